Context: an optimization exercise on an open-source flow, tuned for small area, a short achievable clock period and few clock cycles. The choices shown serve that exercise and are no tape-out recipe. Function was checked by simulation only, so behaviour that the tests miss may differ from the original. Order is by start time. A run may have started before the one above it ended, and the first run may already hold edits. Some runs may be left out. An edit can pass the tests and still lose a function that they never use.

$ cat design.v
`timescale 1ns / 1ps
`default_nettype none
module pss_ram #(
  parameter int unsigned Width = 32,
  parameter int unsigned Depth = 64
) (
  input  wire logic                     clk_i,
  input  wire logic                     we_i,
  input  wire logic [$clog2(Depth)-1:0] waddr_i,
  input  wire logic [Width-1:0]         wdata_i,
  input  wire logic [$clog2(Depth)-1:0] raddr_i,
  output logic      [Width-1:0]         rdata_o
);
  logic [Width-1:0] mem_q [Depth];
  always_ff @(posedge clk_i) begin
    if (we_i) begin
      mem_q[waddr_i] <= wdata_i;
    end
    rdata_o <= mem_q[raddr_i];
  end
endmodule
`default_nettype wire
`timescale 1ns / 1ps
`default_nettype none
module positional_sequence_store_core (
  input  wire logic         clk_i,
  input  wire logic         rst_ni,
  input  wire logic         s_axis_tvalid_i,
  output logic              s_axis_tready_o,
  input  wire logic [39:0]  s_axis_tdata_i,   
  input  wire logic [2:0]   s_axis_tuser_i,   
  output logic              m_axis_tvalid_o,
  input  wire logic         m_axis_tready_i,
  output logic      [111:0] m_axis_tdata_o,   
  output logic      [1:0]   m_axis_tuser_o    
);
  localparam int unsigned Capacity  = 64;
  localparam int unsigned DataWidth = 32;
  localparam int unsigned AddrW     = $clog2(Capacity);
  localparam int unsigned CountW    = AddrW + 1;
  localparam logic [2:0] KIND_INSERT  = 3'd0;
  localparam logic [2:0] KIND_REMOVE  = 3'd1;
  localparam logic [2:0] KIND_READ    = 3'd2;
  localparam logic [2:0] KIND_SEARCH  = 3'd3;
  localparam logic [2:0] KIND_REVERSE = 3'd4;
  localparam logic [2:0] KIND_SUMMARY = 3'd5;
  localparam logic [1:0] ST_OK    = 2'd0;
  localparam logic [1:0] ST_EMPTY = 2'd1;
  localparam logic [1:0] ST_FULL  = 2'd2;
  localparam logic [1:0] ST_RANGE = 2'd3;
  function automatic logic [AddrW-1:0] phys(input logic [AddrW-1:0] head,
                                            input logic rev,
                                            input logic [AddrW-1:0] idx);
    phys = rev ? head - idx : head + idx;
  endfunction
  typedef enum logic [3:0] {
    S_IDLE = 4'b0001,
    S_WALK = 4'b0010,
    S_FILL = 4'b0100,
    S_OUT  = 4'b1000
  } state_e;
  state_e state_q, state_d;
  logic [AddrW-1:0]     head_q, head_d;
  logic [CountW-1:0]    count_q, count_d;
  logic                 rev_q, rev_d;
  logic [2:0]           kind_q, kind_d;
  logic [CountW-1:0]    pos_q, pos_d, end_q, end_d, rp_q, rp_d, dp_q, dp_d;
  logic                 down_q, down_d, iss_q, iss_d, dv_q, dv_d;
  logic [DataWidth-1:0] val_q, val_d, vout_q, vout_d, mn_q, mn_d, mx_q, mx_d, prev_q, prev_d;
  logic                 found_q, found_d, ndec_q, ndec_d, ninc_q, ninc_d;
  logic [1:0]           status_q, status_d;
  logic                 we;
  logic [AddrW-1:0]     waddr, raddr;
  logic [DataWidth-1:0] wdata, rdata;
  logic [2:0]           in_kind;
  logic [CountW-1:0]    in_pos, cnt_m1, rm_p;
  logic [DataWidth-1:0] in_val;
  logic                 accept;
  assign in_kind = s_axis_tuser_i;
  assign in_pos  = s_axis_tdata_i[6:0];
  assign in_val  = s_axis_tdata_i[38:7];
  assign accept  = s_axis_tvalid_i && s_axis_tready_o;
  assign cnt_m1  = count_q - CountW'(1);
  assign rm_p    = (in_pos == '0) ? '0 : ((in_pos >= cnt_m1) ? cnt_m1 : in_pos);
  assign s_axis_tready_o = (state_q == S_IDLE);
  assign m_axis_tvalid_o = (state_q == S_OUT);
  assign m_axis_tuser_o  = status_q;
  assign m_axis_tdata_o  = {6'b0, ninc_q, ndec_q, mx_q, mn_q, count_q, found_q, vout_q};
  assign raddr = phys(head_q, rev_q, rp_q[AddrW-1:0]);
  pss_ram #(.Width(DataWidth), .Depth(Capacity)) u_store (
    .clk_i  (clk_i),
    .we_i   (we),
    .waddr_i(waddr),
    .wdata_i(wdata),
    .raddr_i(raddr),
    .rdata_o(rdata)
  );
  always_comb begin
    state_d  = state_q;
    head_d   = head_q;
    count_d  = count_q;
    rev_d    = rev_q;
    kind_d   = kind_q;
    pos_d    = pos_q;
    end_d    = end_q;
    down_d   = down_q;
    val_d    = val_q;
    vout_d   = vout_q;
    mn_d     = mn_q;
    mx_d     = mx_q;
    prev_d   = prev_q;
    found_d  = found_q;
    ndec_d   = ndec_q;
    ninc_d   = ninc_q;
    status_d = status_q;
    rp_d     = rp_q;
    iss_d    = 1'b0;
    dv_d     = 1'b0;
    dp_d     = rp_q;
    we       = 1'b0;
    waddr    = '0;
    wdata    = val_q;
    unique case (state_q)
      S_IDLE: begin
        if (accept) begin
          kind_d   = in_kind;
          val_d    = in_val;
          pos_d    = in_pos;
          vout_d   = '0;
          mn_d     = '0;
          mx_d     = '0;
          found_d  = 1'b0;
          ndec_d   = 1'b0;
          ninc_d   = 1'b0;
          status_d = ST_OK;
          down_d   = 1'b0;
          state_d  = S_OUT;
          unique case (in_kind)
            KIND_INSERT: begin
              if (count_q >= CountW'(Capacity)) begin
                status_d = ST_FULL;
              end else if (in_pos == '0) begin
                head_d  = rev_q ? head_q + AddrW'(1) : head_q - AddrW'(1);
                we      = 1'b1;
                waddr   = head_d;
                wdata   = in_val;
                count_d = count_q + CountW'(1);
              end else if (in_pos >= count_q) begin
                we      = 1'b1;
                waddr   = phys(head_q, rev_q, count_q[AddrW-1:0]);
                wdata   = in_val;
                count_d = count_q + CountW'(1);
              end else begin
                rp_d    = cnt_m1;
                end_d   = in_pos;
                down_d  = 1'b1;
                iss_d   = 1'b1;
                state_d = S_WALK;
              end
            end
            KIND_REMOVE: begin
              if (count_q == '0) begin
                status_d = ST_EMPTY;
              end else begin
                pos_d   = rm_p;
                rp_d    = rm_p;
                end_d   = (rm_p == '0) ? '0 : cnt_m1;
                iss_d   = 1'b1;
                state_d = S_WALK;
              end
            end
            KIND_READ: begin
              if (count_q == '0) begin
                status_d = ST_EMPTY;
              end else if (in_pos >= count_q) begin
                status_d = ST_RANGE;
              end else begin
                rp_d    = in_pos;
                end_d   = in_pos;
                iss_d   = 1'b1;
                state_d = S_WALK;
              end
            end
            KIND_SEARCH: begin
              if (count_q != '0) begin
                rp_d    = '0;
                end_d   = cnt_m1;
                iss_d   = 1'b1;
                state_d = S_WALK;
              end
            end
            KIND_REVERSE: begin
              if (count_q != '0) begin
                head_d = phys(head_q, rev_q, cnt_m1[AddrW-1:0]);
              end
              rev_d = !rev_q;
            end
            KIND_SUMMARY: begin
              ndec_d = 1'b1;
              ninc_d = 1'b1;
              if (count_q == '0) begin
                status_d = ST_EMPTY;
              end else begin
                rp_d    = '0;
                end_d   = cnt_m1;
                iss_d   = 1'b1;
                state_d = S_WALK;
              end
            end
            default: ;
          endcase
        end
      end
      S_WALK: begin
        iss_d = iss_q && (rp_q != end_q);
        if (iss_q) begin
          rp_d = down_q ? rp_q - CountW'(1) : rp_q + CountW'(1);
        end
        dv_d = iss_q;
        dp_d = rp_q;
        if (dv_q) begin
          unique case (kind_q)
            KIND_INSERT: begin
              we    = 1'b1;
              waddr = phys(head_q, rev_q, dp_q[AddrW-1:0] + AddrW'(1));
              wdata = rdata;
              if (dp_q == end_q) state_d = S_FILL;
            end
            KIND_REMOVE: begin
              if (dp_q == pos_q) begin
                vout_d = rdata;
              end else begin
                we    = 1'b1;
                waddr = phys(head_q, rev_q, dp_q[AddrW-1:0] - AddrW'(1));
                wdata = rdata;
              end
              if (dp_q == end_q) begin
                count_d = cnt_m1;
                if (pos_q == '0) begin
                  head_d = rev_q ? head_q - AddrW'(1) : head_q + AddrW'(1);
                end
                state_d = S_OUT;
              end
            end
            KIND_READ: begin
              vout_d  = rdata;
              state_d = S_OUT;
            end
            KIND_SEARCH: begin
              if (rdata == val_q) found_d = 1'b1;
              if (dp_q == end_q) state_d = S_OUT;
            end
            default: begin
              prev_d = rdata;
              if (dp_q == '0) begin
                mn_d = rdata;
                mx_d = rdata;
              end else begin
                if ($signed(rdata) < $signed(mn_q)) mn_d = rdata;
                if ($signed(rdata) > $signed(mx_q)) mx_d = rdata;
                if ($signed(rdata) < $signed(prev_q)) ndec_d = 1'b0;
                if ($signed(rdata) > $signed(prev_q)) ninc_d = 1'b0;
              end
              if (dp_q == end_q) state_d = S_OUT;
            end
          endcase
        end
      end
      S_FILL: begin
        we      = 1'b1;
        waddr   = phys(head_q, rev_q, pos_q[AddrW-1:0]);
        wdata   = val_q;
        count_d = count_q + CountW'(1);
        state_d = S_OUT;
      end
      S_OUT: begin
        if (m_axis_tready_i) state_d = S_IDLE;
      end
      default: state_d = S_IDLE;
    endcase
  end
  always_ff @(posedge clk_i or negedge rst_ni) begin
    if (!rst_ni) begin
      state_q <= S_IDLE;
      head_q  <= '0;
      count_q <= '0;
      rev_q   <= 1'b0;
      iss_q   <= 1'b0;
      dv_q    <= 1'b0;
    end else begin
      state_q <= state_d;
      head_q  <= head_d;
      count_q <= count_d;
      rev_q   <= rev_d;
      iss_q   <= iss_d;
      dv_q    <= dv_d;
    end
  end
  always_ff @(posedge clk_i) begin
    kind_q   <= kind_d;
    pos_q    <= pos_d;
    end_q    <= end_d;
    down_q   <= down_d;
    rp_q     <= rp_d;
    dp_q     <= dp_d;
    val_q    <= val_d;
    vout_q   <= vout_d;
    mn_q     <= mn_d;
    mx_q     <= mx_d;
    prev_q   <= prev_d;
    found_q  <= found_d;
    ndec_q   <= ndec_d;
    ninc_q   <= ninc_d;
    status_q <= status_d;
  end
endmodule
`default_nettype wire
$ cat config.mk
export PLATFORM = sky130hd
export DESIGN_NAME = positional_sequence_store_core
export DESIGN_NICKNAME = positional_sequence_store_core
export VERILOG_FILES = /design/flow/design.v
export SDC_FILE = /design/flow/constraint.sdc
export NUM_CORES = 4
export LEC_CHECK = 0
export CAP_MARGIN = 20
export CORE_MARGIN = 2
export CORE_UTILIZATION = 40
export SLEW_MARGIN = 20
$ cat constraint.sdc
create_clock -name core_clock -period 6.0 [get_ports {clk_i}]
set_input_delay 1.2000 -clock core_clock [delete_from_list [all_inputs] [get_ports {clk_i}]]
set_output_delay 1.2000 -clock core_clock [all_outputs]
set_load 0.01 [all_outputs]
$ cat run.sh
#!/bin/bash
# synth_recipe.tcl (not shown) runs the flow's synth.tcl, then flattens the netlist and writes it again
# the make line also repeats each setting of config.mk as NAME=value (left out here)
make -C /OpenROAD-flow-scripts/flow DESIGN_CONFIG=/design/flow/config.mk WORK_HOME=/design/flow/orfs CLKGATE_MAP_FILE= SYNTH_SCRIPT=/design/flow/synth_recipe.tcl finish
==> qor.yml, run 1 <==
cts_sinks: 2297
syn_area_um2: 93500
path_cells: "buf_4 -> mux2i_1 -> ha_1 -> nor2b_1 -> o31ai_1 -> a21oi_1 -> xnor2_1 -> nor2_1 -> nor4_2 -> buf_4 -> buf_4 -> nor3_2 -> buf_12"
numCtsBuffers: 217
synth_largest_area_cell: "edfxtp_1"
crit_cells: 13
yosysSeqAreaShare_pct: 73.3
crit_slowest_cell: "nor4_2"
grt_pass1_wl_um: 339000
first_pass_iters: 6
antenna_left: 0
clk_latency_ps: 870
synthesis.instances: 4484
synth_area_leaders: "edfxtp_1 72%, mux4_2 15%, ha_1 2.0%, mux2i_1 1.2%, dfxtp_1 0.84%"
clk_pin_slew_ps: 60
period_minus_slack_ps: 5050
routed_wl_um: 239000
pin_count: 163
final-hold-violation-count: 0
slew_violations: 0
rrSetupSlack_ps: 950
worst-setup-path-type: "flip-flop to flip-flop"
synth-seq-cells: 2297
required_ps: 6560
grt_max_degree: 77
final_nets: 5085
area_growth_pct: 16.0
synth_top_area_share_pct: 71.9
cp_max_fo: 32
grt_pass1_vias: 46349
rsz0062_at_grt: "false"
period_share_pct: 84.2
synth_most_common_cell: "edfxtp_1"
slowest_delay_ps: 930
start_kind: "flip-flop"
cts_tree: "built"
ys_types: 85
synth.avg_cell_area_um2: 20.8
cts_setup_buffers: 0
cts-root-buf: "clkbuf_16"
setup_viol: 0
worst-r2r-cell-count: 13
initial_core_util_pct: 40.2
worst_slew_pin_slew_ps: 1090
synth_ff_type: "edfxtp_1"
gp_congestion: 0.845
clockBufferDepth: 3
grt-ovfl-total: 0
arrival_ps: 5610
post-route-drc-count: 0
io_buffers: 155
cp-end-kind: "flip-flop"
dieArea_um2: 238000
r2r-start: "rev_q$_DFFE_PN0P_"
status: "timing/DRC/antenna clean"
relSlewSlack_pct: 26.9
cts.repair.resized: 0
ys_top_cells_by_count: "2238 x edfxtp_1, 640 x mux4_2, 153 x ha_1"
die_x_um: 487
dp_hpwl_um: 139000
viasPerCell: 5.71
path_delay_family: "simple AND/OR/NAND/NOR gates"
wl_per_cell_um: 29.5
holdBufCountCts: 0
async_flop_share_pct: 0.871
vias: 46326
synth_edf_count: 2238
ys_warn_count: 2
setup_tns_ps: 0
max_clock_freq_mhz: 198
cts_max_level: 4
maxCapViolations: 0
hold_class: "primary input to async pin"
skew_ps: 59.0
grt_usage_pct: 20.0
path_common_cell: "buf_4"
grt_antenna_before_repair: 15
dieHeight_um: 487
drive_gt1_share_pct: 26.1
num_rows: 177
drt-initial-drc-count: 5364
rr_endpoint: "u_store.mem_q[50][0]$_DFFE_PP_"
critPathBufInv: 4
coreArea_um2: 233000
whs_ps: 348
## cell families after synthesis
group	Yosys count	synth area share, %
AOI/OAI and AO/OA	282	2.04
adders and majority gates	160	2.20
DFF	2297	73.3
and+or+nand+nor	487	2.86
xor gates and xnor gates	132	1.25
buffers and inverters	360	1.59
muxes	765	16.8
other	1	0.00401
## placed cells by master (no fill, tap or decap), types with 56 or more instances in the layout
cell	instances
ha_1	152
mux2i_1	110
edfxtp_1	2238
buf_4	137
nor2_1	86
inv_1	138
xnor2_1	81
mux4_2	640
buf_12	98
a21oi_1	66
clkdlybuf4s50_1	154
clkbuf_16	219
nand2_1	89
clkbuf_1	56
## sequential cells by signal, indices dropped and copies added, names as in the netlist, 2 cells and up
signal / cells
u_store.mem_q: 2048
mn_q: 32
mx_q: 32
prev_q: 32
u_store.rdata_o: 32
val_q: 32
vout_q: 32
count_q: 7
dp_q: 7
end_q: 7
pos_q: 7
rp_q: 7
head_q: 6
state_q: 4
kind_q: 3
status_q: 2
## layout make-up
class	instances	area, um^2
sequential	2297	68500
multi-input combinational	1832	24100
clock buffer	276	5700
inverter	140	526
timing repair buffer	390	4540
antenna	11	27.5
tap	3043	3810
fill	19117	124000
clock inverter	119	1280
## worst max path at each step
stage                                 endpoint               from  slack (ps)
5_1_grt         u_store.mem_q[51][0]$_DFFE_PP_  rev_q$_DFFE_PN0P_         750
3_5_place_dp   u_store.mem_q[43][20]$_DFFE_PP_  s_axis_tdata_i[0]         310
3_3_place_gp    u_store.mem_q[43][5]$_DFFE_PP_  s_axis_tdata_i[0]         440
4_1_cts         u_store.mem_q[51][0]$_DFFE_PP_  rev_q$_DFFE_PN0P_        1010
6_report        u_store.mem_q[50][0]$_DFFE_PP_  rev_q$_DFFE_PN0P_         950
2_1_floorplan    u_store.mem_q[0][0]$_DFFE_PP_  rev_q$_DFFE_PN0P_          60
## worst register-to-register path: stages, from the launching register on
cell and delay [ps]:
dfrtp_1 720, buf_4 360, mux2i_1 460, ha_1 320
nor2b_1 140, o31ai_1 270, a21oi_1 130, xnor2_1 250
nor2_1 110, nor4_2 930, buf_4 390, buf_4 340
nor3_2 120, buf_12 210
## through the flow
stage          instances  area, um^2  utilization (%)  worst slack (ps)
2_1_floorplan       4489       93500                -              59.9
6_report            8108      108000             46.6               948
3_5_place_dp        7702      101000             43.6               314
3_3_place_gp        7701      101000             43.6               441
4_1_cts             8097      108000             46.6              1010
5_1_grt             8098      108000             46.6               751
## layer usage
layer  track usage (%)  routed length (um)  share of wire [%]
met5                 0                  48              0.020
met4              5.80                6520                2.7
met1              28.1              101000                 42
met2              32.5              116000                 49
met3              2.93               15600                6.5
Testbench counts, summed over its fixed seeds: cycles 221,647.
Power of run 1 is not shown: the default activity estimate is doubtful for this run.
==> run 2: changes to the inputs <==
==> design.v (replaced) <==
`timescale 1ns / 1ps
`default_nettype none
module pss_ram #(
  parameter int unsigned Width = 32,
  parameter int unsigned Depth = 64
) (
  input  wire logic                   clk_i,
  input  wire logic [Depth-1:0]       en_i,      
  input  wire logic [Depth-1:0]       ld_i,      
  input  wire logic [Width-1:0]       wdata_i,
  output logic      [Depth*Width-1:0] q_o
);
  for (genvar i = 0; i < Depth; i++) begin : g_ent
    localparam int unsigned Lo = (i == 0) ? Depth - 1 : i - 1;
    logic [Width-1:0] q;
    always_ff @(posedge clk_i) begin
      if (en_i[i]) q <= ld_i[i] ? wdata_i : q_o[Lo*Width +: Width];
    end
    assign q_o[i*Width +: Width] = q;
  end
endmodule
`default_nettype wire
`timescale 1ns / 1ps
`default_nettype none
module positional_sequence_store_core (
  input  wire logic         clk_i,
  input  wire logic         rst_ni,
  input  wire logic         s_axis_tvalid_i,
  output logic              s_axis_tready_o,
  input  wire logic [39:0]  s_axis_tdata_i,   
  input  wire logic [2:0]   s_axis_tuser_i,   
  output logic              m_axis_tvalid_o,
  input  wire logic         m_axis_tready_i,
  output logic      [111:0] m_axis_tdata_o,   
  output logic      [1:0]   m_axis_tuser_o    
);
  localparam int unsigned N  = 64;
  localparam int unsigned DW = 32;
  localparam logic [2:0] KIND_INSERT  = 3'd0;
  localparam logic [2:0] KIND_REMOVE  = 3'd1;
  localparam logic [2:0] KIND_READ    = 3'd2;
  localparam logic [2:0] KIND_SEARCH  = 3'd3;
  localparam logic [2:0] KIND_REVERSE = 3'd4;
  localparam logic [2:0] KIND_SUMMARY = 3'd5;
  localparam logic [1:0] ST_OK    = 2'd0;
  localparam logic [1:0] ST_EMPTY = 2'd1;
  localparam logic [1:0] ST_FULL  = 2'd2;
  localparam logic [1:0] ST_RANGE = 2'd3;
  function automatic logic [N-1:0] therm(input logic [5:0] x);
    for (int i = 0; i < N; i++) therm[i] = (6'(i) >= x);
  endfunction
  function automatic logic [N-1:0] ring_range(input logic [5:0] x, input logic [5:0] y,
                                              input logic wrap);
    logic [N-1:0] gx, gy;
    gx = therm(x);
    gy = therm(y);
    ring_range = wrap ? (gx | ~gy) : (gx & ~gy);
  endfunction
  logic [5:0]  base_q, tail_q;
  logic [6:0]  n_q;
  logic        rev_q;
  logic        av_q;
  logic [31:0] aval_q;
  logic [1:0]  ast_q;
  logic [5:0]  aa_q, ax_q, ay_q;
  logic        aw_q;
  logic        ains_q, arem_q, ard_q, asrch_q, asum_q, asume_q, arev_q;
  logic [3:0]  ag_q;
  logic        rv_q;
  logic [1:0]  rst_q;
  logic [31:0] rval_q, rmin_q, rmax_q;
  logic        rfound_q, rnd_q, rni_q;
  logic        scan_q;
  logic [2:0]  grp_q;
  logic [3:0]  left_q;
  logic [31:0] prev_q;
  logic        s1v_q, s1last_q;
  logic [3:0][31:0] mn1_q, mx1_q;
  logic [3:0]  v1_q;
  logic        s2v_q, s2last_q, v2_q;
  logic [31:0] mn2_q, mx2_q;
  logic        accv_q;
  logic [N*DW-1:0] q;
  logic [N-1:0]    en, ld;
  pss_ram #(.Width(DW), .Depth(N)) u_store (
    .clk_i  (clk_i),
    .en_i   (en),
    .ld_i   (ld),
    .wdata_i(aval_q),
    .q_o    (q)
  );
  logic busy, exec, accept;
  assign busy   = scan_q | s1v_q | s2v_q;
  assign exec   = av_q & ~busy & (~rv_q | m_axis_tready_i);
  assign s_axis_tready_o = ~av_q | exec;
  assign accept = s_axis_tvalid_i & s_axis_tready_o;
  assign m_axis_tvalid_o = rv_q;
  assign m_axis_tuser_o  = rst_q;
  assign m_axis_tdata_o  = {6'b0, rni_q, rnd_q, rmax_q, rmin_q, n_q, rfound_q, rval_q};
  logic [5:0] base_x, tail_x;
  logic [6:0] n_x;
  logic       rev_x;
  always_comb begin
    base_x = base_q;
    tail_x = tail_q;
    n_x    = n_q;
    rev_x  = rev_q;
    if (exec) begin
      if (ains_q) begin
        tail_x = tail_q + 6'd1;
        n_x    = n_q + 7'd1;
      end
      if (arem_q) begin
        base_x = base_q + 6'd1;
        n_x    = n_q - 7'd1;
      end
      if (arev_q) rev_x = ~rev_q;
    end
  end
  logic [2:0]  in_kind;
  logic [6:0]  in_pos;
  logic [1:0]  d_st;
  logic [5:0]  d_off, d_a, d_x, d_y;
  logic [6:0]  d_g;
  logic        d_ins, d_rem, d_rd, d_sum, d_empty, d_ge, d_ge1;
  assign in_kind = s_axis_tuser_i;
  assign in_pos  = s_axis_tdata_i[6:0];
  always_comb begin
    d_empty = (n_x == 7'd0);
    d_ge    = (in_pos >= n_x);
    d_ge1   = ({1'b0, in_pos} + 8'd1 >= {1'b0, n_x});
    d_ins   = (in_kind == KIND_INSERT) && !n_x[6];
    d_rem   = (in_kind == KIND_REMOVE) && !d_empty;
    d_rd    = (in_kind == KIND_READ) && !d_empty && !d_ge;
    d_sum   = (in_kind == KIND_SUMMARY) && !d_empty;
    d_st    = ST_OK;
    unique case (in_kind)
      KIND_INSERT:  if (n_x[6]) d_st = ST_FULL;
      KIND_REMOVE:  if (d_empty) d_st = ST_EMPTY;
      KIND_READ:    if (d_empty) d_st = ST_EMPTY; else if (d_ge) d_st = ST_RANGE;
      KIND_SUMMARY: if (d_empty) d_st = ST_EMPTY;
      default: ;
    endcase
    if (in_kind == KIND_INSERT)      d_off = d_ge ? n_x[5:0] : in_pos[5:0];
    else if (in_kind == KIND_REMOVE) d_off = (in_pos == 7'd0) ? 6'd0 :
                                             (d_ge1 ? 6'(n_x - 7'd1) : in_pos[5:0]);
    else                             d_off = in_pos[5:0];
    if (in_kind == KIND_SUMMARY)     d_a = base_x;
    else if (rev_x)                  d_a = tail_x - d_off - ((in_kind == KIND_INSERT) ? 6'd0 : 6'd1);
    else                             d_a = base_x + d_off;
    if (in_kind == KIND_INSERT) begin
      d_x = d_a + 6'd1;
      d_y = tail_x + 6'd1;
    end else begin
      d_x = base_x + 6'd1;
      d_y = d_a + 6'd1;
    end
    d_g = (7'({4'd0, base_x[2:0]}) + n_x - 7'd1) >> 3;
  end
  always_ff @(posedge clk_i) begin
    if (accept) begin
      aval_q  <= s_axis_tdata_i[38:7];
      ast_q   <= d_st;
      aa_q    <= d_a;
      ax_q    <= d_x;
      ay_q    <= d_y;
      aw_q    <= (d_x > d_y);
      ains_q  <= d_ins;
      arem_q  <= d_rem;
      ard_q   <= d_rd;
      asrch_q <= (in_kind == KIND_SEARCH);
      asum_q  <= d_sum;
      asume_q <= (in_kind == KIND_SUMMARY) && d_empty;
      arev_q  <= (in_kind == KIND_REVERSE);
      ag_q    <= d_g[3:0];
    end
  end
  logic [N-1:0] valid, pvalid, upd, hit;
  always_comb begin
    valid = n_q[6] ? '1 : ring_range(base_q, tail_q, base_q > tail_q);
    for (int i = 0; i < N; i++) begin
      pvalid[i] = valid[i] && valid[(i + N - 1) % N] && (6'(i) != base_q);
      hit[i]    = (q[i*DW +: DW] == aval_q);
    end
    upd = ring_range(ax_q, ay_q, aw_q);
    for (int i = 0; i < N; i++) begin
      ld[i] = ains_q && (6'(i) == aa_q);
      en[i] = exec && ((ains_q && ((6'(i) == aa_q) || upd[i])) || (arem_q && upd[i]));
    end
  end
  logic [2:0]  gsel;
  logic [7:0][31:0] x;
  logic [7:0]  vm, pv;
  logic [31:0] rdval;
  always_comb begin
    gsel = scan_q ? grp_q : aa_q[5:3];
    for (int j = 0; j < 8; j++) begin
      x[j]  = q[(gsel * 8 + j) * DW +: DW];
      vm[j] = valid[gsel * 8 + j];
      pv[j] = pvalid[gsel * 8 + j];
    end
    rdval = x[aa_q[2:0]];
  end
  logic        s1_go, s1_first, s1_last;
  logic [7:0]  lt, gt;
  logic        viol_nd, viol_ni;
  logic [3:0][31:0] mn1_d, mx1_d;
  logic [3:0]  v1_d;
  always_comb begin
    s1_go    = (exec && asum_q) || scan_q;
    s1_first = !scan_q;
    s1_last  = scan_q ? (left_q == 4'd1) : (ag_q == 4'd0);
    for (int j = 0; j < 8; j++) begin
      logic [31:0] pr;
      pr    = (j == 0) ? prev_q : x[(j + 7) % 8];
      lt[j] = $signed(x[j]) < $signed(pr);
      gt[j] = $signed(x[j]) > $signed(pr);
    end
    if (s1_first) begin
      lt[0] = 1'b0;
      gt[0] = 1'b0;
    end
    viol_nd = |(pv & (rev_q ? gt : lt));
    viol_ni = |(pv & (rev_q ? lt : gt));
    for (int k = 0; k < 4; k++) begin
      mn1_d[k] = (vm[2*k+1] && (!vm[2*k] || lt[2*k+1])) ? x[2*k+1] : x[2*k];
      mx1_d[k] = (vm[2*k+1] && (!vm[2*k] || gt[2*k+1])) ? x[2*k+1] : x[2*k];
      v1_d[k]  = vm[2*k] | vm[2*k+1];
    end
  end
  logic [31:0] mna, mnb, mxa, mxb, mn2_d, mx2_d;
  logic        va, vb;
  always_comb begin
    mna = (v1_q[1] && (!v1_q[0] || $signed(mn1_q[1]) < $signed(mn1_q[0]))) ? mn1_q[1] : mn1_q[0];
    mxa = (v1_q[1] && (!v1_q[0] || $signed(mx1_q[1]) > $signed(mx1_q[0]))) ? mx1_q[1] : mx1_q[0];
    va  = v1_q[0] | v1_q[1];
    mnb = (v1_q[3] && (!v1_q[2] || $signed(mn1_q[3]) < $signed(mn1_q[2]))) ? mn1_q[3] : mn1_q[2];
    mxb = (v1_q[3] && (!v1_q[2] || $signed(mx1_q[3]) > $signed(mx1_q[2]))) ? mx1_q[3] : mx1_q[2];
    vb  = v1_q[2] | v1_q[3];
    mn2_d = (vb && (!va || $signed(mnb) < $signed(mna))) ? mnb : mna;
    mx2_d = (vb && (!va || $signed(mxb) > $signed(mxa))) ? mxb : mxa;
  end
  always_ff @(posedge clk_i) begin
    if (s1_go) begin
      prev_q   <= x[7];
      s1last_q <= s1_last;
      mn1_q    <= mn1_d;
      mx1_q    <= mx1_d;
      v1_q     <= v1_d;
    end
    if (exec && asum_q) begin
      grp_q  <= aa_q[5:3] + 3'd1;
      left_q <= ag_q;
    end else if (scan_q) begin
      grp_q  <= grp_q + 3'd1;
      left_q <= left_q - 4'd1;
    end
    if (s1v_q) begin
      s2last_q <= s1last_q;
      mn2_q    <= mn2_d;
      mx2_q    <= mx2_d;
      v2_q     <= va | vb;
    end
  end
  always_ff @(posedge clk_i) begin
    if (exec) begin
      rst_q    <= ast_q;
      rval_q   <= (ard_q || arem_q) ? rdval : 32'd0;
      rfound_q <= asrch_q && |(hit & valid);
      rmin_q   <= 32'd0;
      rmax_q   <= 32'd0;
      rnd_q    <= asume_q || (asum_q && !viol_nd);
      rni_q    <= asume_q || (asum_q && !viol_ni);
      accv_q   <= 1'b0;
    end else begin
      if (scan_q) begin
        rnd_q <= rnd_q && !viol_nd;
        rni_q <= rni_q && !viol_ni;
      end
      if (s2v_q && v2_q) begin
        accv_q <= 1'b1;
        if (!accv_q || $signed(mn2_q) < $signed(rmin_q)) rmin_q <= mn2_q;
        if (!accv_q || $signed(mx2_q) > $signed(rmax_q)) rmax_q <= mx2_q;
      end
    end
  end
  always_ff @(posedge clk_i or negedge rst_ni) begin
    if (!rst_ni) begin
      base_q <= '0;
      tail_q <= '0;
      n_q    <= '0;
      rev_q  <= 1'b0;
      av_q   <= 1'b0;
      rv_q   <= 1'b0;
      scan_q <= 1'b0;
      s1v_q  <= 1'b0;
      s2v_q  <= 1'b0;
    end else begin
      base_q <= base_x;
      tail_q <= tail_x;
      n_q    <= n_x;
      rev_q  <= rev_x;
      av_q   <= accept || (av_q && !exec);
      if (exec) rv_q <= !asum_q;
      else if (s2v_q && s2last_q) rv_q <= 1'b1;
      else if (m_axis_tready_i) rv_q <= 1'b0;
      if (exec && asum_q) scan_q <= (ag_q != 4'd0);
      else if (scan_q && left_q == 4'd1) scan_q <= 1'b0;
      s1v_q <= s1_go;
      s2v_q <= s1v_q;
    end
  end
endmodule
`default_nettype wire
==> run 2 against run 1 <==
Now fails the layout checks on negative setup slack; flip-flop and latch count up 308; synthesized cell count rose to 3.0 times the previous value; clock skew up 22 ps; die area up 83%; routed wire length rose to 4.7 times the previous value; global-route usage up 29 points; sequential share of layout area down 26 points; critical path depth up 12; via count rose to 3.1 times the previous value; non-clock buffer count up 1571; final area up 91%.
==> qor.yml, run 2 <==
status: "complete, but fails checks"
violatedChecks: "negative setup slack"
dp_hpwl_um: 869000  # +530%
io_buffers: 155  # unchanged
grt_usage_pct: 49.5  # +29 points
grt-ovfl-total: 0  # unchanged
synth-seq-cells: 2605  # +13%
syn_area_um2: 172000  # +84%
wl_per_cell_um: 53.8  # +83%
routed_wl_um: 1120000  # +370%
cts_sinks: 2605  # +13%
initial_core_util_pct: 40.2  # about the same
cts-root-buf: "clkbuf_16"
setup_ws_ps: -514  # -1460 ps
numCtsBuffers: 316  # +46%
period_minus_slack_ps: 6510  # +1460 ps
critPathBufInv: 11  # +7
synth_xor_area_share_pct: 10.7  # +9.5 points
dieArea_um2: 435000  # +83%
coreArea_um2: 427000  # +84%
async_flop_share_pct: 0.960  # +0.089 points
rsz0062_at_grt: "true"
post-route-drc-count: 0  # unchanged
yosysSeqAreaShare_pct: 45.1  # -28 points
cts_tree: "built"
slowest_delay_ps: 610  # -320 ps
drive_gt1_share_pct: 36.2  # +10 points
grt_max_degree: 70  # -9.1%
vias: 144341  # +210%
r2r-start: "scan_q$_DFFE_PN0P_"
period_share_pct: 109  # +24 points
path_delay_family: "multiplexers"
max_clock_freq_mhz: 154  # -22%
layout_commonest_cell: "edfxtp_1"
worst_slew_pin_slew_ps: 1290  # +200 ps
clk_pin_slew_ps: 60  # about the same
muxShareOfSynthArea_pct: 25.7  # +8.9 points
grt_antenna_before_repair: 160  # +145
clockBufferDepth: 4  # +1
arrival_ps: 7260  # +1650 ps
maxCapViolations: 0  # unchanged
seqCellArea_um2: 77500  # +13%
num_rows: 240  # +36%
holdBufCountCts: 0  # unchanged
multi_input_area_um2: 91000  # +280%
cp-end-kind: "flip-flop"
final-hold-violation-count: 0  # unchanged
synthAdderAreaFrac_pct: 4.71  # +2.5 points
antenna_left: 0  # unchanged
synth_top_area_share_pct: 44.0  # -28 points
clk_latency_ps: 1060  # +190 ps
final_nets: 15321  # +200%
skew_ps: 81.5  # +22.4 ps
ys_warn_count: 2  # unchanged
synth_most_common_cell: "edfxtp_1"
first_pass_iters: 7  # +1
whs_ps: 425  # +77.3 ps
synth_comb_area_leader: "multiplexers"
largest_reg_flops: 2048  # unchanged
synth_area_leaders: "edfxtp_1 44%, mux2_2 14%, mux4_2 7.6%, xor2_1 6.6%, mux2i_1 4.4%"
ys_top_cells_by_count: "2515 x edfxtp_1, 2093 x mux2_2, 1290 x xor2_1"
cp_max_fo: 9  # -72%
cp-startpoint: "scan_q$_DFFE_PN0P_"
path_common_cell: "buf_6"
drt-initial-drc-count: 24030  # +350%
cts_max_level: 5  # +1
required_ps: 6750  # +190 ps
crit_slowest_cell: "mux4_2"
final_cell_mix: "2515 x edfxtp_1, 2090 x mux2_2, 1508 x buf_4"
hold_class: "flip-flop to flip-flop"
slew_violations: 0  # unchanged
grt_pass1_vias: 132237  # +190%
ys_types: 98  # +15%
yosys.area_share.simple_pct: 5.92  # +3.1 points
synth.avg_cell_area_um2: 12.8  # -39%
hold_start: "s1last_q$_DFFE_PP_"
synth_largest_area_cell: "edfxtp_1"
nFillCells: 38036  # +99%
largest-register: "u_store.g_ent.q"
dieHeight_um: 659  # +35%
setup_viol: 156  # +156
pin_count: 163  # unchanged
synthesis.instances: 13460  # +200%
worst-setup-path-type: "flip-flop to flip-flop"
grt_pass1_wl_um: 1390000  # +310%
synth_compound_area_share_pct: 4.04  # +2.0 points
viasPerCell: 6.95  # +22%
synth_ff_type: "edfxtp_1"
synth_edf_count: 2515  # +12%
reg_top3: "u_store.g_ent.q (2048), mn1_q (128), mx1_q (128)"
gp_congestion: 1.11  # +32%
area_growth_pct: 20.4
start_kind: "flip-flop"
die_x_um: 659  # +35%
relSlewSlack_pct: 13.2  # -14 points
-- run 2: worst paths after layout --
check / end / slack, ps / cells past startpoint
max: rnd_q$_DFFE_PP_ / -510 / 25
min: s2last_q$_DFFE_PP_ / 420 / 0
max reg2reg: rnd_q$_DFFE_PP_ / -510 / 25
min reg2reg: s2last_q$_DFFE_PP_ / 420 / 0
max in group asynchronous: s1v_q$_DFF_PN0_ / 5040 / 2
min in group asynchronous: tail_q[2]$_DFF_PN0_ / 560 / 2
-- run 2: final cells by class --
class / instances / area share, %
Multi-Input combinational cell: 9190 / 44.0
Sequential cell: 2605 / 37.4
Timing Repair Buffer: 1961 / 8.87
Clock buffer: 381 / 4.03
Tap cell: 5687 / 3.44
Inverter: 626 / 1.14
Clock inverter: 191 / 0.904
Antenna cell: 124 / 0.150
-- run 2: logic make-up (layout without fill, tap and decap cells) --
logic type	Yosys count	count (layout)
DFF	2605	2605
and+or+nand+nor	1921	1921
adders and majority gates	664	664
muxes	3429	3430
other	1	130
xor gates and xnor gates	2099	2099
AOI/OAI and AO/OA	1070	1070
buffers and inverters	1671	3159
-- run 2: what timing repair did --
action,CTS,global route
endpoints found under the hold margin,0,0
gates resized for setup,101,374
setup buffers,25,110
pin swaps,40,77
gates cloned,0,14
endpoints found under the setup margin,306,271
-- run 2: metrics by stage --
step	setup TNS [ps]	cells	setup WS, ps	instance area, um^2	util [%]
after global routing	-17240	20665	-517	207000	48.3
final	-19870	20765	-514	207000	48.4
after floorplan	-181	13465	-181	172000	-
after detailed placement	-56630	19923	-1220	192000	45.0
after CTS	-484	20519	-182	203000	47.6
after global placement	-40730	19921	-1360	192000	45.0
-- run 2: routing by layer --
layer | wire length [um] | up-vias | global-route usage [%]
met5 | 1710 | - | 2.46
met4 | 144000 | 66 | 49.4
met3 | 162000 | 4532 | 24.1
met2 | 447000 | 13454 | 69.2
met1 | 362000 | 73014 | 53.3
li1 | - | 53275 | -
Testbench counts for the RTL of run 2, summed over its fixed seeds: cycles 17,625.
Power of run 2 is not shown: the default activity estimate is doubtful for this run.
==> run 3: changes to the inputs <==
==> design.v (replaced) <==
`timescale 1ns / 1ps
`default_nettype none
module pss_ram #(
  parameter int unsigned Width = 32,
  parameter int unsigned Depth = 64
) (
  input  wire logic                   clk_i,
  input  wire logic [Depth-1:0]       hold_i,    
  input  wire logic [Depth-1:0]       up_i,      
  input  wire logic [Depth-1:0]       ld_i,      
  input  wire logic [Width-1:0]       wdata_i,
  output logic      [Depth*Width-1:0] q_o
);
  for (genvar i = 0; i < Depth; i++) begin : g_ent
    localparam int unsigned Lo = (i == 0) ? Depth - 1 : i - 1;
    logic [Width-1:0] q;
    always_ff @(posedge clk_i) begin
      q <= ({Width{hold_i[i]}} & q) | ({Width{up_i[i]}} & q_o[Lo*Width +: Width]) |
           ({Width{ld_i[i]}} & wdata_i);
    end
    assign q_o[i*Width +: Width] = q;
  end
endmodule
`default_nettype wire
`timescale 1ns / 1ps
`default_nettype none
module positional_sequence_store_core (
  input  wire logic         clk_i,
  input  wire logic         rst_ni,
  input  wire logic         s_axis_tvalid_i,
  output logic              s_axis_tready_o,
  input  wire logic [39:0]  s_axis_tdata_i,   
  input  wire logic [2:0]   s_axis_tuser_i,   
  output logic              m_axis_tvalid_o,
  input  wire logic         m_axis_tready_i,
  output logic      [111:0] m_axis_tdata_o,   
  output logic      [1:0]   m_axis_tuser_o    
);
  localparam int unsigned N  = 64;
  localparam int unsigned DW = 32;
  localparam int unsigned QD = 5;    
  localparam logic [2:0] KIND_INSERT  = 3'd0;
  localparam logic [2:0] KIND_REMOVE  = 3'd1;
  localparam logic [2:0] KIND_READ    = 3'd2;
  localparam logic [2:0] KIND_SEARCH  = 3'd3;
  localparam logic [2:0] KIND_REVERSE = 3'd4;
  localparam logic [2:0] KIND_SUMMARY = 3'd5;
  localparam logic [1:0] ST_OK    = 2'd0;
  localparam logic [1:0] ST_EMPTY = 2'd1;
  localparam logic [1:0] ST_FULL  = 2'd2;
  localparam logic [1:0] ST_RANGE = 2'd3;
  function automatic logic [N-1:0] therm(input logic [5:0] x);
    for (int i = 0; i < N; i++) begin
      logic r;
      r = 1'b1;
      for (int b = 0; b < 6; b++) r = ((i >> b) & 1) ? (r | ~x[b]) : (r & ~x[b]);
      therm[i] = r;
    end
  endfunction
  function automatic logic [N-1:0] onehot(input logic [5:0] x);
    for (int i = 0; i < N; i++) onehot[i] = (6'(i) == x);
  endfunction
  function automatic logic [7:0] dec8(input logic [2:0] x);
    for (int i = 0; i < 8; i++) dec8[i] = (3'(i) == x);
  endfunction
  function automatic logic slt(input logic [31:0] a, input logic [31:0] b);
    slt = $signed(a) < $signed(b);
  endfunction
  function automatic logic [31:0] pick(input logic [31:0] a, input logic va,
                                      input logic [31:0] b, input logic vb,
                                      input logic b_wins);
    pick = (vb && (!va || b_wins)) ? b : a;
  endfunction
  logic [5:0]  base_q, tail_q;
  logic [6:0]  n_q;
  logic        rev_q;
  logic        av_q;
  logic [31:0] aval_q;
  logic [1:0]  ast_q;
  logic [5:0]  aa_q, as_q, at_q;
  logic [7:0]  agoh_q, aloh_q;
  logic        ains_q, arem_q, ard_q, asrch_q, asum_q, asume_q, arev_q;
  logic [3:0]  ag_q;
  logic [QD-1:0]       qv_q, qsum_q, qfound_q;
  logic [QD-1:0][1:0]  qst_q;
  logic [QD-1:0][31:0] qval_q;
  logic [QD-1:0][6:0]  qcnt_q;
  logic [31:0] accmin_q, accmax_q;
  logic        accnd_q, accni_q, accv_q, sdone_q;
  logic        scan_q;
  logic [7:0]  sgoh_q;
  logic [3:0]  left_q;
  logic        l0v_q, l0first_q, l0last_q;
  logic [7:0][31:0] x0_q;
  logic [7:0]  v0_q, pv0_q;
  logic [31:0] prev_q;
  logic        l1v_q, l1last_q;
  logic [3:0][31:0] mn1_q, mx1_q;
  logic [3:0]  v1_q;
  logic        l2v_q, l2last_q;
  logic [1:0][31:0] mn2_q, mx2_q;
  logic [1:0]  v2_q;
  logic        l3v_q, l3last_q, v3_q;
  logic [31:0] mn3_q, mx3_q;
  logic [N*DW-1:0] q;
  logic [N-1:0]    en, ld, hold, up, ldg;
  pss_ram #(.Width(DW), .Depth(N)) u_store (
    .clk_i  (clk_i),
    .hold_i (hold),
    .up_i   (up),
    .ld_i   (ldg),
    .wdata_i(aval_q),
    .q_o    (q)
  );
  logic pop, qfree, sumfree, exec, accept;
  logic [$clog2(QD+1)-1:0] qc;
  always_comb begin
    qc = '0;
    for (int i = 0; i < QD; i++) qc = qc + qv_q[i];
  end
  assign m_axis_tvalid_o = qv_q[0] && (!qsum_q[0] || sdone_q);
  assign m_axis_tuser_o  = qst_q[0];
  assign m_axis_tdata_o  = {6'b0, accni_q & qsum_q[0], accnd_q & qsum_q[0],
                            accmax_q & {32{qsum_q[0]}}, accmin_q & {32{qsum_q[0]}},
                            qcnt_q[0], qfound_q[0], qval_q[0]};
  assign pop     = m_axis_tvalid_o && m_axis_tready_i;
  assign qfree   = !qv_q[QD-1] || pop;
  assign sumfree = !(|(qv_q & qsum_q)) || (pop && qsum_q[0]);
  assign exec    = av_q && !scan_q && qfree && (!asum_q || sumfree) && (!asume_q || sumfree);
  assign s_axis_tready_o = !av_q || exec;
  assign accept  = s_axis_tvalid_i && s_axis_tready_o;
  logic [5:0] base_x, tail_x, tm1_x;
  logic [6:0] n_x, nm1_x;
  logic       rev_x;
  always_comb begin
    base_x = base_q;
    tail_x = tail_q;
    n_x    = n_q;
    rev_x  = rev_q;
    if (av_q) begin
      if (ains_q) begin
        tail_x = tail_q + 6'd1;
        n_x    = n_q + 7'd1;
      end
      if (arem_q) begin
        base_x = base_q + 6'd1;
        n_x    = n_q - 7'd1;
      end
      if (arev_q) rev_x = ~rev_q;
    end
    tm1_x = tail_x - 6'd1;
    nm1_x = n_x - 7'd1;
  end
  logic [2:0]  in_kind;
  logic [6:0]  in_pos;
  logic [1:0]  d_st;
  logic [5:0]  d_a, d_s, d_t, bp, tp, tp1;
  logic [6:0]  d_g;
  logic        d_ins, d_rem, d_rd, d_sum, d_empty, d_ge, d_ge1, d_p0;
  assign in_kind = s_axis_tuser_i;
  assign in_pos  = s_axis_tdata_i[6:0];
  always_comb begin
    d_empty = (n_x == 7'd0);
    d_ge    = (in_pos >= n_x);
    d_ge1   = (in_pos >= nm1_x);
    d_p0    = (in_pos == 7'd0);
    d_ins   = (in_kind == KIND_INSERT) && !n_x[6];
    d_rem   = (in_kind == KIND_REMOVE) && !d_empty;
    d_rd    = (in_kind == KIND_READ) && !d_empty && !d_ge;
    d_sum   = (in_kind == KIND_SUMMARY) && !d_empty;
    d_st    = ST_OK;
    unique case (in_kind)
      KIND_INSERT:  if (n_x[6]) d_st = ST_FULL;
      KIND_REMOVE:  if (d_empty) d_st = ST_EMPTY;
      KIND_READ:    if (d_empty) d_st = ST_EMPTY; else if (d_ge) d_st = ST_RANGE;
      KIND_SUMMARY: if (d_empty) d_st = ST_EMPTY;
      default: ;
    endcase
    bp  = base_x + in_pos[5:0];
    tp  = tail_x - in_pos[5:0];
    tp1 = tail_x + ~in_pos[5:0];
    unique case (in_kind)
      KIND_INSERT: d_a = d_ge ? (rev_x ? base_x : tail_x) : (rev_x ? tp : bp);
      KIND_REMOVE: d_a = d_p0 ? (rev_x ? tm1_x : base_x) :
                         d_ge1 ? (rev_x ? base_x : tm1_x) : (rev_x ? tp1 : bp);
      KIND_SUMMARY: d_a = base_x;
      default:     d_a = rev_x ? tp1 : bp;
    endcase
    if (in_kind == KIND_INSERT) begin
      d_s = d_a;
      d_t = tail_x;
    end else begin
      d_s = base_x;
      d_t = d_a;
    end
    d_g = (7'({4'd0, base_x[2:0]}) + nm1_x) >> 3;
  end
  always_ff @(posedge clk_i) begin
    if (accept) begin
      aval_q  <= s_axis_tdata_i[38:7];
      ast_q   <= d_st;
      aa_q    <= d_a;
      as_q    <= d_s;
      at_q    <= d_t;
      agoh_q  <= dec8(d_a[5:3]);
      aloh_q  <= dec8(d_a[2:0]);
      ains_q  <= d_ins;
      arem_q  <= d_rem;
      ard_q   <= d_rd;
      asrch_q <= (in_kind == KIND_SEARCH);
      asum_q  <= d_sum;
      asume_q <= (in_kind == KIND_SUMMARY) && d_empty;
      arev_q  <= (in_kind == KIND_REVERSE);
      ag_q    <= d_g[3:0];
    end
  end
  logic [N-1:0] valid, pvalid, upd, hit;
  always_comb begin
    valid = n_q[6] ? '1 : ((base_q <= tail_q) ? (therm(base_q) & ~therm(tail_q))
                                              : (therm(base_q) | ~therm(tail_q)));
    for (int i = 0; i < N; i++) begin
      pvalid[i] = valid[i] && valid[(i + N - 1) % N] && (6'(i) != base_q);
      hit[i]    = (q[i*DW +: DW] == aval_q);
    end
    begin
      logic [N-1:0] le_s, le_t;
      le_s = ~therm(as_q) | onehot(as_q);    
      le_t = ~therm(at_q) | onehot(at_q);    
      if (as_q < at_q)      upd = ~le_s & le_t;
      else if (as_q > at_q) upd = ~le_s | le_t;
      else                  upd = '0;
    end
    for (int i = 0; i < N; i++) begin
      ld[i] = ains_q && (6'(i) == aa_q);
      en[i] = exec && ((ains_q && ((6'(i) == aa_q) || upd[i])) || (arem_q && upd[i]));
    end
    hold = ~en;
    up   = en & ~ld;
    ldg  = en & ld;
  end
  logic [7:0]       goh;
  logic [7:0][31:0] x;
  logic [7:0]       vm, pv;
  logic [31:0]      rdval;
  always_comb begin
    goh = scan_q ? sgoh_q : agoh_q;
    x   = '0;
    vm  = '0;
    pv  = '0;
    for (int g = 0; g < 8; g++) begin
      for (int j = 0; j < 8; j++) begin
        x[j]  = x[j]  | (q[(g * 8 + j) * DW +: DW] & {DW{goh[g]}});
        vm[j] = vm[j] | (valid[g * 8 + j] & goh[g]);
        pv[j] = pv[j] | (pvalid[g * 8 + j] & goh[g]);
      end
    end
    rdval = '0;
    for (int j = 0; j < 8; j++) rdval = rdval | (x[j] & {DW{aloh_q[j]}});
  end
  logic scan_go;
  assign scan_go = (exec && asum_q) || scan_q;
  logic [7:0]  lt, gt;
  logic        viol_nd, viol_ni;
  logic [3:0][31:0] mn1_d, mx1_d;
  logic [3:0]  v1_d;
  always_comb begin
    for (int j = 0; j < 8; j++) begin
      lt[j] = slt(x0_q[j], (j == 0) ? prev_q : x0_q[(j + 7) % 8]);
      gt[j] = slt((j == 0) ? prev_q : x0_q[(j + 7) % 8], x0_q[j]);
    end
    viol_nd = |(pv0_q & (rev_q ? gt : lt));
    viol_ni = |(pv0_q & (rev_q ? lt : gt));
    for (int k = 0; k < 4; k++) begin
      mn1_d[k] = pick(x0_q[2*k], v0_q[2*k], x0_q[2*k+1], v0_q[2*k+1], lt[2*k+1]);
      mx1_d[k] = pick(x0_q[2*k], v0_q[2*k], x0_q[2*k+1], v0_q[2*k+1], gt[2*k+1]);
      v1_d[k]  = v0_q[2*k] | v0_q[2*k+1];
    end
  end
  always_ff @(posedge clk_i) begin
    if (scan_go) begin
      x0_q      <= x;
      v0_q      <= vm;
      prev_q    <= x0_q[7];
      l0first_q <= !scan_q;
      l0last_q  <= scan_q ? (left_q == 4'd1) : (ag_q == 4'd0);
      pv0_q     <= pv & {7'h7f, scan_q};
    end
    if (exec && asum_q) begin
      sgoh_q <= {agoh_q[6:0], agoh_q[7]};
      left_q <= ag_q;
    end else if (scan_q) begin
      sgoh_q <= {sgoh_q[6:0], sgoh_q[7]};
      left_q <= left_q - 4'd1;
    end
    mn1_q    <= mn1_d;
    mx1_q    <= mx1_d;
    v1_q     <= v1_d & {4{l0v_q}};
    l1last_q <= l0last_q;
    for (int k = 0; k < 2; k++) begin
      mn2_q[k] <= pick(mn1_q[2*k], v1_q[2*k], mn1_q[2*k+1], v1_q[2*k+1],
                       slt(mn1_q[2*k+1], mn1_q[2*k]));
      mx2_q[k] <= pick(mx1_q[2*k], v1_q[2*k], mx1_q[2*k+1], v1_q[2*k+1],
                       slt(mx1_q[2*k], mx1_q[2*k+1]));
      v2_q[k]  <= v1_q[2*k] | v1_q[2*k+1];
    end
    l2last_q <= l1last_q;
    mn3_q    <= pick(mn2_q[0], v2_q[0], mn2_q[1], v2_q[1], slt(mn2_q[1], mn2_q[0]));
    mx3_q    <= pick(mx2_q[0], v2_q[0], mx2_q[1], v2_q[1], slt(mx2_q[0], mx2_q[1]));
    v3_q     <= v2_q[0] | v2_q[1];
    l3last_q <= l2last_q;
  end
  logic [1:0]  r_st;
  logic [31:0] r_val;
  logic        r_found, r_sum;
  logic [6:0]  r_cnt;
  always_comb begin
    r_st    = ast_q;
    r_val   = (ard_q || arem_q) ? rdval : 32'd0;
    r_found = asrch_q && |(hit & valid);
    r_sum   = asum_q || asume_q;
    r_cnt   = ains_q ? n_q + 7'd1 : (arem_q ? n_q - 7'd1 : n_q);
  end
  always_ff @(posedge clk_i) begin
    for (int i = 0; i < QD; i++) begin
      logic take_new, take_next;
      take_new  = exec && ((pop ? qc - 1 : qc) == i);
      take_next = pop && (i < QD - 1);
      if (take_new) begin
        qsum_q[i]   <= r_sum;
        qfound_q[i] <= r_found;
        qst_q[i]    <= r_st;
        qval_q[i]   <= r_val;
        qcnt_q[i]   <= r_cnt;
      end else if (take_next) begin
        qsum_q[i]   <= qsum_q[i+1];
        qfound_q[i] <= qfound_q[i+1];
        qst_q[i]    <= qst_q[i+1];
        qval_q[i]   <= qval_q[i+1];
        qcnt_q[i]   <= qcnt_q[i+1];
      end
    end
  end
  always_ff @(posedge clk_i or negedge rst_ni) begin
    if (!rst_ni) begin
      base_q   <= '0;
      tail_q   <= '0;
      n_q      <= '0;
      rev_q    <= 1'b0;
      av_q     <= 1'b0;
      qv_q     <= '0;
      scan_q   <= 1'b0;
      l0v_q    <= 1'b0;
      l1v_q    <= 1'b0;
      l2v_q    <= 1'b0;
      l3v_q    <= 1'b0;
      sdone_q  <= 1'b0;
      accmin_q <= '0;
      accmax_q <= '0;
      accnd_q  <= 1'b0;
      accni_q  <= 1'b0;
      accv_q   <= 1'b0;
    end else begin
      if (exec) begin
        base_q <= base_x;
        tail_q <= tail_x;
        n_q    <= n_x;
        rev_q  <= rev_x;
      end
      av_q <= accept || (av_q && !exec);
      begin
        logic [QD-1:0] nv;
        nv = pop ? (qv_q >> 1) : qv_q;
        if (exec) nv = {nv[QD-2:0], 1'b1};
        qv_q <= nv;
      end
      if (exec && asum_q) scan_q <= (ag_q != 4'd0);
      else if (scan_q && left_q == 4'd1) scan_q <= 1'b0;
      l0v_q <= scan_go;
      l1v_q <= l0v_q;
      l2v_q <= l1v_q;
      l3v_q <= l2v_q;
      if (exec && asume_q) begin
        accmin_q <= '0;
        accmax_q <= '0;
        accnd_q <= 1'b1;
        accni_q <= 1'b1;
        sdone_q <= 1'b1;
      end else if (exec && asum_q) begin
        accnd_q <= 1'b1;
        accni_q <= 1'b1;
        accv_q  <= 1'b0;
        sdone_q <= 1'b0;
      end else begin
        if (l1v_q) begin
          if (viol_nd_q) accnd_q <= 1'b0;
          if (viol_ni_q) accni_q <= 1'b0;
        end
        if (l3v_q) begin
          if (v3_q) begin
            accv_q <= 1'b1;
            if (!accv_q || slt(mn3_q, accmin_q)) accmin_q <= mn3_q;
            if (!accv_q || slt(accmax_q, mx3_q)) accmax_q <= mx3_q;
          end
          if (l3last_q) sdone_q <= 1'b1;
        end
      end
    end
  end
  logic viol_nd_q, viol_ni_q;
  always_ff @(posedge clk_i) begin
    viol_nd_q <= viol_nd;
    viol_ni_q <= viol_ni;
  end
endmodule
`default_nettype wire
--- a/config.mk
+++ b/config.mk
@@ -8,4 +8,5 @@
 export CAP_MARGIN = 20
 export CORE_MARGIN = 2
-export CORE_UTILIZATION = 40
+export CORE_UTILIZATION = 50
+export SETUP_SLACK_MARGIN = 2.0
 export SLEW_MARGIN = 20
==> run 3 against run 2 <==
The run now fails in global routing (5_1_grt); synthesized area is 2.7% higher; synthesized cell count is 43% higher.
==> qor.yml, run 3 <==
status: "did not finish"
lastStage: "global routing (5_1_grt)"
tool.error: "[ERROR GRT-0116] Global routing finished with congestion. Check the congestion regions in the DRC Viewer."
grt_max_degree: 73
grt_pass1_vias: 178214
synth_area_leaders: "dfxtp_1 28%, edfxtp_1 10%, mux2i_1 6.7%, xor2_1 6.5%, a22oi_1 6.2%"
synth-seq-cells: 3218  # +24%
dp_hpwl_um: 958000  # +10%
grt-ovfl-total: 7
synthAdderAreaFrac_pct: 4.28  # -0.43 points
grt_usage_pct: 74.0
initial_core_util_pct: 50.1  # +9.9 points
synth_ff_type: "dfxtp_1"
syn_area_um2: 176000  # +2.7%
synth_edf_count: 611  # -76%
ys_top_cells_by_count: "2508 x dfxtp_1, 1702 x nor2_1, 1445 x a22oi_1"
dieHeight_um: 598  # -9.3%
pin_count: 163  # unchanged
cts-root-buf: "clkbuf_16"
cts_sinks: 3218  # +24%
numCtsBuffers: 360  # +14%
io_buffers: 155  # unchanged
muxShareOfSynthArea_pct: 9.92  # -16 points
grt_pass1_wl_um: 1780000
yosysSeqAreaShare_pct: 40.3  # -4.8 points
synth_xor_area_share_pct: 10.5  # -0.24 points
clockBufferDepth: 4  # unchanged
synth_largest_area_cell: "dfxtp_1"
num_rows: 218  # -9.2%
synth_compound_area_share_pct: 18.5  # +14 points
ys_warn_count: 7  # +5
die_x_um: 598  # -9.3%
cts_max_level: 5  # unchanged
synth_most_common_cell: "dfxtp_1"
async_flop_share_pct: 3.08  # +2.1 points
yosys.area_share.simple_pct: 11.6  # +5.7 points
synth.avg_cell_area_um2: 9.19  # -28%
synthesis.instances: 19196  # +43%
gp_congestion: 1.25  # +12%
ys_types: 103  # +5.1%
synth_comb_area_leader: "compound AO/OA/AOI/OAI gates"
synth_top_area_share_pct: 28.5  # -15 points
-- run 3: cell count changes after synthesis, sizes merged, moves of 885 or more --
cell    change
dfxtp    +2443
edfxtp   -1904
mux2     -1599
a22oi    +1439
nor2     +1295
nand2     +958
o21ai     +885
-- run 3: cells by family after synthesis --
kind of cell | count (synthesis)
AOI/OAI and AO/OA | 4920
other | 1
muxes | 1683
DFF | 3218
and+or+nand+nor | 4452
adders and majority gates | 609
xor gates and xnor gates | 2108
buffers and inverters | 2205
-- run 3: repair_timing --
action | in CTS
hold buffers | 0
endpoints found under the setup margin | 2228
hold endpoints to repair | 0
pin swaps | 123
cloned | 5
setup buffers | 206
gates resized for setup | 278
-- run 3: layer usage --
layer,GRT usage (%),GRT overflow
met4,71.8,5
met1,75.3,0
met5,44.2,0
met3,59.5,2
met2,87.5,0
-- run 3: worst max-delay path by stage --
stage                               start                    end  slack [ps]  cells after the start
floorplan                 m_axis_tready_i     l0last_q$_DFFE_PP_        1360                      6
global placement    tail_q[1]$_DFFE_PN0P_  qfound_q[3]$_DFFE_PP_         830                     15
detailed placement  tail_q[1]$_DFFE_PN0P_  qfound_q[3]$_DFFE_PP_         680                     15
CTS                    n_q[0]$_DFFE_PN0P_    aloh_q[3]$_DFFE_PP_        1780                     19
-- run 3: through the flow --
| step | hold slack, ps | std cells | cell area, um^2 | worst slack, ps | util [%] |
|---|---|---|---|---|---|
| after floorplan | 310 | 19201 | 176000 | 1360 | - |
| after global placement | 315 | 23458 | 188000 | 831 | 53.4 |
| after detailed placement | 315 | 23461 | 188000 | 684 | 53.4 |
| after CTS | 164 | 24334 | 204000 | 1780 | 57.9 |
Testbench counts for the RTL of run 3, summed over its fixed seeds: cycles 16,500.
==> run 4: changes to the inputs <==
--- a/design.v
+++ b/design.v
@@ -75,11 +75,14 @@
   logic [6:0]  n_q;
   logic        rev_q;
+  logic [5:0]  basep1_q, tailp1_q, tailp2_q, tailm1_q;
+  logic [6:0]  np1_q, nm1_q, nm2_q;
+  logic [N-1:0] valid_q;    
   logic        av_q;
   logic [31:0] aval_q;
   logic [1:0]  ast_q;
   logic [5:0]  aa_q, as_q, at_q;
+  logic        aw_q;
   logic [7:0]  agoh_q, aloh_q;
   logic        ains_q, arem_q, ard_q, asrch_q, asum_q, asume_q, arev_q;
-  logic [3:0]  ag_q;
   logic [QD-1:0]       qv_q, qsum_q, qfound_q;
   logic [QD-1:0][1:0]  qst_q;
@@ -114,9 +117,4 @@
   );
   logic pop, qfree, sumfree, exec, accept;
-  logic [$clog2(QD+1)-1:0] qc;
-  always_comb begin
-    qc = '0;
-    for (int i = 0; i < QD; i++) qc = qc + qv_q[i];
-  end
   assign m_axis_tvalid_o = qv_q[0] && (!qsum_q[0] || sdone_q);
   assign m_axis_tuser_o  = qst_q[0];
@@ -130,38 +128,36 @@
   assign s_axis_tready_o = !av_q || exec;
   assign accept  = s_axis_tvalid_i && s_axis_tready_o;
+  logic       x_ins, x_rem, rev_x;
   logic [5:0] base_x, tail_x, tm1_x;
-  logic [6:0] n_x, nm1_x;
-  logic       rev_x;
+  logic [6:0] n_x;
+  assign x_ins = av_q && ains_q;
+  assign x_rem = av_q && arem_q;
   always_comb begin
-    base_x = base_q;
-    tail_x = tail_q;
-    n_x    = n_q;
-    rev_x  = rev_q;
-    if (av_q) begin
-      if (ains_q) begin
-        tail_x = tail_q + 6'd1;
-        n_x    = n_q + 7'd1;
-      end
-      if (arem_q) begin
-        base_x = base_q + 6'd1;
-        n_x    = n_q - 7'd1;
-      end
-      if (arev_q) rev_x = ~rev_q;
-    end
-    tm1_x = tail_x - 6'd1;
-    nm1_x = n_x - 7'd1;
+    base_x = x_rem ? basep1_q : base_q;
+    tail_x = x_ins ? tailp1_q : tail_q;
+    tm1_x  = x_ins ? tail_q : tailm1_q;
+    n_x    = x_ins ? np1_q : (x_rem ? nm1_q : n_q);
+    rev_x  = rev_q ^ (av_q && arev_q);
   end
   logic [2:0]  in_kind;
   logic [6:0]  in_pos;
+  logic [5:0]  pos6, npos6;
   logic [1:0]  d_st;
   logic [5:0]  d_a, d_s, d_t, bp, tp, tp1;
-  logic [6:0]  d_g;
   logic        d_ins, d_rem, d_rd, d_sum, d_empty, d_ge, d_ge1, d_p0;
+  logic        c_n, c_np1, c_nm1, c_nm2;
+  logic [5:0]  s_b0, s_b1, s_t0, s_t1, s_t2;
   assign in_kind = s_axis_tuser_i;
   assign in_pos  = s_axis_tdata_i[6:0];
+  assign pos6    = in_pos[5:0];
+  assign npos6   = ~in_pos[5:0];
   always_comb begin
-    d_empty = (n_x == 7'd0);
-    d_ge    = (in_pos >= n_x);
-    d_ge1   = (in_pos >= nm1_x);
+    c_n   = (in_pos >= n_q);
+    c_np1 = (in_pos >= np1_q);
+    c_nm1 = (in_pos >= nm1_q);
+    c_nm2 = (in_pos >= nm2_q);
+    d_ge  = x_ins ? c_np1 : (x_rem ? c_nm1 : c_n);       
+    d_ge1 = x_ins ? c_n   : (x_rem ? c_nm2 : c_nm1);     
+    d_empty = x_ins ? 1'b0 : (x_rem ? (nm1_q == 7'd0) : (n_q == 7'd0));
     d_p0    = (in_pos == 7'd0);
     d_ins   = (in_kind == KIND_INSERT) && !n_x[6];
@@ -177,7 +173,12 @@
       default: ;
     endcase
-    bp  = base_x + in_pos[5:0];
-    tp  = tail_x - in_pos[5:0];
-    tp1 = tail_x + ~in_pos[5:0];
+    s_b0 = base_q + pos6;
+    s_b1 = basep1_q + pos6;
+    s_t0 = tail_q + npos6;       
+    s_t1 = tailp1_q + npos6;     
+    s_t2 = tailp2_q + npos6;     
+    bp  = x_rem ? s_b1 : s_b0;                
+    tp1 = x_ins ? s_t1 : s_t0;                
+    tp  = x_ins ? s_t2 : s_t1;                
     unique case (in_kind)
       KIND_INSERT: d_a = d_ge ? (rev_x ? base_x : tail_x) : (rev_x ? tp : bp);
@@ -194,5 +195,4 @@
       d_t = d_a;
     end
-    d_g = (7'({4'd0, base_x[2:0]}) + nm1_x) >> 3;
   end
   always_ff @(posedge clk_i) begin
@@ -203,4 +203,5 @@
       as_q    <= d_s;
       at_q    <= d_t;
+      aw_q    <= (d_s > d_t);
       agoh_q  <= dec8(d_a[5:3]);
       aloh_q  <= dec8(d_a[2:0]);
@@ -212,13 +213,11 @@
       asume_q <= (in_kind == KIND_SUMMARY) && d_empty;
       arev_q  <= (in_kind == KIND_REVERSE);
-      ag_q    <= d_g[3:0];
     end
   end
   logic [N-1:0] valid, pvalid, upd, hit;
   always_comb begin
-    valid = n_q[6] ? '1 : ((base_q <= tail_q) ? (therm(base_q) & ~therm(tail_q))
-                                              : (therm(base_q) | ~therm(tail_q)));
+    valid = valid_q;
     for (int i = 0; i < N; i++) begin
-      pvalid[i] = valid[i] && valid[(i + N - 1) % N] && (6'(i) != base_q);
+      pvalid[i] = valid[i] && valid[(i + N - 1) % N] && !(n_q[6] && (6'(i) == base_q));
       hit[i]    = (q[i*DW +: DW] == aval_q);
     end
@@ -227,7 +226,6 @@
       le_s = ~therm(as_q) | onehot(as_q);    
       le_t = ~therm(at_q) | onehot(at_q);    
-      if (as_q < at_q)      upd = ~le_s & le_t;
-      else if (as_q > at_q) upd = ~le_s | le_t;
-      else                  upd = '0;
+      if (aw_q) upd = ~le_s | le_t;
+      else      upd = ~le_s & le_t;    
     end
     for (int i = 0; i < N; i++) begin
@@ -259,5 +257,7 @@
   end
   logic scan_go;
+  logic [6:0] ngm1;
   assign scan_go = (exec && asum_q) || scan_q;
+  assign ngm1    = (7'({4'd0, base_q[2:0]}) + nm1_q) >> 3;    
   logic [7:0]  lt, gt;
   logic        viol_nd, viol_ni;
@@ -283,10 +283,10 @@
       prev_q    <= x0_q[7];
       l0first_q <= !scan_q;
-      l0last_q  <= scan_q ? (left_q == 4'd1) : (ag_q == 4'd0);
+      l0last_q  <= scan_q ? (left_q == 4'd1) : (ngm1 == 7'd0);
       pv0_q     <= pv & {7'h7f, scan_q};
     end
     if (exec && asum_q) begin
       sgoh_q <= {agoh_q[6:0], agoh_q[7]};
-      left_q <= ag_q;
+      left_q <= ngm1[3:0];
     end else if (scan_q) begin
       sgoh_q <= {sgoh_q[6:0], sgoh_q[7]};
@@ -324,5 +324,6 @@
     for (int i = 0; i < QD; i++) begin
       logic take_new, take_next;
-      take_new  = exec && ((pop ? qc - 1 : qc) == i);
+      take_new  = exec && (pop ? (qv_q[i] && (i == QD - 1 || !qv_q[(i + 1) % QD]))
+                               : (!qv_q[i] && (i == 0 || qv_q[(i + QD - 1) % QD])));
       take_next = pop && (i < QD - 1);
       if (take_new) begin
@@ -346,4 +347,12 @@
       tail_q   <= '0;
       n_q      <= '0;
+      basep1_q <= 6'd1;
+      tailp1_q <= 6'd1;
+      tailp2_q <= 6'd2;
+      tailm1_q <= 6'd63;
+      np1_q    <= 7'd1;
+      nm1_q    <= 7'h7f;
+      nm2_q    <= 7'h7e;
+      valid_q  <= '0;
       rev_q    <= 1'b0;
       av_q     <= 1'b0;
@@ -362,8 +371,25 @@
     end else begin
       if (exec) begin
-        base_q <= base_x;
-        tail_q <= tail_x;
-        n_q    <= n_x;
-        rev_q  <= rev_x;
+        if (ains_q) begin
+          tail_q   <= tailp1_q;
+          tailp1_q <= tailp2_q;
+          tailp2_q <= tailp2_q + 6'd1;
+          tailm1_q <= tail_q;
+          n_q      <= np1_q;
+          np1_q    <= np1_q + 7'd1;
+          nm1_q    <= n_q;
+          nm2_q    <= nm1_q;
+          valid_q  <= valid_q | onehot(tail_q);
+        end
+        if (arem_q) begin
+          base_q   <= basep1_q;
+          basep1_q <= basep1_q + 6'd1;
+          n_q      <= nm1_q;
+          np1_q    <= n_q;
+          nm1_q    <= nm2_q;
+          nm2_q    <= nm2_q - 7'd1;
+          valid_q  <= valid_q & ~onehot(base_q);
+        end
+        if (arev_q) rev_q <= ~rev_q;
       end
       av_q <= accept || (av_q && !exec);
@@ -374,5 +400,5 @@
         qv_q <= nv;
       end
-      if (exec && asum_q) scan_q <= (ag_q != 4'd0);
+      if (exec && asum_q) scan_q <= (ngm1 != 7'd0);
       else if (scan_q && left_q == 4'd1) scan_q <= 1'b0;
       l0v_q <= scan_go;
--- a/config.mk
+++ b/config.mk
@@ -8,5 +8,5 @@
 export CAP_MARGIN = 20
 export CORE_MARGIN = 2
-export CORE_UTILIZATION = 50
-export SETUP_SLACK_MARGIN = 2.0
+export CORE_UTILIZATION = 40
+export SETUP_SLACK_MARGIN = 2.5
 export SLEW_MARGIN = 20
==> run 4 against run 3 <==
The flow again stops in global routing (5_1_grt); synthesized cell count up 2.6%; synthesized area grew 2.3%.
==> qor.yml, run 4 <==
lastStage: "global routing (5_1_grt)"
ys_types: 94  # -8.7%
die_x_um: 676  # +13%
grt_usage_pct: 76.6
synth-seq-cells: 3324  # +3.3%
yosysSeqAreaShare_pct: 40.8  # +0.55 points
synth_largest_area_cell: "dfxtp_1"
numCtsBuffers: 388  # +7.8%
grt_pass1_vias: 209418
grt_max_degree: 102
ys_top_cells_by_count: "2508 x dfxtp_1, 1720 x nand2_1, 1679 x xnor2_1"
synth_most_common_cell: "dfxtp_1"
gp_congestion: 1.20  # -3.5%
grt-ovfl-total: 779
synthesis.instances: 19690  # +2.6%
tool.error: "[ERROR GRT-0116] Global routing finished with congestion. Check the congestion regions in the DRC Viewer."
initial_core_util_pct: 40.2  # -9.9 points
synth.avg_cell_area_um2: 9.17  # -0.22%
synth_ff_type: "dfxtp_1"
grt_pass1_wl_um: 2370000
ys_warn_count: 7  # unchanged
dp_hpwl_um: 1130000  # +18%
dieHeight_um: 676  # +13%
cts_sinks: 3324  # +3.3%
holdBufCountCts: 0  # unchanged
pin_count: 163  # unchanged
status: "did not finish"
synth_area_leaders: "dfxtp_1 28%, edfxtp_1 10%, xnor2_1 8.1%, a22oi_1 5.9%, a221o_1 4.8%"
syn_area_um2: 181000  # +2.3%
synth_top_area_share_pct: 27.8  # -0.65 points
synth_edf_count: 608  # -0.49%
cts-root-buf: "clkbuf_16"
io_buffers: 155  # unchanged
async_flop_share_pct: 6.26  # +3.2 points
num_rows: 246  # +13%
cts_max_level: 5  # unchanged
clockBufferDepth: 4  # unchanged
==> run 4: cell count changes after synthesis, moves of 434 or more <==
cell / change
a21oi_1: -434
and3_1: +860
mux2i_1: -861
nand2_1: +471
nor2_1: -945
xnor2_1: +882
xor2_1: -907
==> run 4: kinds of logic after synthesis <==
logic type                 after synthesis  synth area share [%]
and+or+nand+nor                       5315                  14.7
buffers and inverters                 2556                  5.73
AOI/OAI and AO/OA                     5134                  20.5
xor gates and xnor gates              2082                  10.1
adders and majority gates              614                  4.22
muxes                                  664                  3.92
DFF                                   3324                  40.8
other                                    1               0.00208
==> run 4: timing repair <==
action / in CTS
resized for setup: 2260
pin swaps: 505
setup buffers: 869
cloned: 214
endpoints found under the setup margin: 2992
==> run 4: per-layer routing <==
metal,global-route usage (%),GRT overflow
met2,89.3,410
met5,45.7,2
met1,78.8,17
met4,71.9,315
met3,63.3,35
==> run 4: worst max-delay path by stage <==
| stage | startpoint | endpoint | slack [ps] |
|---|---|---|---|
| global placement | s_axis_tdata_i[0] | aw_q$_DFFE_PP_ | 20 |
| detailed placement | s_axis_tdata_i[0] | aw_q$_DFFE_PP_ | 190 |
| floorplan | m_axis_tready_i | l0last_q$_DFFE_PP_ | 1010 |
| CTS | n_q[6]$_DFFE_PN0P_ | aw_q$_DFFE_PP_ | 1790 |
==> run 4: metrics by stage <==
stage | hold WS, ps | cell area, um^2 | util (%) | instances | worst slack (ps)
3_5_place_dp | 312 | 197000 | 43.8 | 25561 | 192
3_3_place_gp | 311 | 197000 | 43.8 | 25554 | 19.1
4_1_cts | 138 | 232000 | 51.8 | 27362 | 1790
2_1_floorplan | 310 | 181000 | - | 19695 | 1010
Testbench counts for the RTL of run 4, summed over its fixed seeds: cycles 16,500.

==> port drivers added, routing unchanged <==
No port has a modelled driver above. Below, the same layouts with a new extraction and two added sets of constraints.
Step 1 assumes that a clkbuf_16 drives the clock port and a buf_2 every other input.
Step 2 also shifts input and output timing later by t, the mid clock arrival at the registers, as if the neighbouring blocks saw the same clock.
Slacks: no drivers / after step 1 / after step 2; pairs: no drivers / after step 1.
run	shift t [ns]	setup WS [ns]	cell pins on the clock port's net
run 1	0.933	0.948 / 0.948 / 0.228	1
run 2	1.143	-0.514 / -0.514 / -1.088	1
The setup slack of run 1, which loses most, moves by 0.000 ns with the drivers and by -0.720 ns with both steps.
